Context: an optimization exercise on an open-source flow, tuned for small area. The choices shown serve that exercise and are no tape-out recipe. Function was checked by simulation only, so behaviour that the tests miss may differ from the original. The runs stand in the order in which they began. Some may have run side by side, so a run need not build on the results above it, and the first need not be the original design. The series may have gaps, and a smaller design here may also do less where the tests do not look. The flow treats the clock pin as an ideal source, which a real chip does not have.

==> flow/design.v <==
package mdio_pkg;
   typedef logic [5-1:0] mdio_addr_t;    
   typedef logic [16-1:0] mdio_word_t;    
   typedef enum logic [1:0]
   {
      op_write = 2'b01,
      op_read  = 2'b10
   } mdio_op_t;
   typedef struct packed
   {
      mdio_addr_t addr;     
      mdio_word_t data;     
   } mdio_reg_req_t;
endpackage
`timescale 1ns/1ps
module mdio_slave
(
   input  logic          mdc,
   input  logic          reset,
   input  logic          mdio,           
   input  mdio_pkg::mdio_addr_t    dev_addr,       
   output mdio_pkg::mdio_reg_req_t reg_req,
   output logic          reg_read,
   output logic          reg_write,
   input  mdio_pkg::mdio_word_t    reg_rdata,
   output logic          mdio_data,
   output logic          mdio_enable
);
   localparam logic [4:0] pre_last  = 5'(32 - 1);
   localparam logic [4:0] op_last   = 5'd1;
   localparam logic [4:0] addr_last = 5'(5 - 1);
   localparam logic [4:0] data_last = 5'(16 - 1);
   localparam logic [4:0] data_end  = 5'(16);    
   typedef enum logic [3:0]
   {
      st_wait,           
      st_preamble,       
      st_start,          
      st_opcode,
      st_phy_addr,
      st_reg_addr,
      st_turn,           
      st_turn_wr,        
      st_rd_load,        
      st_rd_data,        
      st_wr_data,
      st_wr_strobe       
   } state_t;
   state_t     state;
   logic [4:0] bit_cnt;        
   mdio_pkg::mdio_op_t   op_q;           
   logic [1:0] op_bits;        
   mdio_pkg::mdio_addr_t phy_q;          
   logic [16:0] out_shift;    
   assign op_bits = {op_q[0], mdio};
   always_ff @(posedge mdc or posedge reset)
   begin
      if (reset)
      begin
         state       <= st_wait;
         bit_cnt     <= '0;
         op_q        <= mdio_pkg::op_read;
         mdio_enable <= 1'b0;
      end
      else
      begin
         case (state)
            st_wait:
            begin
               bit_cnt <= '0;
               if (mdio)
                  state <= st_preamble;      
            end
            st_preamble:
            begin
               if (mdio)
               begin
                  if (bit_cnt != pre_last)
                     bit_cnt <= bit_cnt + 5'd1;    
               end
               else if (bit_cnt == pre_last)
                  state <= st_start;         
               else
                  state <= st_wait;          
            end
            st_start:
            begin
               bit_cnt <= '0;
               state   <= mdio ? st_opcode : st_wait;
            end
            st_opcode:
            begin
               op_q <= mdio_pkg::mdio_op_t'(op_bits);
               if (bit_cnt != op_last)
                  bit_cnt <= bit_cnt + 5'd1;
               else
               begin
                  bit_cnt <= '0;
                  if (op_bits == mdio_pkg::op_read || op_bits == mdio_pkg::op_write)
                     state <= st_phy_addr;
                  else
                     state <= st_wait;       
               end
            end
            st_phy_addr:
            begin
               if (bit_cnt != addr_last)
                  bit_cnt <= bit_cnt + 5'd1;
               else
               begin
                  bit_cnt <= '0;
                  state   <= st_reg_addr;
               end
            end
            st_reg_addr:
            begin
               if (bit_cnt != addr_last)
                  bit_cnt <= bit_cnt + 5'd1;
               else
               begin
                  bit_cnt <= '0;
                  state   <= (phy_q == dev_addr) ? st_turn : st_wait;
               end
            end
            st_turn:
            begin
               if (!mdio)
                  state <= st_wait;          
               else if (op_q == mdio_pkg::op_read)
                  state <= st_rd_load;
               else
                  state <= st_turn_wr;
            end
            st_turn_wr:
               state <= mdio ? st_wait : st_wr_data;
            st_rd_load:
            begin
               mdio_enable <= 1'b1;          
               bit_cnt     <= '0;
               state       <= st_rd_data;
            end
            st_rd_data:
            begin
               if (bit_cnt == data_end)
               begin
                  mdio_enable <= 1'b0;       
                  state       <= st_wait;
               end
               else
                  bit_cnt <= bit_cnt + 5'd1;
            end
            st_wr_data:
            begin
               if (bit_cnt != data_last)
                  bit_cnt <= bit_cnt + 5'd1;
               else
                  state <= st_wr_strobe;     
            end
            st_wr_strobe:
               state <= st_wait;
            default:
               state <= st_wait;
         endcase
      end
   end
   always_ff @(posedge mdc)
   begin
      if (state == st_phy_addr)
         phy_q <= {phy_q[5-2:0], mdio};
      if (state == st_reg_addr)
         reg_req.addr <= {reg_req.addr[5-2:0], mdio};
      if (state == st_wr_data)
         reg_req.data <= {reg_req.data[16-2:0], mdio};    
   end
   always_ff @(posedge mdc)
   begin
      if (state == st_rd_load)
         out_shift <= {1'b0, reg_rdata};
      else if (state == st_rd_data)
         out_shift <= {out_shift[16-1:0], 1'b0};
   end
   assign mdio_data = out_shift[16];    
   assign reg_read  = (state == st_rd_load);
   assign reg_write = (state == st_wr_strobe);
endmodule
`timescale 1ns/1ps
module mdio_reg_file
(
   input  logic          mdc,
   input  logic          reset,
   input  mdio_pkg::mdio_reg_req_t reg_req,
   input  logic          reg_read,
   input  logic          reg_write,
   output mdio_pkg::mdio_word_t    reg_rdata
);
   localparam mdio_pkg::mdio_addr_t ctrl_addr = 5'd0;
   localparam mdio_pkg::mdio_addr_t id1_addr  = 5'd2;
   localparam mdio_pkg::mdio_addr_t id2_addr  = 5'd3;
   mdio_pkg::mdio_word_t regs [32];
   mdio_pkg::mdio_word_t rd_value;
   logic       soft_reset;
   logic       id_hit;         
   assign soft_reset = reg_write && (reg_req.addr == ctrl_addr) && reg_req.data[15];
   assign id_hit     = (reg_req.addr == id1_addr) || (reg_req.addr == id2_addr);
   always_ff @(posedge mdc or posedge reset)
   begin
      if (reset)
      begin
         for (int i = 0; i < 32; i++)
            regs[i] <= (i == 0) ? 16'h1140 : '0;
      end
      else if (soft_reset)
      begin
         for (int i = 0; i < 32; i++)
            regs[i] <= (i == 0) ? 16'h1140 : '0;
      end
      else if (reg_write && !id_hit)
         regs[reg_req.addr] <= reg_req.data;
   end
   always_comb
   begin
      rd_value = regs[reg_req.addr];
      if (reg_req.addr == id1_addr)
         rd_value = 16'h2a5c;
      else if (reg_req.addr == id2_addr)
         rd_value = 16'h3e91;
   end
   assign reg_rdata = reg_read ? rd_value : '0;    
endmodule
`timescale 1ns/1ps
module top_mdio_slave
(
   input  logic       mdc,
   input  logic       reset,
   input  logic       mdio,           
   input  logic [4:0] dev_addr,         
   output logic       mdio_data,      
   output logic       mdio_enable     
);
   mdio_pkg::mdio_reg_req_t reg_req;
   logic          reg_read;
   logic          reg_write;
   mdio_pkg::mdio_word_t    reg_rdata;
   mdio_slave mdio_slave_inst
   (
      .mdc         (mdc),
      .reset       (reset),
      .mdio        (mdio),
      .dev_addr    (dev_addr),
      .reg_req     (reg_req),
      .reg_read    (reg_read),
      .reg_write   (reg_write),
      .reg_rdata   (reg_rdata),
      .mdio_data   (mdio_data),
      .mdio_enable (mdio_enable)
   );
   mdio_reg_file mdio_reg_file_inst
   (
      .mdc         (mdc),
      .reset       (reset),
      .reg_req     (reg_req),
      .reg_read    (reg_read),
      .reg_write   (reg_write),
      .reg_rdata   (reg_rdata)
   );
endmodule
==> flow/run.sh <==
#!/bin/bash
# synth_recipe.tcl (not shown) runs the flow's synth.tcl, then flattens the netlist and writes it again
# the make line also repeats each setting of config.mk as NAME=value (left out here)
make -C /OpenROAD-flow-scripts/flow DESIGN_CONFIG=/design/flow/config.mk WORK_HOME=/design/flow/orfs CLKGATE_MAP_FILE= SYNTH_SCRIPT=/design/flow/synth_recipe.tcl finish
==> flow/config.mk <==
export PLATFORM = sky130hd
export DESIGN_NAME = top_mdio_slave
export DESIGN_NICKNAME = top_mdio_slave
export VERILOG_FILES = /design/flow/design.v
export SDC_FILE = /design/flow/constraint.sdc
export NUM_CORES = 4
export LEC_CHECK = 0
export CAP_MARGIN = 20
export CORE_MARGIN = 2
export CORE_UTILIZATION = 40
export SLEW_MARGIN = 20
==> flow/constraint.sdc <==
create_clock -name core_clock -period 10.0 [get_ports {mdc}]
set_input_delay 2.0000 -clock core_clock [delete_from_list [all_inputs] [get_ports {mdc}]]
set_output_delay 2.0000 -clock core_clock [all_outputs]
set_load 0.01 [all_outputs]
==> flow_summary.json, run 1 <==
{
  "status": "timing/DRC/antenna clean",
  "layout-drive-gt1-share_pct": 9.01,
  "finalHoldViolations": 0,
  "final_power_w": 0.00542,
  "path_class": "reg2reg",
  "timing.critical_path.to_type": "register",
  "netlist_area_um2": 25400,
  "power.density_cell_area_nw_per_um2": 192,
  "final_antenna_net_count": 0,
  "cp-start-kind": "register",
  "synthToLayoutAreaGrowth_pct": 11.5,
  "finalCriticalPeriod_ns": 4.59,
  "vias_per_cell": 6.29,
  "core_area_um2": 63000,
  "synth-edff-count": 42,
  "postRouteWirelength_um": 109000,
  "drv.max_cap_violation_count": 0,
  "grt_use_met2_pct": 47.6,
  "critical_path_required_ns": 10.48,
  "layout_commonest_cell": "nand2_1",
  "grt_first_pass_wirelength_um": 156000,
  "crit_slowest_cell": "and2_4",
  "post_cts_resize_count": 0,
  "synthFlopType": "dfrtp_1",
  "final_cell_mix": "913 x nand2_1, 488 x dfrtp_1, 444 x a21oi_1",
  "floorplan_die_area_um2": 65500,
  "die_width_um": 256,
  "worst_hold_class": "reg2reg",
  "antenna_violations_before_repair": 6,
  "critPathBufInv": 3,
  "cts_htree_levels": 2,
  "yosys_register_bits": 535,
  "synthDistinctLibCells": 84,
  "ctsRootBufferMaster": "clkbuf_16",
  "grt_pass1_vias": 21576,
  "rsz_0062_raised_after_global_routing": "false",
  "placement_rows": 92,
  "mappedNetlistNets": 2854,
  "cpLargestDelayFamily": "simple AND/OR/NAND/NOR gates",
  "yosys-top-cells-area": "dfrtp_1 48%, nand2_1 14%, a21oi_1 8.8%, edfxtp_1 5.0%, a22oi_1 3.7%",
  "cts_hold_repair.buffers": 0,
  "fin_nets": 2766,
  "grt_use_total_pct": 32.7,
  "layout_worst_path_cycle_share_pct": 45.9,
  "asyncSetResetFlopFracSynth_pct": 92.0,
  "max_slew.worst_pin.slew_ns": 1.29,
  "first_iter_violations": 3455,
  "route.detailed.wl_per_inst_um": 29.9,
  "grt_max_degree": 253,
  "numCtsBuffers": 58,
  "total_gr_overflow": 0,
  "io_buffer_count": 9,
  "synth-seq-area-share_pct": 53.5,
  "ir_worst_vdd_uv": 163,
  "worstSkewPairLatency_ns": 0.63,
  "met3_usage_pct": 9.10,
  "avg_cell_area_syn_um2": 8.94,
  "clock-skew-final_ns": 0.0144,
  "post_cts_buffers": 0,
  "worst_setup_hold_path_clk_slew_ns": 0.06,
  "syn-instance-count": 2841,
  "p_leak_nw": 11.8,
  "drt_first_pass_iters": 9,
  "die_h_um": 256,
  "critical_path_arrival_ns": 5.07,
  "tns_ns": 0,
  "relSlewSlack_pct": 13.6,
  "ys_warn_count": 3,
  "cp_cell_sequence": "buf_4 -> or2_1 -> nor2_2 -> and3_1 -> and2_4 -> buf_12 -> buf_16 -> nor3_1",
  "tritoncts_sink_count": 535,
  "drt_drc_violations_left": 0,
  "synth_largest_type_area_fraction_pct": 48.1,
  "drv_slew": 0,
  "placed_instance_area_um2": 26200,
  "yosys.area.top_type": "dfrtp_1",
  "design_area_um2": 28300,
  "floorplan.initialDensity_pct": 40.3,
  "dp.final_hpwl_um": 66300,
  "setup_viol_count_final": 0,
  "critPathMaxFanout": 149,
  "grt_busiest_layer": "met2",
  "clock.fmax_mhz": 218,
  "io_pins": 10,
  "routabilityCongestion": 0.993,
  "slowest_delay_ns": 0.69,
  "vias": 22905,
  "share_of_the_core_filled_with_cells_pct": 45.0,
  "fillers": 6077,
  "clock_path_buffers": 3,
  "use_met1_pct": 43.6,
  "tritoncts_clock_tree": "built"
}
-- sequential cells by signal (all words and copies together), names as in the netlist --
name	count
mdio_slave_inst.reg_req	21
mdio_slave_inst.op_q	2
mdio_slave_inst.out_shift	17
mdio_slave_inst.bit_cnt	5
mdio_reg_file_inst.regs	480
mdio_slave_inst.mdio_enable	1
mdio_slave_inst.phy_q	5
mdio_slave_inst.state	4
-- routing by layer --
metal | vias to the layer above | part of all wire, %
li1 | 9582 | -
met1 | 11319 | 38
met2 | 1631 | 43
met3 | 371 | 13
met4 | 2 | 6.5
met5 | - | 0.012
-- kinds of logic after synthesis --
logic type | synth area share [%]
and+or+nand+nor | 21.7
adders and majority gates | 0.246
DFF | 53.5
xor gates and xnor gates | 0.207
AOI/OAI and AO/OA | 17.2
muxes | 2.45
buffers and inverters | 4.60
-- report_power, final --
part           internal [W]  switching (W)
sequential          0.00223      0.0000568
combinational      0.000184       0.000657
clock               0.00136       0.000933
total               0.00378        0.00165
-- cell usage after synthesis, drive strengths merged, types with 6 or more instances --
master and count:
nand2 917, nor2 127, nand4 31, mux2 10, a211oi 9, nand3b 19, dfrtp 488, nand2b 18
and3 10, mux2i 51, buf 142, a32oi 10, o21ai 28, edfxtp 42, clkbuf 99, nor3 74
and2 15, a22o 26, a31oi 6, nand3 16, a221oi 22, a222oi 7, a21oi 445, a22oi 125
nor2b 7, inv 12
-- cell type report --
cell class | count | area (um^2) | area share, %
Antenna cell | 2 | 5.00 | 0.0177
Clock buffer | 84 | 1750 | 6.19
Clock inverter | 19 | 249 | 0.880
Inverter | 12 | 48.8 | 0.172
Multi-Input combinational cell | 2053 | 10800 | 38.0
Sequential cell | 535 | 13600 | 48.0
Tap cell | 846 | 1060 | 3.74
Timing Repair Buffer | 93 | 836 | 2.95
-- stage by stage --
| step | setup slack, ns | cells | hold WS, ns |
|---|---|---|---|
| finish | 5.41 | 3644 | 0.454 |
| global route | 5.35 | 3642 | 0.464 |
| CTS | 5.67 | 3637 | 0.453 |
| detailed placement | 5.13 | 3534 | 0.438 |
| global placement | 5.16 | 3532 | 0.435 |
| floorplan | 1.33 | 2841 | 0.421 |
-- path summary, 6_finish.rpt --
| kind | start | slack [ns] | to | cells past startpoint |
|---|---|---|---|---|
| max in group asynchronous | reset | 5.82 | mdio_reg_file_inst.regs[11][10] | 4 |
| worst min-delay path | mdio_slave_inst.reg_req[14] | 0.45 | mdio_slave_inst.reg_req[15] | 0 |
| worst max-delay path | mdio_slave_inst.reg_req[18] | 5.41 | mdio_reg_file_inst.regs[26][15] | 8 |
| worst max register to register | mdio_slave_inst.reg_req[18] | 5.41 | mdio_reg_file_inst.regs[26][15] | 8 |
| worst min register to register | mdio_slave_inst.reg_req[14] | 0.45 | mdio_slave_inst.reg_req[15] | 0 |
| min in group asynchronous | reset | 1.86 | mdio_slave_inst.bit_cnt[2] | 2 |
==> run 2: changes to the inputs <==
==> flow/design.v (replaced) <==
package mdio_pkg;
   typedef logic [5-1:0] mdio_addr_t;    
   typedef logic [16-1:0] mdio_word_t;    
   typedef enum logic [1:0]
   {
      op_write = 2'b01,
      op_read  = 2'b10
   } mdio_op_t;
   typedef struct packed
   {
      mdio_addr_t addr;     
      mdio_word_t data;     
   } mdio_reg_req_t;
endpackage
`timescale 1ns/1ps
module top_mdio_slave
(
   input  logic       mdc,
   input  logic       reset,
   input  logic       mdio,           
   input  logic [4:0] dev_addr,       
   output logic       mdio_data,      
   output logic       mdio_enable     
);
   localparam logic [15:0] ctrl_def = 16'h1140;
   localparam logic [15:0] id1      = 16'h2a5c;
   localparam logic [15:0] id2      = 16'h3e91;
   logic       pa;             
   logic       fr;             
   logic [4:0] cnt;
   logic       opb;            
   logic       mis;            
   logic [4:0] addr;           
   logic [3:0] ph;             
   logic [3:0] cap;            
   logic       en;
   always_ff @(posedge mdc or posedge reset)
   begin
      if (reset)
      begin
         pa <= 1'b0;
         fr <= 1'b0;
         en <= 1'b0;
         ph <= '0;
      end
      else
      begin
         ph <= ph + 4'd1;
         en <= fr && !opb && (cnt >= 5'd14) && (cnt != 5'd31);
         if (!fr)
         begin
            if (mdio)
               pa <= 1'b1;
            else
            begin
               pa <= 1'b0;
               if (pa && cnt == 5'd31)
                  fr <= 1'b1;
            end
         end
         else
         begin
            case (cnt)
               5'd0:  if (!mdio) fr <= 1'b0;
               5'd2:  if (mdio == opb) fr <= 1'b0;
               5'd12: if (mis) fr <= 1'b0;
               5'd13: if (!mdio) fr <= 1'b0;
               5'd14: if (opb && mdio) fr <= 1'b0;
               5'd31: fr <= 1'b0;
               default: ;
            endcase
         end
      end
   end
   always_ff @(posedge mdc)
   begin
      if (!fr)
      begin
         if (!pa)
            cnt <= '0;
         else if (!mdio)
            cnt <= '0;
         else if (cnt != 5'd31)
            cnt <= cnt + 5'd1;
      end
      else
         cnt <= cnt + 5'd1;
      if (fr && (cnt == 5'd1 || cnt == 5'd2))
         opb <= mdio;
      if (fr && cnt >= 5'd3 && cnt <= 5'd7)
         mis <= ((cnt == 5'd3) ? 1'b0 : mis) | (mdio ^ dev_addr[3'(5'd7 - cnt)]);
      if (fr && cnt >= 5'd8 && cnt <= 5'd12)
         addr <= {addr[3:0], mdio};
      if (fr && cnt == 5'd11)
         cap <= ph + 4'd5;
   end
   logic win, mclr, wpend, clrp;
   logic wpend_in, clrp_in;
   assign wpend_in = wpend | (fr && cnt == 5'd14 && opb && !mdio);
   assign clrp_in  = clrp  | (fr && cnt == 5'd15 && opb && addr == 5'd0 && mdio);
   always_ff @(posedge mdc or posedge reset)
   begin
      if (reset)
      begin
         win   <= 1'b1;
         mclr  <= 1'b1;
         wpend <= 1'b0;
         clrp  <= 1'b0;
      end
      else if (ph == 4'd15)
      begin
         win   <= wpend_in | clrp_in;
         mclr  <= clrp_in;
         wpend <= 1'b0;
         clrp  <= 1'b0;
      end
      else
      begin
         wpend <= wpend_in;
         clrp  <= clrp_in;
      end
   end
   logic [14:0] dl;
   logic [15:0] taps;
   logic [3:0]  dsel;
   logic        dbit;
   always_ff @(posedge mdc)
      dl <= {dl[13:0], mdio};
   assign taps = {dl, mdio};
   assign dsel = 4'd1 - cap;
   assign dbit = taps[dsel];
   logic [31:0][15:0] s;
   logic [31:0][3:0]  tq;        
   logic [31:0]       tsel;
   genvar r;
   generate
      for (r = 0; r < 32; r++)
      begin : g_reg
         if (r == 2 || r == 3)
         begin : g_id
            assign s[r]  = '0;
            assign tsel[r] = tsel[r - 2];
         end
         else
         begin : g_ring
            logic wsel, wbit;
            assign wsel = win && (mclr || addr == 5'(r));
            if (r == 0)
               assign wbit = mclr ? ctrl_def[4'd15 - ph] : dbit;
            else
               assign wbit = !mclr && dbit;
            always_ff @(posedge mdc)
               s[r] <= {s[r][14:0], wsel ? wbit : s[r][15]};
            assign tq[r]   = {s[r][11], s[r][7], s[r][3], s[r][15]};
            assign tsel[r] = tq[r][cap[3:2]];
         end
      end
   endgenerate
   logic x, x1, x2, x3, y;
   logic [3:0] xs;
   assign x = tsel[addr];
   always_ff @(posedge mdc)
   begin
      x1 <= x;
      x2 <= x1;
      x3 <= x2;
   end
   assign xs = {x3, x2, x1, x};
   assign y  = xs[cap[1:0]];
   logic idb;
   assign idb = addr[0] ? id2[~cnt[3:0]] : id1[~cnt[3:0]];
   assign mdio_data   = cnt[4] && ((addr[4:1] == 4'd1) ? idb : y);
   assign mdio_enable = en;
endmodule
==> run 2 against run 1 <==
  * Synthesized cell count decreased by 68%
  * Via count decreased by 73%
  * Largest cell class unchanged
  * Non-clock buffer count shrank 83
  * Critical path depth decreased by 1
  * Critical endpoint is now mdio_data
  * Highest routed layer is now met4
  * Still clean on timing, DRC and antenna
  * Sequential share of layout area grew 21 points
  * Core utilization increased by 2.4 points
  * Critical path type is now reg2out
  * Synthesized area down 47%
==> flow_summary.json, run 2 <==
{
  "vias": 6244,
  "asyncSetResetFlopFracSynth_pct": 2.10,
  "grt_first_pass_wirelength_um": 34300,
  "yosys.area_share.xor_xnor_pct": 0.393,
  "layout_worst_path_cycle_share_pct": 58.8,
  "final_antenna_net_count": 0,
  "synth-edff-count": 16,
  "post_synth_fa_ha_maj_area_fraction_pct": 1.31,
  "grt_pass1_vias": 6172,
  "largest_registers": "s x480, dl x15",
  "numCtsBuffers": 47,
  "placement_rows": 66,
  "tns_ns": 0,
  "relSlewSlack_pct": 24.4,
  "slowest_delay_ns": 1.10,
  "yosys.area.top_type": "dfxtp_1",
  "core_area_um2": 32700,
  "cts_htree_levels": 2,
  "worstSkewPairLatency_ns": 0.55,
  "grt_use_total_pct": 12.5,
  "registers.top_by_ff_count": "s",
  "yosys-top-cells-area": "dfxtp_1 74%, mux4_2 4.0%, edfxtp_1 3.6%, mux2i_1 2.4%, o21ai_0 2.4%",
  "floorplan.initialDensity_pct": 40.9,
  "drt_drc_violations_left": 0,
  "route.detailed.wl_per_inst_um": 15.1,
  "max_slew.worst_pin.slew_ns": 1.13,
  "synth_comb_area_leader": "multiplexers",
  "critPathMaxFanout": 28,
  "post_cts_resize_count": 0,
  "clock_path_buffers": 3,
  "synthToLayoutAreaGrowth_pct": 15.8,
  "synthFlopType": "dfxtp_1",
  "tritoncts_sink_count": 525,
  "crit_slowest_cell": "edfxtp_1",
  "final_cell_mix": "498 x dfxtp_1, 64 x o21ai_0, 49 x clkbuf_16",
  "tritoncts_clock_tree": "built",
  "mappedNetlistNets": 932,
  "floorplan_die_area_um2": 34900,
  "antenna_violations_before_repair": 0,
  "io_buffer_count": 9,
  "drv.max_cap_violation_count": 0,
  "synth_simple_gate_area_share_pct": 5.23,
  "cp-start-kind": "register",
  "die_width_um": 187,
  "finalHoldWorstSlack_ns": 0.319,
  "dpl.cell_count": 1332,
  "post_cts_buffers": 0,
  "largest_reg_flops": 480,
  "layout_commonest_cell": "dfxtp_1",
  "number_of_non_filler_instances_in_the_completed_layout": 1418,
  "synthDistinctLibCells": 50,
  "vias_per_cell": 4.40,
  "synth.top_cells.by_count": "498 x dfxtp_1, 64 x o21ai_0, 48 x nand2_1, 44 x nor2_1, 32 x mux2i_1",
  "setup_viol_count_final": 0,
  "yosys-mux-area-fraction_pct": 6.52,
  "clock.fmax_mhz": 170,
  "die_h_um": 187,
  "ys_warn_count": 11,
  "synth_largest_type_area_fraction_pct": 74.5,
  "ctsRootBufferMaster": "clkbuf_16",
  "yosysMostFrequentCell": "dfxtp_1",
  "antenna_cells_inserted": 0,
  "yosys_register_bits": 525,
  "status": "timing/DRC/antenna clean",
  "io_pins": 10,
  "design_area_um2": 15500,
  "layout-drive-gt1-share_pct": 10.5,
  "critical_path_required_ns": 8.00,
  "drv_slew": 0,
  "first_iter_violations": 377,
  "path_class": "reg2out",
  "worst_hold_class": "reg2reg",
  "total_gr_overflow": 0,
  "clock-skew-final_ns": 0.0168,
  "fin_nets": 961,
  "postRouteWirelength_um": 21400,
  "share_of_the_synthesized_area_in_compound_gates_ao_oa_aoi_oai_pct": 4.81,
  "critical_path_arrival_ns": 3.88,
  "synth-seq-area-share_pct": 80.2,
  "finalCriticalPeriod_ns": 5.88,
  "netlist_area_um2": 13400,
  "rsz_0062_raised_after_global_routing": "false",
  "fillers": 2899,
  "syn-instance-count": 910,
  "finalHoldViolations": 0,
  "placed_instance_area_um2": 13900,
  "timing.critical_path.to_type": "output port",
  "cp_cell_sequence": "nor2b_1 -> a22oi_1 -> a211oi_1 -> nor4bb_1 -> a32oi_1 -> a31oi_1 -> clkdlybuf4s50_1",
  "cts_hold_repair.buffers": 0,
  "drt_first_pass_iters": 4,
  "avg_cell_area_syn_um2": 14.7,
  "grt_max_degree": 46,
  "worst_setup_hold_path_clk_slew_ns": 0.06,
  "routabilityCongestion": 0.791,
  "dp.final_hpwl_um": 13600
}
[run 2: changes by cell type in the layout (fill, tap and decap cells not counted), sizes merged, moves of 29 or more]
cell | before | now
nand4 | 31 | 2
o21ai | 28 | 64
dfxtp | 1 | 498
buf | 84 | 1
dfrtp | 488 | 9
nor3 | 74 | 11
nor2 | 127 | 44
nand2 | 917 | 48
a21oi | 445 | 13
a22oi | 125 | 13
[run 2: cell type report]
type	instances	area (um^2)	area share [%]
sequential	525	10700	69.2
timing repair buffer	10	97.6	0.630
multi-input combinational	337	2440	15.8
inverter	18	67.6	0.436
clock inverter	16	224	1.45
clock buffer	70	1390	8.94
tap	442	553	3.57
[run 2: critical path: cells and delay by family (launching register included)]
kind,cells,cell delay [ns]
DFF,1,1.10
AOI/OAI and AO/OA,4,0.93
and+or+nand+nor,2,0.70
buffers and inverters,1,0.60
[run 2: layer usage]
metal / up-vias / GRT usage, % / share of wire [%]
met5: - / 0 / 0
met4: 0 / 4.73 / 2.7
met3: 45 / 2.53 / 4.1
met2: 101 / 18.7 / 43
met1: 2970 / 18.0 / 50
li1: 3128 / - / -
[run 2: final timing paths]
path / startpoint / cells after the start / slack [ns] / end
setup / recovery: addr[1] / 7 / 4.12 / mdio_data
hold / removal: s[126] / 0 / 0.32 / s[127]
setup reg to reg: cap[2] / 8 / 6.11 / s[240]
hold reg to reg: s[126] / 0 / 0.32 / s[127]
max in group asynchronous: reset / 2 / 7.92 / win
min in group asynchronous: reset / 2 / 1.75 / en
[run 2: metrics by stage]
stage | setup slack [ns] | utilization, %
final | 4.12 | 47.4
after global routing | 4.04 | 47.4
after CTS | 4.18 | 47.4
after detailed placement | 4.80 | 42.5
after global placement | 4.83 | 42.5
after floorplan | 5.88 | -
[run 2: cell families after synthesis]
logic type | after synthesis
adder cells (fa/ha/maj) | 14
XOR/XNOR | 6
AND/OR/NAND/NOR | 150
AO/OA/AOI/OAI | 110
buffers and inverters | 48
multiplexers | 57
flip-flops | 525
Power of run 2 is not shown: the default activity estimate is doubtful for this run.
==> run 3: changes to the inputs <==
--- a/flow/config.mk
+++ b/flow/config.mk
@@ -9,3 +9,5 @@
 export CORE_MARGIN = 2
 export CORE_UTILIZATION = 40
+export CTS_BUF_LIST = sky130_fd_sc_hd__clkbuf_4
+export CTS_CLUSTER_SIZE = 20
 export SLEW_MARGIN = 20
==> run 3 against run 2 <==
  * Setup slack got worse by 0.099 ns
  * Via count up 7.1%
  * Synthesized area unchanged
  * Highest routed layer unchanged
  * Register-to-register slack worse by 0.03 ns
==> flow_summary.json, run 3 <==
{
  "total_gr_overflow": 0,
  "worst_setup_hold_path_clk_slew_ns": 0.07,
  "mappedNetlistNets": 932,
  "hold_path_end": "s[127]",
  "io_pins": 10,
  "core_area_um2": 32700,
  "synthToLayoutAreaGrowth_pct": 15.0,
  "synth-edff-count": 16,
  "first_iter_violations": 340,
  "worst-r2r-setup-slack_ns": 6.08,
  "drv.max_cap_violation_count": 0,
  "registers.top_by_ff_count": "s",
  "timing.critical_path.to_type": "output port",
  "grt_max_degree": 46,
  "min_path_cells": 0,
  "relSlewSlack_pct": 25.7,
  "post_cts_buffers": 0,
  "final_cell_mix": "498 x dfxtp_1, 179 x clkbuf_4, 64 x o21ai_0",
  "grt_use_total_pct": 13.1,
  "floorplan.initialDensity_pct": 40.9,
  "tritoncts_sink_count": 525,
  "yosys_register_bits": 525,
  "critPathMaxFanout": 28,
  "setup_viol_count_final": 0,
  "layout_commonest_cell": "dfxtp_1",
  "cp-start-kind": "register",
  "asyncSetResetFlopFracSynth_pct": 2.10,
  "cts_htree_levels": 3,
  "cts_hold_repair.buffers": 0,
  "die_h_um": 187,
  "post_cts_resize_count": 0,
  "worstSkewPairLatency_ns": 0.78,
  "critical_path_arrival_ns": 3.98,
  "synth.top_cells.by_count": "498 x dfxtp_1, 64 x o21ai_0, 48 x nand2_1, 44 x nor2_1, 32 x mux2i_1",
  "tns_ns": 0,
  "largest_registers": "s x480, dl x15",
  "io_buffer_count": 9,
  "worst_r2r_endpoint": "s[240]",
  "avg_cell_area_syn_um2": 14.7,
  "route.detailed.wl_per_inst_um": 14.3,
  "largest_reg_flops": 480,
  "ys_warn_count": 11,
  "final_antenna_net_count": 0,
  "vias_per_cell": 4.34,
  "rr_worst_depth": 8,
  "routabilityCongestion": 0.791,
  "drv_slew": 0,
  "worst_hold_class": "reg2reg",
  "vias": 6686,
  "synthFlopType": "dfxtp_1",
  "layout-drive-gt1-share_pct": 19.8,
  "critical_path_required_ns": 8.00,
  "path_class": "reg2out",
  "netlist_area_um2": 13400,
  "floorplan_die_area_um2": 34900,
  "clock-skew-final_ns": 0.0602,
  "dp.final_hpwl_um": 13600,
  "rsz_0062_raised_after_global_routing": "false",
  "synth-seq-area-share_pct": 80.2,
  "status": "timing/DRC/antenna clean",
  "drt_first_pass_iters": 5,
  "fin_nets": 1031,
  "postRouteWirelength_um": 22100,
  "numCtsBuffers": 117,
  "clock_path_buffers": 3,
  "clock.fmax_mhz": 167,
  "finalHoldWorstSlack_ns": 0.288,
  "yosys.area.top_type": "dfxtp_1",
  "finalCriticalPeriod_ns": 5.98,
  "synth_largest_type_area_fraction_pct": 74.5,
  "layout_worst_path_cycle_share_pct": 59.8,
  "max_slew.worst_pin.slew_ns": 1.11,
  "antenna_violations_before_repair": 2,
  "regToRegStartpoint": "cap[2]",
  "drt_drc_violations_left": 0,
  "hold_start": "s[126]",
  "placement_rows": 66,
  "tritoncts_clock_tree": "built",
  "syn-instance-count": 910,
  "synthDistinctLibCells": 50,
  "die_width_um": 187,
  "finalHoldViolations": 0,
  "yosys-top-cells-area": "dfxtp_1 74%, mux4_2 4.0%, edfxtp_1 3.6%, mux2i_1 2.4%, o21ai_0 2.4%",
  "grt_pass1_vias": 6858,
  "yosysMostFrequentCell": "dfxtp_1",
  "ctsRootBufferMaster": "clkbuf_4",
  "grt_first_pass_wirelength_um": 35700
}
-- run 3: area by class of cell --
type	instances	area (um^2)
Antenna cell	2	5.00
Clock buffer	179	1340
Clock inverter	29	156
Fill cell	2990	17300
Inverter	18	67.6
Multi-Input combinational cell	337	2440
Sequential cell	525	10700
Tap cell	442	553
Timing Repair Buffer	10	97.6
-- run 3: worst max-delay path, stage by stage (launching register included) --
cell and delay (ns):
edfxtp_1 1.09, mux4_2 0.39, mux4_2 0.23, nor2_1 0.05, or4_1 0.57, a31oi_1 0.28, clkdlybuf4s50_1 0.60
-- run 3: cells by family after synthesis --
| group | Yosys count | share of synthesized area (%) |
|---|---|---|
| AO/OA/AOI/OAI | 110 | 4.81 |
| XOR/XNOR | 6 | 0.393 |
| adder cells (fa/ha/maj) | 14 | 1.31 |
| buffers and inverters | 48 | 1.58 |
| flip-flops | 525 | 80.2 |
| multiplexers | 57 | 6.52 |
| AND/OR/NAND/NOR | 150 | 5.23 |
-- run 3: per-stage QoR --
stage	utilization [%]	cell area, um^2	setup slack (ns)	std cells
2_1_floorplan	-	13400	5.88	910
6_report	47.1	15400	4.02	1542
3_5_place_dp	42.5	13900	4.80	1332
5_1_grt	47.1	15400	3.78	1542
3_3_place_gp	42.5	13900	4.83	1332
4_1_cts	47.1	15400	3.96	1540
-- run 3: worst max-delay path by stage --
stage                       start        end  slack, ns  depth (start not counted)
after floorplan           addr[1]  mdio_data       5.88                          7
after global placement     cap[3]  mdio_data       4.83                          7
after detailed placement   cap[3]  mdio_data       4.80                          7
after CTS                 addr[1]  mdio_data       3.96                          6
after global routing      addr[1]  mdio_data       3.78                          7
final                     addr[1]  mdio_data       4.02                          6
-- run 3: per-layer routing --
layer / vias to the layer above / global-route usage (%) / share of wire (%)
li1: 3343 / - / -
met1: 3165 / 17.6 / 49
met2: 151 / 19.1 / 44
met3: 27 / 4.71 / 4.9
met4: 0 / 5.71 / 1.7
met5: - / 0 / 0
Power of run 3 is not shown: the default activity estimate is doubtful for this run.
==> run 4: changes to the inputs <==
--- a/flow/config.mk
+++ b/flow/config.mk
@@ -9,5 +9,5 @@
 export CORE_MARGIN = 2
 export CORE_UTILIZATION = 40
-export CTS_BUF_LIST = sky130_fd_sc_hd__clkbuf_4
-export CTS_CLUSTER_SIZE = 20
+export CTS_BUF_LIST = sky130_fd_sc_hd__clkbuf_8
+export CTS_CLUSTER_SIZE = 30
 export SLEW_MARGIN = 20
==> run 4 against run 3 <==
  * Synthesized area unchanged
  * Sequential share of layout area down 0.56 points
  * Synthesized cell count unchanged
  * Non-clock buffer count unchanged
  * Clock skew down 0.034 ns
  * Critical path type unchanged
  * Largest cell class unchanged
==> flow_summary.json, run 4 <==
{
  "synthToLayoutAreaGrowth_pct": 16.0,
  "synth_largest_type_area_fraction_pct": 74.5,
  "synth-seq-area-share_pct": 80.2,
  "multi_input_comb_area_um2": 2440,
  "synth-edff-count": 16,
  "avg_cell_area_syn_um2": 14.7,
  "critical_path_arrival_ns": 3.87,
  "grt_first_pass_wirelength_um": 35300,
  "vias_per_cell": 4.42,
  "critPathBufInv": 1,
  "numCtsBuffers": 78,
  "cts_hold_repair.buffers": 0,
  "final_antenna_net_count": 0,
  "post_cts_buffers": 0,
  "dp.final_hpwl_um": 13600,
  "endpoint": "mdio_data",
  "path_class": "reg2out",
  "seq_area_um2": 10700,
  "synthDistinctLibCells": 50,
  "grt_pass1_vias": 6537,
  "dp_slack_ns": 4.80,
  "cpLargestDelayFamily": "flip-flops",
  "syn-instance-count": 910,
  "layout-drive-gt1-share_pct": 14.7,
  "largest_registers": "s x480, dl x15",
  "setup_viol_count_final": 0,
  "worstSetupPathDepth": 7,
  "total_gr_overflow": 0,
  "yosysMostFrequentCell": "dfxtp_1",
  "fin_nets": 992,
  "yosys_register_bits": 525,
  "worst_hold_class": "reg2reg",
  "relSlewSlack_pct": 26.5,
  "floorplan.initialDensity_pct": 40.9,
  "max_slew.worst_pin.slew_ns": 1.10,
  "grt_max_degree": 46,
  "largest_reg_flops": 480,
  "cp-start-kind": "register",
  "final_cell_mix": "498 x dfxtp_1, 102 x clkbuf_8, 64 x o21ai_0",
  "cts_htree_levels": 3,
  "worst_setup_hold_path_clk_slew_ns": 0.07,
  "yosys.area.top_type": "dfxtp_1",
  "layout_commonest_cell": "dfxtp_1",
  "worst_r2r_endpoint": "s[240]",
  "ctsRootBufferMaster": "clkbuf_8",
  "status": "timing/DRC/antenna clean",
  "yosys-top-cells-area": "dfxtp_1 74%, mux4_2 4.0%, edfxtp_1 3.6%, mux2i_1 2.4%, o21ai_0 2.4%",
  "io_pins": 10,
  "registers.top_by_ff_count": "s",
  "postRouteWirelength_um": 22200,
  "synth.top_cells.by_count": "498 x dfxtp_1, 64 x o21ai_0, 48 x nand2_1, 44 x nor2_1, 32 x mux2i_1",
  "tritoncts_sink_count": 525,
  "antenna_violations_before_repair": 0,
  "finalCriticalPeriod_ns": 5.87,
  "clock-skew-final_ns": 0.0260,
  "grt_use_total_pct": 13.0,
  "drv.max_cap_violation_count": 0,
  "asyncSetResetFlopFracSynth_pct": 2.10,
  "crit_start": "addr[1]",
  "rr_worst_depth": 8,
  "rsz_0062_raised_after_global_routing": "false",
  "hold_start": "s[222]",
  "vias": 6502,
  "tns_ns": 0,
  "worst_slack_ns": 4.13,
  "routabilityCongestion": 0.791,
  "finalHoldWorstSlack_ns": 0.308,
  "tritoncts_clock_tree": "built",
  "drv_slew": 0,
  "ys_warn_count": 11,
  "finalHoldViolations": 0,
  "clock_path_buffers": 3,
  "cp_cell_sequence": "nor2b_1 -> a22oi_1 -> a211oi_1 -> nor4bb_1 -> a32oi_1 -> a31oi_1 -> clkdlybuf4s50_1",
  "worstSkewPairLatency_ns": 0.60,
  "post_cts_resize_count": 0,
  "layout_worst_path_cycle_share_pct": 58.7,
  "critical_path_required_ns": 8.00,
  "die_width_um": 187,
  "crit_slowest_cell": "edfxtp_1",
  "drt_drc_violations_left": 0,
  "worst-r2r-setup-slack_ns": 6.08,
  "floorplan_die_area_um2": 34900,
  "drt_first_pass_iters": 4,
  "core_area_um2": 32700,
  "netlist_area_um2": 13400,
  "clock.fmax_mhz": 170,
  "first_iter_violations": 347,
  "timing.critical_path.to_type": "output port",
  "fillers": 2912,
  "die_h_um": 187,
  "critPathMaxFanout": 28,
  "regToRegStartpoint": "cap[2]",
  "mappedNetlistNets": 932,
  "slowest_delay_ns": 1.08,
  "antenna_cells_inserted": 0,
  "synthFlopType": "dfxtp_1",
  "placement_rows": 66,
  "route.detailed.wl_per_inst_um": 15.1,
  "io_buffer_count": 9
}
[run 4: cell count changes in the layout (fill, tap and decap cells not counted)]
cell / change
clkinv_1: -20
bufinv_16: +1
clkbuf_4: -179
clkbuf_8: +102
inv_1: +16
clkinv_2: +9
inv_6: +3
clkinv_4: -2
diode_2: -2
[run 4: final cells by class]
type                            count  share of cell area (%)
Clock buffer                      102                    9.05
Clock inverter                     36                    1.45
Inverter                           18                   0.435
Multi-Input combinational cell    337                    15.7
Sequential cell                   525                    69.1
Tap cell                          442                    3.56
Timing Repair Buffer               10                   0.629
[run 4: logic make-up (layout without fill, tap and decap cells)]
kind of cell / after synthesis / after routing / share of synthesized area, %
flops: 525 / 525 / 80.2
buf+inv: 48 / 166 / 1.58
mux: 57 / 57 / 6.52
compound gates: 110 / 110 / 4.81
fa+ha+maj: 14 / 14 / 1.31
xor+xnor: 6 / 6 / 0.393
simple gates: 150 / 150 / 5.23
[run 4: through the flow]
stage / util (%) / instances / cell area (um^2)
5_1_grt: 47.5 / 1470 / 15500
3_5_place_dp: 42.5 / 1332 / 13900
6_report: 47.5 / 1470 / 15500
2_1_floorplan: - / 910 / 13400
4_1_cts: 47.5 / 1470 / 15500
3_3_place_gp: 42.5 / 1332 / 13900
[run 4: how the worst min path moves through the flow]
| stage | end | cells past startpoint | slack, ns |
|---|---|---|---|
| 6_report | s[223] | 0 | 0.31 |
| 5_1_grt | s[323] | 0 | 0.32 |
| 4_1_cts | s[223] | 0 | 0.30 |
| 3_5_place_dp | s[151] | 0 | 0.31 |
| 3_3_place_gp | s[259] | 0 | 0.31 |
| 2_1_floorplan | s[101] | 0 | 0.31 |
[run 4: routing by layer]
metal  wire length (um)  global-route usage, %  vias to the layer above
li1                   -                      -                     3199
met5                  0                      0                        -
met3               1030                   3.55                       47
met2               9610                   19.1                      133
met1              11000                   17.9                     3123
met4                595                   5.80                        0
Power of run 4 is not shown: the default activity estimate is doubtful for this run.
==> run 5: changes to the inputs <==
--- a/flow/config.mk
+++ b/flow/config.mk
@@ -9,5 +9,6 @@
 export CORE_MARGIN = 2
 export CORE_UTILIZATION = 40
-export CTS_BUF_LIST = sky130_fd_sc_hd__clkbuf_8
-export CTS_CLUSTER_SIZE = 30
+export CTS_BUF_LIST = sky130_fd_sc_hd__clkbuf_16
+export CTS_CLUSTER_DIAMETER = 80
+export CTS_CLUSTER_SIZE = 25
 export SLEW_MARGIN = 20
==> run 5 against run 4 <==
  * Global-route usage shrank 0.90 points
  * Sequential share of layout area grew 4.6 points
  * Sequential cell count is the same
==> flow_summary.json, run 5 <==
{
  "status": "timing/DRC/antenna clean",
  "cts_hold_repair.buffers": 0,
  "finalCriticalPeriod_ns": 5.78,
  "yosys.area_share.xor_xnor_pct": 0.393,
  "yosys_register_bits": 525,
  "grt_first_pass_wirelength_um": 33500,
  "clock-skew-final_ns": 0.0213,
  "registers.top_by_ff_count": "s",
  "yosysMostFrequentCell": "dfxtp_1",
  "netlist_area_um2": 13400,
  "number_of_non_filler_instances_in_the_completed_layout": 1363,
  "io_pins": 10,
  "critPathMaxFanout": 28,
  "core_area_um2": 32700,
  "post_cts_buffers": 0,
  "rsz_0062_raised_after_global_routing": "false",
  "clock.fmax_mhz": 173,
  "synth_comb_area_leader": "multiplexers",
  "regToRegStartpoint": "cap[2]",
  "drt_drc_violations_left": 0,
  "synth-edff-count": 16,
  "relSlewSlack_pct": 27.3,
  "worstSkewPairLatency_ns": 0.55,
  "synth.top_cells.by_count": "498 x dfxtp_1, 64 x o21ai_0, 48 x nand2_1, 44 x nor2_1, 32 x mux2i_1",
  "crit_start": "addr[1]",
  "tns_ns": 0,
  "synth_simple_gate_area_share_pct": 5.23,
  "layout_commonest_cell": "dfxtp_1",
  "cts_htree_levels": 1,
  "critical_path_arrival_ns": 3.78,
  "syn-instance-count": 910,
  "max_slew.worst_pin.slew_ns": 1.09,
  "share_of_the_synthesized_area_in_compound_gates_ao_oa_aoi_oai_pct": 4.81,
  "cp-start-kind": "register",
  "die_h_um": 187,
  "post_synth_fa_ha_maj_area_fraction_pct": 1.31,
  "synth-seq-area-share_pct": 80.2,
  "mappedNetlistNets": 932,
  "floorplan.initialDensity_pct": 40.9,
  "floorplan_die_area_um2": 34900,
  "timing.critical_path.to_type": "output port",
  "synth_largest_type_area_fraction_pct": 74.5,
  "yosys.area.top_type": "dfxtp_1",
  "final_antenna_net_count": 0,
  "first_iter_violations": 374,
  "vias": 6088,
  "antenna_violations_before_repair": 0,
  "finalHoldViolations": 0,
  "path_class": "reg2out",
  "route.detailed.wl_per_inst_um": 15.3,
  "tritoncts_sink_count": 525,
  "antenna_cells_inserted": 0,
  "asyncSetResetFlopFracSynth_pct": 2.10,
  "largest_registers": "s x480, dl x15",
  "io_buffer_count": 9,
  "routabilityCongestion": 0.791,
  "dp.final_hpwl_um": 13600,
  "avg_cell_area_syn_um2": 14.7,
  "grt_use_total_pct": 12.1,
  "layout-drive-gt1-share_pct": 6.19,
  "drv.max_cap_violation_count": 0,
  "largest_reg_flops": 480,
  "final_cell_mix": "498 x dfxtp_1, 64 x o21ai_0, 48 x nand2_1",
  "drt_first_pass_iters": 4,
  "synthDistinctLibCells": 50,
  "grt_max_degree": 46,
  "placement_rows": 66,
  "numCtsBuffers": 25,
  "clock_path_buffers": 3,
  "ys_warn_count": 11,
  "drv_slew": 0,
  "tritoncts_clock_tree": "built",
  "postRouteWirelength_um": 20900,
  "ctsRootBufferMaster": "clkbuf_16",
  "yosys-top-cells-area": "dfxtp_1 74%, mux4_2 4.0%, edfxtp_1 3.6%, mux2i_1 2.4%, o21ai_0 2.4%",
  "critical_path_required_ns": 8.00,
  "yosys-mux-area-fraction_pct": 6.52,
  "setup_viol_count_final": 0,
  "layout_worst_path_cycle_share_pct": 57.8,
  "synthFlopType": "dfxtp_1",
  "fin_nets": 939,
  "synthToLayoutAreaGrowth_pct": 8.77,
  "die_width_um": 187,
  "hold_start": "s[94]",
  "vias_per_cell": 4.47,
  "dpl.cell_count": 1332,
  "worst_setup_hold_path_clk_slew_ns": 0.10,
  "grt_pass1_vias": 5913,
  "total_gr_overflow": 0,
  "worst_hold_class": "reg2reg",
  "post_cts_resize_count": 0
}
==> run 5: area by class of cell <==
class | instances | area (um^2)
inverter | 18 | 67.6
sequential | 525 | 10700
fill | 2960 | 18100
timing repair buffer | 10 | 97.6
clock inverter | 6 | 41.3
tap | 442 | 553
clock buffer | 25 | 626
multi-input combinational | 337 | 2440
==> run 5: worst paths after layout <==
path | to | slack (ns) | cells after the start
setup reg to reg | s[240] | 6.05 | 8
max in group asynchronous | win | 7.94 | 2
hold reg to reg | s[95] | 0.32 | 0
min in group asynchronous | en | 1.73 | 2
setup / recovery | mdio_data | 4.22 | 6
hold / removal | s[95] | 0.32 | 0
==> run 5: logic make-up after synthesis <==
kind of cell    after synthesis
compound gates              110
buf+inv                      48
fa+ha+maj                    14
simple gates                150
mux                          57
flops                       525
xor+xnor                      6
==> run 5: metal layers <==
layer	wire, um	track usage, %	up-vias	part of all wire, %
li1	-	-	3047	-
met1	10800	18.1	2912	52
met2	8880	18.3	95	43
met3	678	1.80	34	3.3
met4	505	3.24	0	2.4
met5	0	0	-	0
==> run 5: critical path: stages (launching register included) <==
cell,delay (ns)
edfxtp_1,1.08
mux4_2,0.38
mux4_2,0.23
nor2_1,0.05
or4_1,0.57
a31oi_1,0.30
clkdlybuf4s50_1,0.60
==> run 5: metrics by stage <==
step	area (um^2)	hold WS [ns]	util [%]	setup slack, ns
6_report	14600	0.324	44.5	4.22
5_1_grt	14600	0.325	44.5	4.03
4_1_cts	14600	0.323	44.5	4.18
3_5_place_dp	13900	0.312	42.5	4.80
3_3_place_gp	13900	0.310	42.5	4.83
2_1_floorplan	13400	0.310	-	5.88
Power of run 5 is not shown: the default activity estimate is doubtful for this run.
==> run 6: changes to the inputs <==
--- a/flow/config.mk
+++ b/flow/config.mk
@@ -9,6 +9,6 @@
 export CORE_MARGIN = 2
 export CORE_UTILIZATION = 40
-export CTS_BUF_LIST = sky130_fd_sc_hd__clkbuf_16
-export CTS_CLUSTER_DIAMETER = 80
-export CTS_CLUSTER_SIZE = 25
+export CTS_BUF_LIST = sky130_fd_sc_hd__clkbuf_8
+export CTS_CLUSTER_DIAMETER = 60
+export CTS_CLUSTER_SIZE = 20
 export SLEW_MARGIN = 20
==> run 6 against run 5 <==
  * Still clean
  * Clock skew increased by 0.012 ns
  * Setup slack got worse by 0.078 ns
  * Clock-buffer cell count increased by 10
  * Non-clock buffer count unchanged
  * Critical path depth increased by 1
  * Critical path type unchanged
  * Sequential share of layout area increased by 0.31 points
  * Register-to-register slack improved by 0.05 ns
  * Final cell count increased by 1.2%
==> flow_summary.json, run 6 <==
{
  "status": "timing/DRC/antenna clean",
  "setup_viol_count_final": 0,
  "ys_warn_count": 11,
  "yosys-top-cells-area": "dfxtp_1 74%, mux4_2 4.0%, edfxtp_1 3.6%, mux2i_1 2.4%, o21ai_0 2.4%",
  "tritoncts_sink_count": 525,
  "post_cts_buffers": 0,
  "synthToLayoutAreaGrowth_pct": 8.32,
  "drt_drc_violations_left": 0,
  "critPathMaxFanout": 28,
  "fin_nets": 948,
  "crit_slowest_cell": "edfxtp_1",
  "io_buffer_count": 9,
  "netlist_area_um2": 13400,
  "finalCriticalPeriod_ns": 5.86,
  "asyncSetResetFlopFracSynth_pct": 2.10,
  "finalHoldViolations": 0,
  "route.detailed.wl_per_inst_um": 15.2,
  "antenna_violations_before_repair": 0,
  "final_antenna_net_count": 0,
  "routabilityCongestion": 0.791,
  "design_area_um2": 14500,
  "tns_ns": 0,
  "final_cell_mix": "498 x dfxtp_1, 64 x o21ai_0, 48 x nand2_1",
  "rsz_0062_raised_after_global_routing": "false",
  "floorplan_die_area_um2": 34900,
  "synthDistinctLibCells": 50,
  "yosysMostFrequentCell": "dfxtp_1",
  "relSlewSlack_pct": 24.8,
  "placement_rows": 66,
  "syn-instance-count": 910,
  "hold_path_end": "s[257]",
  "fillers": 2986,
  "core_area_um2": 32700,
  "grt_pass1_vias": 5958,
  "postRouteWirelength_um": 20900,
  "io_pins": 10,
  "path_class": "reg2out",
  "cts_htree_levels": 2,
  "share_of_the_core_filled_with_cells_pct": 44.3,
  "floorplan.initialDensity_pct": 40.9,
  "synthFlopType": "dfxtp_1",
  "registers.top_by_ff_count": "s",
  "min_path_cells": 0,
  "layout_commonest_cell": "dfxtp_1",
  "cts_hold_repair.buffers": 0,
  "synth-edff-count": 16,
  "critical_path_required_ns": 8.00,
  "clock.fmax_mhz": 171,
  "synth_largest_type_area_fraction_pct": 74.5,
  "dp.final_hpwl_um": 13600,
  "mappedNetlistNets": 932,
  "grt_first_pass_wirelength_um": 33300,
  "worst_r2r_endpoint": "s[240]",
  "cp-start-kind": "register",
  "rr_worst_depth": 8,
  "grt_use_total_pct": 12.2,
  "tritoncts_clock_tree": "built",
  "timing.critical_path.to_type": "output port",
  "numCtsBuffers": 34,
  "synth-seq-area-share_pct": 80.2,
  "drv.max_cap_violation_count": 0,
  "critical_path_arrival_ns": 3.86,
  "cp_cell_sequence": "nor2b_1 -> a22oi_1 -> a211oi_1 -> nor4bb_1 -> a32oi_1 -> a31oi_1 -> clkdlybuf4s50_1",
  "worst-r2r-setup-slack_ns": 6.10,
  "worst_setup_hold_path_clk_slew_ns": 0.12,
  "max_slew.worst_pin.slew_ns": 1.13,
  "hold_start": "s[256]",
  "yosys.area.top_type": "dfxtp_1",
  "clock_path_buffers": 3,
  "synth.top_cells.by_count": "498 x dfxtp_1, 64 x o21ai_0, 48 x nand2_1, 44 x nor2_1, 32 x mux2i_1",
  "layout_worst_path_cycle_share_pct": 58.6,
  "worstSkewPairLatency_ns": 0.57,
  "die_width_um": 187,
  "slowest_delay_ns": 1.12,
  "vias": 6143,
  "clock-skew-final_ns": 0.0336,
  "antenna_cells_inserted": 0,
  "avg_cell_area_syn_um2": 14.7,
  "first_iter_violations": 317,
  "placed_instance_area_um2": 13900,
  "die_h_um": 187,
  "drv_slew": 0,
  "largest_registers": "s x480, dl x15",
  "largest_reg_flops": 480,
  "regToRegStartpoint": "cap[2]",
  "worst_hold_class": "reg2reg",
  "post_cts_resize_count": 0,
  "yosys_register_bits": 525,
  "layout-drive-gt1-share_pct": 7.90,
  "drt_first_pass_iters": 4,
  "grt_max_degree": 46,
  "vias_per_cell": 4.45,
  "total_gr_overflow": 0,
  "ctsRootBufferMaster": "clkbuf_8"
}
[run 6: cells by family after synthesis]
| logic type | synth area share (%) |
|---|---|
| AOI/OAI and AO/OA | 4.81 |
| xor gates and xnor gates | 0.393 |
| adders and majority gates | 1.31 |
| buffers and inverters | 1.58 |
| DFF | 80.2 |
| muxes | 6.52 |
| and+or+nand+nor | 5.23 |
[run 6: worst max-delay path by stage]
stage | start | endpoint | slack, ns
finish | addr[1] | mdio_data | 4.14
global route | addr[1] | mdio_data | 3.99
CTS | addr[1] | mdio_data | 4.14
detailed placement | cap[3] | mdio_data | 4.80
global placement | cap[3] | mdio_data | 4.83
floorplan | addr[1] | mdio_data | 5.88
[run 6: layout make-up]
cell class / count / area, um^2 / area share (%)
clock buffer: 35 / 482 / 3.32
clock inverter: 12 / 125 / 0.863
inverter: 18 / 67.6 / 0.466
multi-input combinational: 337 / 2440 / 16.9
sequential: 525 / 10700 / 74.0
tap: 442 / 553 / 3.81
timing repair buffer: 10 / 97.6 / 0.673
[run 6: worst max-delay path: cells and delay by family, from the launching register on]
family | cells | cell delay [ns]
and+or+nand+nor | 2 | 0.68
AOI/OAI and AO/OA | 4 | 0.88
DFF | 1 | 1.12
buffers and inverters | 1 | 0.60
[run 6: stage by stage]
step	instances	hold slack [ns]	setup slack, ns
after floorplan	910	0.310	5.88
after global placement	1332	0.310	4.83
after detailed placement	1332	0.312	4.80
after CTS	1379	0.326	4.14
after global routing	1379	0.318	3.99
final	1379	0.321	4.14
[run 6: metal layers]
layer | part of all wire [%] | track usage [%]
met1 | 52 | 18.0
met3 | 3.1 | 2.18
met2 | 42 | 18.0
met4 | 2.4 | 4.12
met5 | 0 | 0
Power of run 6 is not shown: the default activity estimate is doubtful for this run.
==> run 7: changes to the inputs <==
--- a/flow/config.mk
+++ b/flow/config.mk
@@ -8,5 +8,5 @@
 export CAP_MARGIN = 20
 export CORE_MARGIN = 2
-export CORE_UTILIZATION = 40
+export CORE_UTILIZATION = 60
 export CTS_BUF_LIST = sky130_fd_sc_hd__clkbuf_8
 export CTS_CLUSTER_DIAMETER = 60
==> run 7 against run 6 <==
  * Non-clock buffer count rose by 2
  * Via count rose by 2.8%
  * Synthesized area did not move
  * Sequential share of layout area rose by 1.5 points
  * Hold slack improved by 0.0090 ns
==> flow_summary.json, run 7 <==
{
  "numCtsBuffers": 31,
  "finalHoldWorstSlack_ns": 0.330,
  "die_width_um": 153,
  "yosysMostFrequentCell": "dfxtp_1",
  "fin_nets": 947,
  "final_cell_mix": "498 x dfxtp_1, 64 x o21ai_0, 48 x nand2_1",
  "placement_rows": 54,
  "drv_slew": 0,
  "worst_slack_ns": 4.36,
  "tns_ns": 0,
  "synthDistinctLibCells": 50,
  "post_cts_buffers": 0,
  "registers.top_by_ff_count": "s",
  "status": "timing/DRC/antenna clean",
  "synth_largest_type_area_fraction_pct": 74.5,
  "antenna_violations_before_repair": 0,
  "finalHoldViolations": 0,
  "floorplan_die_area_um2": 23500,
  "number_of_non_filler_instances_in_the_completed_layout": 1211,
  "clock-skew-final_ns": 0.0206,
  "first_iter_violations": 375,
  "vias_per_cell": 5.21,
  "vias": 6315,
  "rsz_0062_raised_after_global_routing": "false",
  "critical_path_required_ns": 8.00,
  "critical_path_arrival_ns": 3.64,
  "netlist_area_um2": 13400,
  "max_slew.worst_pin.slew_ns": 0.760,
  "worst_hold_class": "reg2reg",
  "synthFlopType": "dfxtp_1",
  "avg_cell_area_syn_um2": 14.7,
  "min_path_cells": 0,
  "clock.fmax_mhz": 177,
  "cts_hold_repair.buffers": 0,
  "syn-instance-count": 910,
  "antenna_cells_inserted": 0,
  "post_cts_resize_count": 0,
  "core_area_um2": 21900,
  "regToRegStartpoint": "cap[2]",
  "worstSkewPairLatency_ns": 0.62,
  "finalCriticalPeriod_ns": 5.64,
  "total_gr_overflow": 0,
  "route.detailed.wl_per_inst_um": 17.4,
  "synth-edff-count": 16,
  "drt_drc_violations_left": 0,
  "io_pins": 10,
  "fillers": 1629,
  "cts_htree_levels": 1,
  "yosys_register_bits": 525,
  "die_h_um": 153,
  "grt_first_pass_wirelength_um": 34400,
  "worst-r2r-setup-slack_ns": 6.33,
  "tritoncts_clock_tree": "built",
  "synth.top_cells.by_count": "498 x dfxtp_1, 64 x o21ai_0, 48 x nand2_1, 44 x nor2_1, 32 x mux2i_1",
  "final_antenna_net_count": 0,
  "postRouteWirelength_um": 21100,
  "timing.critical_path.to_type": "output port",
  "grt_pass1_vias": 6397,
  "worst_setup_hold_path_clk_slew_ns": 0.11,
  "grt_use_total_pct": 18.4,
  "rr_worst_depth": 8,
  "drv.max_cap_violation_count": 0,
  "clock_path_buffers": 3,
  "mappedNetlistNets": 932,
  "floorplan.initialDensity_pct": 61.1,
  "worst_r2r_endpoint": "s[208]",
  "largest_registers": "s x480, dl x15",
  "largest_reg_flops": 480,
  "grt_max_degree": 35,
  "asyncSetResetFlopFracSynth_pct": 2.10,
  "setup_viol_count_final": 0,
  "io_buffer_count": 9,
  "synthToLayoutAreaGrowth_pct": 6.12,
  "routabilityCongestion": 0.830,
  "critPathMaxFanout": 20,
  "cp-start-kind": "register",
  "drt_first_pass_iters": 6,
  "yosys.area.top_type": "dfxtp_1",
  "layout_worst_path_cycle_share_pct": 56.4,
  "ys_warn_count": 11,
  "yosys-top-cells-area": "dfxtp_1 74%, mux4_2 4.0%, edfxtp_1 3.6%, mux2i_1 2.4%, o21ai_0 2.4%",
  "layout-drive-gt1-share_pct": 7.20,
  "dp_slack_ns": 4.80,
  "path_class": "reg2out",
  "synth-seq-area-share_pct": 80.2,
  "relSlewSlack_pct": 49.4,
  "tritoncts_sink_count": 525,
  "dpl.cell_count": 1171,
  "hold_path_end": "s[394]",
  "hold_start": "s[393]",
  "ctsRootBufferMaster": "clkbuf_8",
  "dp.final_hpwl_um": 14000,
  "layout_commonest_cell": "dfxtp_1"
}
-- run 7: cell counts after synthesis --
No cell type changed its count.
-- run 7: how the worst max path moves through the flow --
stage	start	cells after the start	slack [ns]	to
2_1_floorplan	addr[1]	7	5.88	mdio_data
3_3_place_gp	addr[1]	6	4.87	mdio_data
3_5_place_dp	addr[1]	6	4.80	mdio_data
4_1_cts	addr[1]	6	4.10	mdio_data
5_1_grt	addr[0]	7	4.13	mdio_data
6_report	addr[0]	7	4.36	mdio_data
-- run 7: metal layers --
| metal | share of wire (%) | global-route usage, % | up-vias |
|---|---|---|---|
| li1 | - | - | 3061 |
| met1 | 48 | 26.7 | 3057 |
| met2 | 45 | 29.1 | 152 |
| met3 | 4.1 | 2.67 | 45 |
| met4 | 3.0 | 5.59 | 0 |
| met5 | 0 | 0 | - |
-- run 7: critical path: stages (launching register included) --
cell and delay (ns):
edfxtp_1 0.78, inv_1 0.33, ha_1 0.35, mux4_2 0.44
a21oi_1 0.16, o221ai_1 0.12, a31oi_1 0.25, clkdlybuf4s50_1 0.59
-- run 7: cells by family (layout without fill, tap and decap cells) --
logic type / count (synthesis) / count (layout) / synth area share (%)
compound gates: 110 / 110 / 4.81
simple gates: 150 / 150 / 5.23
fa+ha+maj: 14 / 14 / 1.31
xor+xnor: 6 / 6 / 0.393
buf+inv: 48 / 69 / 1.58
mux: 57 / 57 / 6.52
flops: 525 / 525 / 80.2
-- run 7: area by class of cell --
type	count	area (um^2)	share of cell area (%)
clock buffers	31	427	3.00
clock inverters	8	66.3	0.467
inverters	18	67.6	0.476
multi-input cells	337	2440	17.2
flip-flops and latches	525	10700	75.5
well taps	280	350	2.47
repair buffers	12	120	0.846
-- run 7: stage by stage --
step                util, %  cell area (um^2)
floorplan                 -             13400
global placement       62.6             13700
detailed placement     62.6             13700
CTS                    64.8             14200
global route           64.9             14200
finish                 64.9             14200
Power of run 7 is not shown: the default activity estimate is doubtful for this run.
==> run 8: changes to the inputs <==
--- a/flow/config.mk
+++ b/flow/config.mk
@@ -8,7 +8,7 @@
 export CAP_MARGIN = 20
 export CORE_MARGIN = 2
-export CORE_UTILIZATION = 60
-export CTS_BUF_LIST = sky130_fd_sc_hd__clkbuf_8
-export CTS_CLUSTER_DIAMETER = 60
-export CTS_CLUSTER_SIZE = 20
+export CORE_UTILIZATION = 40
+export CTS_BUF_LIST = sky130_fd_sc_hd__clkbuf_16
+export CTS_CLUSTER_DIAMETER = 90
+export CTS_CLUSTER_SIZE = 32
 export SLEW_MARGIN = 20
==> run 8 against run 7 <==
  * Critical endpoint unchanged
  * Synthesized area unchanged
  * Critical path depth down 1
  * Sequential cell count unchanged
  * Final area up 1.9%
  * Highest routed layer unchanged
==> flow_summary.json, run 8 <==
{
  "status": "timing/DRC/antenna clean",
  "setup_viol_count_final": 0,
  "registers.top_by_ff_count": "s",
  "yosys-top-cells-area": "dfxtp_1 74%, mux4_2 4.0%, edfxtp_1 3.6%, mux2i_1 2.4%, o21ai_0 2.4%",
  "largest_reg_flops": 480,
  "clock_path_buffers": 3,
  "largest_registers": "s x480, dl x15",
  "synth.top_cells.by_count": "498 x dfxtp_1, 64 x o21ai_0, 48 x nand2_1, 44 x nor2_1, 32 x mux2i_1",
  "worst_slack_ns": 4.18,
  "cp_cell_sequence": "mux4_2 -> mux4_2 -> nor2_1 -> or4_1 -> a31oi_1 -> clkdlybuf4s50_1",
  "drt_first_pass_iters": 4,
  "path_class": "reg2out",
  "first_iter_violations": 370,
  "synthFlopType": "dfxtp_1",
  "drv_slew": 0,
  "worst_r2r_endpoint": "s[240]",
  "syn-instance-count": 910,
  "avg_cell_area_syn_um2": 14.7,
  "grt_max_degree": 46,
  "tritoncts_sink_count": 525,
  "layout_worst_path_cycle_share_pct": 58.2,
  "finalHoldViolations": 0,
  "relSlewSlack_pct": 25.0,
  "synthDistinctLibCells": 50,
  "synth-seq-area-share_pct": 80.2,
  "critPathMaxFanout": 28,
  "floorplan.initialDensity_pct": 40.9,
  "synth_largest_type_area_fraction_pct": 74.5,
  "timing.critical_path.to_type": "output port",
  "yosysMostFrequentCell": "dfxtp_1",
  "worstSkewPairLatency_ns": 0.55,
  "synth-edff-count": 16,
  "antenna_cells_inserted": 0,
  "critPathBufInv": 1,
  "worst-r2r-setup-slack_ns": 6.09,
  "slowest_delay_ns": 1.12,
  "worst_hold_class": "reg2reg",
  "synthToLayoutAreaGrowth_pct": 8.12,
  "rr_worst_depth": 8,
  "cts_htree_levels": 1,
  "ys_warn_count": 11,
  "rsz_0062_raised_after_global_routing": "false",
  "vias": 6058,
  "crit_slowest_cell": "edfxtp_1",
  "clock-skew-final_ns": 0.0335,
  "routabilityCongestion": 0.791,
  "asyncSetResetFlopFracSynth_pct": 2.10,
  "worst_setup_hold_path_clk_slew_ns": 0.12,
  "ctsRootBufferMaster": "clkbuf_16",
  "fin_nets": 934,
  "clock.fmax_mhz": 172,
  "mappedNetlistNets": 932,
  "placement_rows": 66,
  "tns_ns": 0,
  "post_cts_buffers": 0,
  "grt_use_total_pct": 12.0,
  "numCtsBuffers": 20,
  "final_cell_mix": "498 x dfxtp_1, 64 x o21ai_0, 48 x nand2_1",
  "yosys_register_bits": 525,
  "post_cts_resize_count": 0,
  "dp_slack_ns": 4.80,
  "finalCriticalPeriod_ns": 5.82,
  "floorplan_die_area_um2": 34900,
  "cts_hold_repair.buffers": 0,
  "postRouteWirelength_um": 20900,
  "regToRegStartpoint": "cap[2]",
  "cp-start-kind": "register",
  "critical_path_required_ns": 8.00,
  "antenna_violations_before_repair": 0,
  "final_antenna_net_count": 0,
  "io_buffer_count": 9,
  "netlist_area_um2": 13400,
  "drv.max_cap_violation_count": 0,
  "hold_path_end": "s[133]",
  "fillers": 2979,
  "cpLargestDelayFamily": "flip-flops",
  "total_gr_overflow": 0,
  "dp.final_hpwl_um": 13600,
  "drt_drc_violations_left": 0,
  "die_width_um": 187,
  "route.detailed.wl_per_inst_um": 15.4,
  "hold_start": "s[132]",
  "min_path_cells": 0,
  "crit_top_cell": "mux4_2",
  "yosys.area.top_type": "dfxtp_1",
  "tritoncts_clock_tree": "built",
  "die_h_um": 187,
  "vias_per_cell": 4.46,
  "layout-drive-gt1-share_pct": 5.68,
  "core_area_um2": 32700,
  "grt_pass1_vias": 5827,
  "critical_path_arrival_ns": 3.82,
  "io_pins": 10,
  "max_slew.worst_pin.slew_ns": 1.13,
  "grt_first_pass_wirelength_um": 33100,
  "layout_commonest_cell": "dfxtp_1"
}
run 8: worst reg2reg max path, stage by stage (launching register included):
cell and delay (ns):
edfxtp_1 0.88, inv_1 0.27, ha_1 0.44, mux4_2 0.36, mux2i_1 0.06, mux2_2 0.30
nor3b_2 0.52, nand3_1 0.46, o21ai_0 0.49
run 8: kinds of logic after synthesis:
family                   count (synthesis)  share of synthesized area, %
flip-flops                             525                          80.2
multiplexers                            57                          6.52
buffers and inverters                   48                          1.58
adder cells (fa/ha/maj)                 14                          1.31
AND/OR/NAND/NOR                        150                          5.23
AO/OA/AOI/OAI                          110                          4.81
XOR/XNOR                                 6                         0.393
run 8: metrics by stage:
stage	cell area [um^2]	cells	hold WS, ns	util, %
2_1_floorplan	13400	910	0.310	-
3_3_place_gp	13900	1332	0.310	42.5
3_5_place_dp	13900	1332	0.312	42.5
4_1_cts	14500	1357	0.322	44.2
5_1_grt	14500	1357	0.329	44.2
6_report	14500	1357	0.319	44.2
run 8: layout make-up:
type,instances,area (um^2),area share (%)
timing repair buffer,10,97.6,0.675
clock inverter,4,53.8,0.372
clock buffer,21,526,3.63
inverter,18,67.6,0.467
sequential,525,10700,74.1
multi-input combinational,337,2440,16.9
tap,442,553,3.82
run 8: worst max path at each step:
stage | cells past startpoint | slack [ns] | start | to
6_report | 6 | 4.18 | addr[1] | mdio_data
3_5_place_dp | 7 | 4.80 | cap[3] | mdio_data
2_1_floorplan | 7 | 5.88 | addr[1] | mdio_data
5_1_grt | 7 | 4.02 | addr[0] | mdio_data
3_3_place_gp | 7 | 4.83 | cap[3] | mdio_data
4_1_cts | 6 | 4.17 | addr[1] | mdio_data
run 8: layer usage:
layer / vias up / global-route usage (%) / share of wire (%)
li1: 3032 / - / -
met1: 2927 / 18.1 / 53
met4: 0 / 3.39 / 2.2
met3: 29 / 1.76 / 2.8
met2: 70 / 18.0 / 42
met5: - / 0 / 0
Power of run 8 is not shown: the default activity estimate is doubtful for this run.
==> run 9: changes to the inputs <==
--- a/flow/design.v
+++ b/flow/design.v
@@ -42,5 +42,5 @@
          fr <= 1'b0;
          en <= 1'b0;
-         ph <= '0;
+         ph <= 4'd5;
       end
       else
@@ -73,4 +73,6 @@
       end
    end
+   logic [7:0] dv;
+   assign dv = {dev_addr[0], dev_addr[1], dev_addr[2], dev_addr[3], dev_addr[4], 3'b000};
    always_ff @(posedge mdc)
    begin
@@ -89,45 +91,48 @@
          opb <= mdio;
       if (fr && cnt >= 5'd3 && cnt <= 5'd7)
-         mis <= ((cnt == 5'd3) ? 1'b0 : mis) | (mdio ^ dev_addr[3'(5'd7 - cnt)]);
+         mis <= ((cnt == 5'd3) ? 1'b0 : mis) | (mdio ^ dv[cnt[2:0]]);
+      else if (fr && cnt == 5'd15)
+         mis <= (addr == 5'd0) && mdio;         
       if (fr && cnt >= 5'd8 && cnt <= 5'd12)
          addr <= {addr[3:0], mdio};
       if (fr && cnt == 5'd11)
-         cap <= ph + 4'd5;
+         cap <= ph;
    end
-   logic win, mclr, wpend, clrp;
-   logic wpend_in, clrp_in;
-   assign wpend_in = wpend | (fr && cnt == 5'd14 && opb && !mdio);
-   assign clrp_in  = clrp  | (fr && cnt == 5'd15 && opb && addr == 5'd0 && mdio);
+   logic win, mclr;
+   logic wr_go, clr_go;
+   assign wr_go  = fr && opb && ((cnt == 5'd14 && !mdio) || (cnt >= 5'd15 && cnt <= 5'd29));
+   assign clr_go = fr && opb && ((cnt == 5'd15 && addr == 5'd0 && mdio) ||
+                                 (cnt >= 5'd16 && cnt <= 5'd30 && mis));
    always_ff @(posedge mdc or posedge reset)
    begin
       if (reset)
       begin
-         win   <= 1'b1;
-         mclr  <= 1'b1;
-         wpend <= 1'b0;
-         clrp  <= 1'b0;
+         win  <= 1'b1;
+         mclr <= 1'b1;
       end
-      else if (ph == 4'd15)
+      else if (ph == 4'd4)
       begin
-         win   <= wpend_in | clrp_in;
-         mclr  <= clrp_in;
-         wpend <= 1'b0;
-         clrp  <= 1'b0;
-      end
-      else
-      begin
-         wpend <= wpend_in;
-         clrp  <= clrp_in;
+         win  <= wr_go || clr_go;
+         mclr <= clr_go;
       end
    end
    logic [14:0] dl;
    logic [15:0] taps;
-   logic [3:0]  dsel;
    logic        dbit;
+   logic        x;
    always_ff @(posedge mdc)
-      dl <= {dl[13:0], mdio};
+      dl <= {dl[13:0], opb ? mdio : x};
    assign taps = {dl, mdio};
-   assign dsel = 4'd1 - cap;
-   assign dbit = taps[dsel];
+   logic [15:0] tperm;
+   logic [15:0] crot;
+   genvar k;
+   generate
+      for (k = 0; k < 16; k++)
+      begin : g_perm
+         assign tperm[k] = taps[(17 - k) % 16];
+         assign crot[k]  = ctrl_def[(20 - k) % 16];
+      end
+   endgenerate
+   assign dbit = tperm[cap];
    logic [31:0][15:0] s;
    logic [31:0][3:0]  tq;        
@@ -147,5 +152,5 @@
             assign wsel = win && (mclr || addr == 5'(r));
             if (r == 0)
-               assign wbit = mclr ? ctrl_def[4'd15 - ph] : dbit;
+               assign wbit = mclr ? crot[ph] : dbit;
             else
                assign wbit = !mclr && dbit;
@@ -157,14 +162,8 @@
       end
    endgenerate
-   logic x, x1, x2, x3, y;
+   logic y;
    logic [3:0] xs;
-   assign x = tsel[addr];
-   always_ff @(posedge mdc)
-   begin
-      x1 <= x;
-      x2 <= x1;
-      x3 <= x2;
-   end
-   assign xs = {x3, x2, x1, x};
+   assign x  = tsel[addr];
+   assign xs = {dl[2:0], x};
    assign y  = xs[cap[1:0]];
    logic idb;
==> run 9 against run 8 <==
  * Still clean
  * Clock-buffer cell count unchanged
  * Synthesized cell count down 2.5%
  * Setup slack worse by 0.35 ns
  * Wire length about the same
  * Register-to-register slack better by 0.86 ns
  * Critical path depth up 2
  * Final cell count down 1.6%
  * Clock skew down 0.011 ns
  * Hold slack better by 0.0012 ns
  * Critical path type unchanged
  * Critical endpoint unchanged
==> flow_summary.json, run 9 <==
{
  "critical_path_arrival_ns": 4.17,
  "worstSkewPairLatency_ns": 0.55,
  "synth_comb_area_leader": "multiplexers",
  "fin_nets": 907,
  "critPathBufInv": 2,
  "cts_hold_repair.buffers": 0,
  "post_cts_buffers": 0,
  "grt_pass1_vias": 5931,
  "regToRegStartpoint": "cap[3]",
  "relSlewSlack_pct": 41.3,
  "synth_largest_type_area_fraction_pct": 74.4,
  "finalHoldWorstSlack_ns": 0.320,
  "vias": 6159,
  "largest_registers": "s x480, dl x15",
  "design_area_um2": 14400,
  "finalHoldViolations": 0,
  "io_buffer_count": 9,
  "path_class": "reg2out",
  "tritoncts_clock_tree": "built",
  "synth-edff-count": 16,
  "finalCriticalPeriod_ns": 6.17,
  "netlist_area_um2": 13300,
  "synth-seq-area-share_pct": 79.7,
  "max_slew.worst_pin.slew_ns": 0.873,
  "mappedNetlistNets": 907,
  "floorplan.initialDensity_pct": 40.7,
  "setup_viol_count_final": 0,
  "yosys-top-cells-area": "dfxtp_1 74%, mux4_2 3.7%, edfxtp_1 3.6%, a22o_1 2.2%, nor2_1 1.5%",
  "cpLargestDelayFamily": "buffers and inverters",
  "avg_cell_area_syn_um2": 15.0,
  "timing.critical_path.to_type": "output port",
  "drv_slew": 0,
  "worst_setup_hold_path_clk_slew_ns": 0.11,
  "grt_first_pass_wirelength_um": 33300,
  "die_width_um": 186,
  "route.detailed.wl_per_inst_um": 15.6,
  "synth_simple_gate_area_share_pct": 5.20,
  "cts_htree_levels": 1,
  "grt_max_degree": 35,
  "tns_ns": 0,
  "routabilityCongestion": 0.839,
  "synthFlopType": "dfxtp_1",
  "synthDistinctLibCells": 54,
  "cp_cell_sequence": "buf_4 -> mux4_1 -> o21ai_1 -> or4_1 -> or4_1 -> o311a_1 -> a41oi_2 -> clkdlybuf4s50_1",
  "yosys.area_share.xor_xnor_pct": 0.395,
  "ctsRootBufferMaster": "clkbuf_16",
  "post_synth_fa_ha_maj_area_fraction_pct": 1.13,
  "syn-instance-count": 887,
  "tritoncts_sink_count": 520,
  "critPathMaxFanout": 28,
  "worst_slack_ns": 3.83,
  "clock-skew-final_ns": 0.0229,
  "layout_worst_path_cycle_share_pct": 61.7,
  "final_cell_mix": "495 x dfxtp_1, 52 x nor2_1, 35 x o21ai_0",
  "dp.final_hpwl_um": 14100,
  "critical_path_required_ns": 8.00,
  "first_iter_violations": 368,
  "layout_commonest_cell": "dfxtp_1",
  "yosys_register_bits": 520,
  "registers.top_by_ff_count": "s",
  "crit_top_cell": "or4_1",
  "placed_instance_area_um2": 13800,
  "ys_warn_count": 11,
  "layout-drive-gt1-share_pct": 6.72,
  "vias_per_cell": 4.61,
  "die_h_um": 186,
  "asyncSetResetFlopFracSynth_pct": 1.73,
  "core_area_um2": 32700,
  "drt_first_pass_iters": 5,
  "status": "timing/DRC/antenna clean",
  "total_gr_overflow": 0,
  "antenna_cells_inserted": 0,
  "floorplan_die_area_um2": 34800,
  "synth.top_cells.by_count": "495 x dfxtp_1, 52 x nor2_1, 35 x o21ai_0, 34 x a22o_1, 33 x nand2_1",
  "clock_path_buffers": 3,
  "cp-start-kind": "register",
  "hold_start": "s[217]",
  "placement_rows": 66,
  "clock.fmax_mhz": 162,
  "share_of_the_synthesized_area_in_compound_gates_ao_oa_aoi_oai_pct": 5.86,
  "antenna_violations_before_repair": 0,
  "synthToLayoutAreaGrowth_pct": 8.07,
  "drv.max_cap_violation_count": 0,
  "yosysMostFrequentCell": "dfxtp_1",
  "crit_slowest_cell": "edfxtp_1",
  "crit_start": "cap[3]",
  "rsz_0062_raised_after_global_routing": "false",
  "worst_hold_class": "reg2reg",
  "post_cts_resize_count": 0,
  "dp_slack_ns": 4.13,
  "yosys-mux-area-fraction_pct": 6.20,
  "grt_use_total_pct": 12.0,
  "postRouteWirelength_um": 20900,
  "io_pins": 10,
  "yosys.area.top_type": "dfxtp_1",
  "slowest_delay_ns": 0.80,
  "drt_drc_violations_left": 0,
  "largest_reg_flops": 480,
  "final_antenna_net_count": 0,
  "numCtsBuffers": 20
}
## run 9: path summary, 6_finish.rpt
check                      slack, ns  cells past startpoint         to
setup / recovery                3.83                      8  mdio_data
hold / removal                  0.32                      0     s[218]
setup reg to reg                6.95                      7      dl[0]
hold reg to reg                 0.32                      0     s[218]
max in group asynchronous       7.99                      2        win
min in group asynchronous       1.70                      2         en
## run 9: routing by layer
layer,part of all wire (%),up-vias,global-route usage [%]
met1,52,3005,17.8
met5,0,-,0
met2,43,105,18.4
met4,1.9,0,3.24
met3,3.5,27,1.69
li1,-,3022,-
## run 9: metrics by stage
| stage | std cells | utilization [%] |
|---|---|---|
| final | 1335 | 44.0 |
| after global routing | 1335 | 44.0 |
| after CTS | 1334 | 44.0 |
| after detailed placement | 1306 | 42.2 |
| after global placement | 1306 | 42.2 |
| after floorplan | 887 | - |
## run 9: worst reg2reg max path: stages, from the launching register on
cell and delay [ns]:
edfxtp_1 0.80, buf_4 0.50, mux4_1 0.26, o21ai_1 0.08
or4_1 0.53, or4_1 0.45, o311a_1 0.17, o21bai_1 0.16
## run 9: layout make-up
| type | count | area [um^2] |
|---|---|---|
| inverter | 8 | 30.0 |
| clock inverter | 7 | 43.8 |
| tap | 442 | 553 |
| sequential | 520 | 10600 |
| multi-input combinational | 325 | 2500 |
| fill | 2973 | 18300 |
| timing repair buffer | 12 | 120 |
| clock buffer | 21 | 526 |
## run 9: logic make-up (layout without fill, tap and decap cells)
kind of cell,Yosys count,in the layout
xor gates and xnor gates,6,6
muxes,48,48
buffers and inverters,42,48
DFF,520,520
and+or+nand+nor,147,147
AOI/OAI and AO/OA,112,112
adders and majority gates,12,12
Power of run 9 is not shown: the default activity estimate is doubtful for this run.
==> run 10: changes to the inputs <==
==> flow/flow/run.sh (new file) <==
#!/bin/bash
set -euo pipefail
export CTS_ARGS="-sink_clustering_enable -repair_clock_nets -sink_clustering_size 32 -sink_clustering_max_diameter 90 -buf_list sky130_fd_sc_hd__clkbuf_16 -dont_use_dummy_load"
bash standard.sh > standard_flow.log 2>&1
==> flow/standard.sh (new file) <==
#!/bin/bash
# synth_recipe.tcl (not shown) runs the flow's synth.tcl, then flattens the netlist and writes it again
# the make line also repeats each setting of config.mk as NAME=value (left out here)
make -C /OpenROAD-flow-scripts/flow DESIGN_CONFIG=/design/flow/config.mk WORK_HOME=/design/flow/orfs CLKGATE_MAP_FILE= SYNTH_SCRIPT=/design/flow/synth_recipe.tcl "${@:-finish}"
removed: flow/run.sh
==> run 10 against run 9 <==
  * Critical path type unchanged
  * Wire length fell by 0.44%
  * Non-clock buffer count unchanged
  * First-iteration DRC count fell by 3.0%
  * Clock skew is 0.019 ns higher
  * Still clean
  * Via count is 0.45% lower
  * Core utilization fell by 0.21 points
  * Maximum frequency up 0.21%
  * Synthesized cell count did not move
==> flow_summary.json, run 10 <==
{
  "share_of_the_core_filled_with_cells_pct": 43.8,
  "avg_cell_area_syn_um2": 15.0,
  "grt_max_degree": 35,
  "post_cts_buffers": 0,
  "placement_rows": 66,
  "worstSetupPathDepth": 8,
  "fin_nets": 907,
  "clock.fmax_mhz": 162,
  "dp.final_hpwl_um": 14100,
  "io_buffer_count": 9,
  "floorplan_die_area_um2": 34800,
  "drt_first_pass_iters": 4,
  "worst_r2r_endpoint": "dl[0]",
  "setup_viol_count_final": 0,
  "worst_hold_class": "reg2reg",
  "status": "timing/DRC/antenna clean",
  "finalHoldViolations": 0,
  "multi_input_comb_area_um2": 2500,
  "synth_largest_type_area_fraction_pct": 74.4,
  "antenna_cells_inserted": 0,
  "floorplan.initialDensity_pct": 40.7,
  "vias": 6131,
  "antenna_violations_before_repair": 0,
  "regToRegStartpoint": "cap[3]",
  "endpoint": "mdio_data",
  "registers.top_by_ff_count": "s",
  "mappedNetlistNets": 907,
  "path_class": "reg2out",
  "asyncSetResetFlopFracSynth_pct": 1.73,
  "yosys.area.top_type": "dfxtp_1",
  "grt_first_pass_wirelength_um": 33300,
  "worst_setup_hold_path_clk_slew_ns": 0.11,
  "io_pins": 10,
  "syn-instance-count": 887,
  "critPathBufInv": 2,
  "postRouteWirelength_um": 20800,
  "synthFlopType": "dfxtp_1",
  "seq_area_um2": 10600,
  "final_cell_mix": "495 x dfxtp_1, 52 x nor2_1, 35 x o21ai_0",
  "tns_ns": 0,
  "tritoncts_clock_tree": "built",
  "yosys_register_bits": 520,
  "synth-seq-area-share_pct": 79.7,
  "share_of_the_synthesized_area_in_compound_gates_ao_oa_aoi_oai_pct": 5.86,
  "grt_use_total_pct": 12.0,
  "synthDistinctLibCells": 54,
  "first_iter_violations": 357,
  "grt_pass1_vias": 5958,
  "worst-r2r-setup-slack_ns": 6.94,
  "crit_top_cell": "or4_1",
  "route.detailed.wl_per_inst_um": 15.7,
  "timing.critical_path.to_type": "output port",
  "clock_path_buffers": 3,
  "post_cts_resize_count": 0,
  "synth-edff-count": 16,
  "cpLargestDelayFamily": "buffers and inverters",
  "synth.top_cells.by_count": "495 x dfxtp_1, 52 x nor2_1, 35 x o21ai_0, 34 x a22o_1, 33 x nand2_1",
  "critPathMaxFanout": 28,
  "critical_path_required_ns": 8.00,
  "ctsRootBufferMaster": "clkbuf_16",
  "synth_simple_gate_area_share_pct": 5.20,
  "cts_htree_levels": 1,
  "yosys-mux-area-fraction_pct": 6.20,
  "drv_slew": 0,
  "largest_registers": "s x480, dl x15",
  "worst_slack_ns": 3.84,
  "layout_worst_path_cycle_share_pct": 61.6,
  "drt_drc_violations_left": 0,
  "drv.max_cap_violation_count": 0,
  "finalCriticalPeriod_ns": 6.16,
  "slowest_delay_ns": 0.80,
  "layout-drive-gt1-share_pct": 6.33,
  "yosys.area_share.xor_xnor_pct": 0.395,
  "clock-skew-final_ns": 0.0417,
  "die_width_um": 186,
  "total_gr_overflow": 0,
  "synth_comb_area_leader": "multiplexers",
  "routabilityCongestion": 0.839,
  "cp-start-kind": "register",
  "layout_commonest_cell": "dfxtp_1",
  "yosysMostFrequentCell": "dfxtp_1",
  "post_synth_fa_ha_maj_area_fraction_pct": 1.13,
  "finalHoldWorstSlack_ns": 0.303,
  "core_area_um2": 32700,
  "largest_reg_flops": 480,
  "vias_per_cell": 4.62,
  "rr_worst_depth": 7,
  "crit_start": "cap[3]",
  "ys_warn_count": 11,
  "tritoncts_sink_count": 520,
  "dp_slack_ns": 4.13,
  "crit_slowest_cell": "edfxtp_1",
  "die_h_um": 186,
  "worstSkewPairLatency_ns": 0.55,
  "final_antenna_net_count": 0,
  "netlist_area_um2": 13300,
  "cp_cell_sequence": "buf_4 -> mux4_1 -> o21ai_1 -> or4_1 -> or4_1 -> o311a_1 -> a41oi_2 -> clkdlybuf4s50_1",
  "fillers": 2979,
  "yosys-top-cells-area": "dfxtp_1 74%, mux4_2 3.7%, edfxtp_1 3.6%, a22o_1 2.2%, nor2_1 1.5%",
  "cts_hold_repair.buffers": 0,
  "max_slew.worst_pin.slew_ns": 0.892,
  "rsz_0062_raised_after_global_routing": "false",
  "relSlewSlack_pct": 40.0,
  "synthToLayoutAreaGrowth_pct": 7.55,
  "numCtsBuffers": 20,
  "critical_path_arrival_ns": 4.16
}
## run 10: cell counts after synthesis
Identical to the previous run, type by type.
## run 10: cells by family after synthesis
group,count (synthesis)
fa+ha+maj,12
mux,48
flops,520
buf+inv,42
xor+xnor,6
compound gates,112
simple gates,147
## run 10: worst min-delay path by stage
stage                 from  endpoint  slack (ns)  depth (start not counted)
finish              s[345]    s[346]        0.30                          0
global route          s[9]     s[10]        0.31                          0
CTS                 s[345]    s[346]        0.30                          0
detailed placement  s[232]    s[233]        0.31                          0
global placement    s[280]    s[281]        0.31                          0
floorplan           s[100]    s[101]        0.31                          0
## run 10: area by class of cell
| type | count | area share [%] |
|---|---|---|
| sequential | 520 | 74.1 |
| multi-input combinational | 325 | 17.5 |
| tap | 442 | 3.86 |
| clock buffer | 20 | 3.49 |
| timing repair buffer | 12 | 0.838 |
| inverter | 8 | 0.210 |
## run 10: metrics by stage
stage | instances | area, um^2
after floorplan | 887 | 13300
after global placement | 1306 | 13800
after detailed placement | 1306 | 13800
after CTS | 1326 | 14300
after global routing | 1327 | 14300
final | 1327 | 14300
## run 10: routing by layer
layer / GRT usage [%] / vias up / share of wire (%)
met2: 18.5 / 137 / 43
met4: 3.30 / 0 / 1.9
met5: 0 / - / 0
met1: 17.7 / 2955 / 51
li1: - / 3013 / -
met3: 1.67 / 26 / 4.0
Power of run 10 is not shown: the default activity estimate is doubtful for this run.
==> run 11: changes to the inputs <==
==> flow/run.sh (new file) <==
#!/bin/bash
# synth_recipe.tcl (not shown) runs the flow's synth.tcl, then flattens the netlist and writes it again
# the make line also repeats each setting of config.mk as NAME=value (left out here)
make -C /OpenROAD-flow-scripts/flow DESIGN_CONFIG=/design/flow/config.mk WORK_HOME=/design/flow/orfs CLKGATE_MAP_FILE= SYNTH_SCRIPT=/design/flow/synth_recipe.tcl finish
--- a/flow/config.mk
+++ b/flow/config.mk
@@ -8,7 +8,7 @@
 export CAP_MARGIN = 20
 export CORE_MARGIN = 2
-export CORE_UTILIZATION = 40
+export CORE_UTILIZATION = 60
 export CTS_BUF_LIST = sky130_fd_sc_hd__clkbuf_16
-export CTS_CLUSTER_DIAMETER = 90
-export CTS_CLUSTER_SIZE = 32
+export CTS_CLUSTER_DIAMETER = 70
+export CTS_CLUSTER_SIZE = 30
 export SLEW_MARGIN = 20
removed: flow/flow/run.sh
removed: flow/standard.sh
==> run 11 against run 10 <==
  * Critical path type unchanged
  * Synthesized cell count did not move
  * Critical path depth unchanged
  * Register-to-register slack improved by 0.16 ns
==> flow_summary.json, run 11 <==
{
  "post_cts_resize_count": 0,
  "vias_per_cell": 5.32,
  "cp-start-kind": "register",
  "path_class": "reg2out",
  "ctsRootBufferMaster": "clkbuf_16",
  "clock-skew-final_ns": 0.0226,
  "rsz_0062_raised_after_global_routing": "false",
  "synthFlopType": "dfxtp_1",
  "synthToLayoutAreaGrowth_pct": 6.45,
  "layout_worst_path_cycle_share_pct": 60.4,
  "registers.top_by_ff_count": "s",
  "setup_viol_count_final": 0,
  "tns_ns": 0,
  "vias": 6232,
  "synth_largest_type_area_fraction_pct": 74.4,
  "first_iter_violations": 311,
  "largest_reg_flops": 480,
  "io_pins": 10,
  "synth-seq-area-share_pct": 79.7,
  "fin_nets": 907,
  "drv_slew": 0,
  "clock.fmax_mhz": 165,
  "grt_max_degree": 42,
  "drt_first_pass_iters": 5,
  "grt_first_pass_wirelength_um": 34300,
  "grt_use_total_pct": 18.6,
  "layout-drive-gt1-share_pct": 6.61,
  "relSlewSlack_pct": 27.5,
  "cts_hold_repair.buffers": 0,
  "asyncSetResetFlopFracSynth_pct": 1.73,
  "numCtsBuffers": 21,
  "cts_htree_levels": 1,
  "synth-edff-count": 16,
  "max_slew.worst_pin.slew_ns": 1.08,
  "floorplan.initialDensity_pct": 61.0,
  "syn-instance-count": 887,
  "grt_pass1_vias": 6086,
  "die_width_um": 153,
  "share_of_the_core_filled_with_cells_pct": 65.0,
  "yosys.area.top_type": "dfxtp_1",
  "status": "timing/DRC/antenna clean",
  "postRouteWirelength_um": 21800,
  "die_h_um": 153,
  "clock_path_buffers": 3,
  "total_gr_overflow": 0,
  "route.detailed.wl_per_inst_um": 18.6,
  "synth.top_cells.by_count": "495 x dfxtp_1, 52 x nor2_1, 35 x o21ai_0, 34 x a22o_1, 33 x nand2_1",
  "antenna_violations_before_repair": 1,
  "drt_drc_violations_left": 0,
  "mappedNetlistNets": 907,
  "drv.max_cap_violation_count": 0,
  "yosys-top-cells-area": "dfxtp_1 74%, mux4_2 3.7%, edfxtp_1 3.6%, a22o_1 2.2%, nor2_1 1.5%",
  "antenna_cells_inserted": 0,
  "worst_setup_hold_path_clk_slew_ns": 0.10,
  "final_antenna_net_count": 0,
  "worst_hold_class": "reg2reg",
  "critical_path_required_ns": 8.00,
  "dp.final_hpwl_um": 14400,
  "tritoncts_sink_count": 520,
  "routabilityCongestion": 0.908,
  "timing.critical_path.to_type": "output port",
  "largest_registers": "s x480, dl x15",
  "avg_cell_area_syn_um2": 15.0,
  "placement_rows": 54,
  "critPathMaxFanout": 26,
  "layout_commonest_cell": "dfxtp_1",
  "critical_path_arrival_ns": 4.04,
  "synthDistinctLibCells": 54,
  "finalCriticalPeriod_ns": 6.04,
  "io_buffer_count": 9,
  "yosys_register_bits": 520,
  "tritoncts_clock_tree": "built",
  "finalHoldViolations": 0,
  "ys_warn_count": 11,
  "netlist_area_um2": 13300,
  "post_cts_buffers": 0,
  "worstSkewPairLatency_ns": 0.55,
  "core_area_um2": 21800,
  "floorplan_die_area_um2": 23400,
  "final_cell_mix": "495 x dfxtp_1, 52 x nor2_1, 35 x o21ai_0",
  "yosysMostFrequentCell": "dfxtp_1"
}
==> run 11: changes by cell type in the layout (fill, tap and decap cells not counted), sizes merged <==
cell	change
inv	+5
buf	-1
clkinv	+2
clkbuf	+1
==> run 11: final cells by class <==
class | instances | area [um^2]
fillers | 1563 | 7640
clock buffers | 21 | 526
repair buffers | 11 | 105
clock inverters | 7 | 46.3
inverters | 8 | 30.0
well taps | 280 | 350
multi-input cells | 325 | 2500
flip-flops and latches | 520 | 10600
==> run 11: path summary, 6_finish.rpt <==
| kind | slack (ns) | cells after the start | startpoint | end |
|---|---|---|---|---|
| min | 0.32 | 0 | s[96] | s[97] |
| min in group asynchronous | 1.73 | 2 | reset | ph[1] |
| min reg2reg | 0.32 | 0 | s[96] | s[97] |
| max in group asynchronous | 7.94 | 2 | reset | mclr |
| max | 3.96 | 8 | cap[2] | mdio_data |
| max reg2reg | 7.10 | 7 | cap[2] | dl[0] |
==> run 11: metal layers <==
layer | vias to the layer above | part of all wire [%] | global-route usage [%]
met5 | - | 0 | 0
met4 | 0 | 1.6 | 4.23
met3 | 31 | 4.4 | 3.06
met2 | 152 | 43 | 28.1
met1 | 3033 | 51 | 28.7
li1 | 3016 | - | -
==> run 11: cell families (layout without fill, tap and decap cells) <==
family	after synthesis	count (layout)	synth area share, %
AND/OR/NAND/NOR	147	147	5.20
XOR/XNOR	6	6	0.395
AO/OA/AOI/OAI	112	112	5.86
flip-flops	520	520	79.7
adder cells (fa/ha/maj)	12	12	1.13
buffers and inverters	42	47	1.48
multiplexers	48	48	6.20
==> run 11: worst max-delay path, cell delays in order (launching register included) <==
cell and delay, ns:
edfxtp_1 0.67, buf_4 0.47, mux4_1 0.31, o21ai_1 0.07, or4_1 0.51, or4_1 0.45
o311a_1 0.20, a41oi_2 0.24, clkdlybuf4s50_1 0.56
==> run 11: through the flow <==
| step | area [um^2] | std cells | setup slack (ns) | hold slack, ns |
|---|---|---|---|---|
| 6_report | 14200 | 1172 | 3.96 | 0.323 |
| 5_1_grt | 14200 | 1172 | 3.71 | 0.327 |
| 4_1_cts | 14200 | 1172 | 3.88 | 0.323 |
| 3_5_place_dp | 13600 | 1144 | 4.50 | 0.312 |
| 3_3_place_gp | 13600 | 1144 | 4.58 | 0.310 |
| 2_1_floorplan | 13300 | 887 | 5.87 | 0.310 |
Power of run 11 is not shown: the default activity estimate is doubtful for this run.
==> run 12: changes to the inputs <==
--- a/flow/design.v
+++ b/flow/design.v
@@ -138,4 +138,13 @@
    logic [31:0][3:0]  tq;        
    logic [31:0]       tsel;
+   logic [3:0]        gsel;      
+   logic [31:0]       rsel;      
+   always_comb
+   begin
+      for (int i = 0; i < 4; i++)
+         gsel[i] = cap[3:2] == 2'(i);
+      for (int i = 0; i < 32; i++)
+         rsel[i] = addr == 5'(i);
+   end
    genvar r;
    generate
@@ -145,5 +154,5 @@
          begin : g_id
             assign s[r]  = '0;
-            assign tsel[r] = tsel[r - 2];
+            assign tsel[r] = 1'b0;
          end
          else
@@ -158,5 +167,5 @@
                s[r] <= {s[r][14:0], wsel ? wbit : s[r][15]};
             assign tq[r]   = {s[r][11], s[r][7], s[r][3], s[r][15]};
-            assign tsel[r] = tq[r][cap[3:2]];
+            assign tsel[r] = |(tq[r] & gsel);
          end
       end
@@ -164,5 +173,5 @@
    logic y;
    logic [3:0] xs;
-   assign x  = tsel[addr];
+   assign x  = |(tsel & rsel);
    assign xs = {dl[2:0], x};
    assign y  = xs[cap[1:0]];
==> flow/flow/run.sh (new file) <==
#!/bin/bash
set -euo pipefail
export CTS_ARGS="-sink_clustering_enable -repair_clock_nets -sink_clustering_size 32 -sink_clustering_max_diameter 90 -buf_list sky130_fd_sc_hd__clkbuf_16 -dont_use_dummy_load"
bash standard.sh > standard_flow.log 2>&1
==> flow/standard.sh (new file) <==
#!/bin/bash
# synth_recipe.tcl (not shown) runs the flow's synth.tcl, then flattens the netlist and writes it again
# the make line also repeats each setting of config.mk as NAME=value (left out here)
make -C /OpenROAD-flow-scripts/flow DESIGN_CONFIG=/design/flow/config.mk WORK_HOME=/design/flow/orfs CLKGATE_MAP_FILE= SYNTH_SCRIPT=/design/flow/synth_recipe.tcl "${@:-finish}"
--- a/flow/config.mk
+++ b/flow/config.mk
@@ -8,7 +8,7 @@
 export CAP_MARGIN = 20
 export CORE_MARGIN = 2
-export CORE_UTILIZATION = 60
+export CORE_UTILIZATION = 40
 export CTS_BUF_LIST = sky130_fd_sc_hd__clkbuf_16
-export CTS_CLUSTER_DIAMETER = 70
-export CTS_CLUSTER_SIZE = 30
+export CTS_CLUSTER_DIAMETER = 90
+export CTS_CLUSTER_SIZE = 32
 export SLEW_MARGIN = 20
removed: flow/run.sh
==> run 12 against run 11 <==
  * Wire length fell by 4.4%
  * Maximum frequency is 5.3% higher
  * Critical path depth unchanged
  * Final cell count grew 11%
  * Synthesized area decreased by 0.54%
  * Non-clock buffer count is 2 higher
  * Global-route usage down 6.3 points
  * Hold slack worse by 0.058 ns
==> flow_summary.json, run 12 <==
{
  "status": "timing/DRC/antenna clean",
  "netlist_area_um2": 13200,
  "drv_slew": 0,
  "layout_worst_path_cycle_share_pct": 57.4,
  "die_width_um": 186,
  "largest_reg_flops": 480,
  "finalCriticalPeriod_ns": 5.74,
  "placement_rows": 66,
  "synthDistinctLibCells": 55,
  "final_cell_mix": "495 x dfxtp_1, 45 x nor2_1, 35 x o21ai_0",
  "io_pins": 10,
  "clock-skew-final_ns": 0.0566,
  "synthFlopType": "dfxtp_1",
  "yosys-top-cells-area": "dfxtp_1 75%, mux4_2 5.1%, edfxtp_1 3.6%, a22o_1 2.2%, o21ai_0 1.3%",
  "drt_first_pass_iters": 4,
  "post_cts_buffers": 0,
  "crit_slowest_cell": "mux4_2",
  "cts_hold_repair.buffers": 0,
  "route.detailed.wl_per_inst_um": 16.0,
  "fin_nets": 882,
  "dp.final_hpwl_um": 13500,
  "final_antenna_net_count": 0,
  "mappedNetlistNets": 883,
  "post_cts_resize_count": 0,
  "grt_first_pass_wirelength_um": 32600,
  "vias": 5876,
  "ys_warn_count": 3,
  "grt_max_degree": 37,
  "die_h_um": 186,
  "synth.top_cells.by_count": "495 x dfxtp_1, 45 x nor2_1, 35 x o21ai_0, 33 x a22o_1, 30 x mux4_2",
  "max_slew.worst_pin.slew_ns": 0.786,
  "worst_hold_class": "reg2reg",
  "floorplan.initialDensity_pct": 40.7,
  "postRouteWirelength_um": 20900,
  "grt_use_total_pct": 12.3,
  "setup_viol_count_final": 0,
  "core_area_um2": 32500,
  "cp-start-kind": "register",
  "antenna_cells_inserted": 0,
  "critical_path_required_ns": 8.00,
  "vias_per_cell": 4.51,
  "asyncSetResetFlopFracSynth_pct": 1.73,
  "critPathMaxFanout": 36,
  "worstSkewPairLatency_ns": 0.54,
  "clock_path_buffers": 3,
  "synth_largest_type_area_fraction_pct": 74.8,
  "finalHoldViolations": 0,
  "layout-drive-gt1-share_pct": 7.91,
  "tritoncts_clock_tree": "built",
  "grt_pass1_vias": 5669,
  "tns_ns": 0,
  "io_buffer_count": 9,
  "largest_registers": "s x480, dl x15",
  "synth-seq-area-share_pct": 80.2,
  "synthToLayoutAreaGrowth_pct": 7.61,
  "registers.top_by_ff_count": "s",
  "worst_setup_hold_path_clk_slew_ns": 0.11,
  "layout_commonest_cell": "dfxtp_1",
  "yosysMostFrequentCell": "dfxtp_1",
  "avg_cell_area_syn_um2": 15.4,
  "cts_htree_levels": 1,
  "critical_path_arrival_ns": 3.74,
  "relSlewSlack_pct": 47.2,
  "numCtsBuffers": 20,
  "tritoncts_sink_count": 520,
  "drv.max_cap_violation_count": 0,
  "drt_drc_violations_left": 0,
  "first_iter_violations": 375,
  "timing.critical_path.to_type": "output port",
  "yosys_register_bits": 520,
  "ctsRootBufferMaster": "clkbuf_16",
  "total_gr_overflow": 0,
  "cp_cell_sequence": "buf_4 -> mux4_2 -> a22oi_1 -> nor2_1 -> nor3b_1 -> nand4_1 -> o221a_1 -> clkdlybuf4s50_1",
  "antenna_violations_before_repair": 0,
  "rsz_0062_raised_after_global_routing": "false",
  "synth-edff-count": 16,
  "slowest_delay_ns": 0.60,
  "floorplan_die_area_um2": 34600,
  "yosys.area.top_type": "dfxtp_1",
  "clock.fmax_mhz": 174,
  "path_class": "reg2out",
  "routabilityCongestion": 0.818,
  "syn-instance-count": 863
}
==> run 12: cell types whose count changed in the layout (fill, tap and decap cells not counted), sizes merged, moves of 4 or more <==
cell / before / now
nor2: 52 / 46
nor2b: 8 / 2
nor3b: 2 / 6
nor3: 15 / 6
mux2i: 18 / 9
nand2: 33 / 24
mux4: 26 / 30
a221oi: 0 / 4
==> run 12: kinds of logic after synthesis <==
| family | count (synthesis) | synth area share, % |
|---|---|---|
| buffers and inverters | 46 | 1.53 |
| DFF | 520 | 80.2 |
| xor gates and xnor gates | 4 | 0.264 |
| and+or+nand+nor | 123 | 4.67 |
| muxes | 46 | 6.40 |
| adders and majority gates | 12 | 1.13 |
| AOI/OAI and AO/OA | 112 | 5.84 |
==> run 12: through the flow <==
step,worst slack [ns],hold slack (ns),cells,util (%),instance area (um^2)
after global placement,4.82,0.310,1282,42.3,13800
after global routing,4.03,0.273,1302,43.8,14300
after floorplan,5.96,0.310,863,-,13200
after detailed placement,4.80,0.312,1282,42.3,13800
final,4.26,0.265,1302,43.8,14300
after CTS,4.19,0.268,1302,43.8,14300
==> run 12: worst max-delay path: cells and delay by family, from the launching register on <==
family	cells	cell delay, ns
compound gates	2	0.54
buf+inv	2	1.04
flops	1	0.34
mux	1	0.60
simple gates	3	0.66
==> run 12: final timing paths <==
| kind | start | to | slack, ns | cells past startpoint |
|---|---|---|---|---|
| min in group asynchronous | reset | ph[1] | 1.75 | 2 |
| worst max-delay path | cap[2] | mdio_data | 4.26 | 8 |
| worst min register to register | s[352] | s[353] | 0.26 | 0 |
| max in group asynchronous | reset | fr | 7.91 | 2 |
| worst min-delay path | s[352] | s[353] | 0.26 | 0 |
| worst max register to register | cap[2] | dl[0] | 7.18 | 7 |
==> run 12: layer usage <==
metal  global-route usage [%]  up-vias  share of wire (%)
li1                         -     2924                  -
met1                     18.6     2854                 52
met2                     18.4       80                 42
met3                     1.84       18                4.3
met4                     3.46        0                1.4
met5                        0        -                  0
==> run 12: cell type report <==
class | instances | area (um^2)
inverter | 10 | 37.5
fill | 2924 | 18300
timing repair buffer | 13 | 120
clock buffer | 20 | 500
tap | 442 | 553
multi-input combinational | 297 | 2430
sequential | 520 | 10600
Power of run 12 is not shown: the default activity estimate is doubtful for this run.
==> run 13: changes to the inputs <==
==> flow/flow/run.sh (replaced) <==
#!/bin/bash
set -euo pipefail
export CTS_ARGS="-sink_clustering_enable -repair_clock_nets -sink_clustering_size 20 -sink_clustering_max_diameter 55 -buf_list sky130_fd_sc_hd__clkbuf_8 -dont_use_dummy_load"
export BUFFER_PORTS_ARGS="-buffer_cell sky130_fd_sc_hd__buf_1"
bash standard.sh > standard_flow.log 2>&1
--- a/flow/config.mk
+++ b/flow/config.mk
@@ -8,7 +8,4 @@
 export CAP_MARGIN = 20
 export CORE_MARGIN = 2
-export CORE_UTILIZATION = 40
-export CTS_BUF_LIST = sky130_fd_sc_hd__clkbuf_16
-export CTS_CLUSTER_DIAMETER = 90
-export CTS_CLUSTER_SIZE = 32
+export CORE_UTILIZATION = 60
 export SLEW_MARGIN = 20
==> run 13 against run 12 <==
  * Critical path depth did not move
  * Via count increased by 4.0%
  * Sequential cell count stayed put
  * Synthesized cell count did not move
  * First-iteration DRC count fell by 22%
  * Wire length is 1.8% higher
  * Clock skew barely moved
  * Final cell count decreased by 11%
  * Maximum frequency down 3.2%
  * Critical endpoint unchanged
==> flow_summary.json, run 13 <==
{
  "tns_ns": 0,
  "grt_busiest_layer": "met1",
  "numCtsBuffers": 35,
  "worst_setup_hold_path_clk_slew_ns": 0.11,
  "max_slew.worst_pin.slew_ns": 0.952,
  "critical_path_arrival_ns": 3.93,
  "total_gr_overflow": 0,
  "crit_start": "cap[2]",
  "yosys_register_bits": 520,
  "grt_first_pass_wirelength_um": 33700,
  "antenna_violations_before_repair": 0,
  "critPathMaxFanout": 21,
  "grt_pass1_vias": 6153,
  "layout_worst_path_cycle_share_pct": 59.3,
  "met3_usage_pct": 3.10,
  "netlist_area_um2": 13200,
  "yosys-mux-area-fraction_pct": 6.40,
  "fillers": 1568,
  "regToRegStartpoint": "cap[2]",
  "avg_cell_area_syn_um2": 15.4,
  "cp_cell_sequence": "buf_4 -> mux4_2 -> a22oi_1 -> nor2_1 -> nor3b_1 -> nand4_1 -> o221a_1 -> buf_1",
  "drv.max_cap_violation_count": 0,
  "syn-instance-count": 863,
  "worstSkewPairLatency_ns": 0.56,
  "clock_path_buffers": 3,
  "grt_use_total_pct": 18.5,
  "finalHoldViolations": 0,
  "io_pins": 10,
  "yosys.area_share.xor_xnor_pct": 0.264,
  "synth-seq-area-share_pct": 80.2,
  "finalHoldWorstSlack_ns": 0.298,
  "route.detailed.wl_per_inst_um": 18.4,
  "largest_registers": "s x480, dl x15",
  "vias": 6110,
  "asyncSetResetFlopFracSynth_pct": 1.73,
  "synth_largest_type_area_fraction_pct": 74.8,
  "worst_hold_class": "reg2reg",
  "post_cts_buffers": 0,
  "io_buffer_count": 9,
  "critPathBufInv": 2,
  "finalCriticalPeriod_ns": 5.93,
  "tritoncts_sink_count": 520,
  "ctsRootBufferMaster": "clkbuf_8",
  "synth_comb_area_leader": "multiplexers",
  "setup_viol_count_final": 0,
  "largest_reg_flops": 480,
  "routabilityCongestion": 0.812,
  "fin_nets": 898,
  "post_cts_resize_count": 0,
  "tritoncts_clock_tree": "built",
  "synth-edff-count": 16,
  "synthDistinctLibCells": 55,
  "registers.top_by_ff_count": "s",
  "final_antenna_net_count": 0,
  "grt_use_met2_pct": 27.3,
  "hold_start": "s[321]",
  "rsz_0062_raised_after_global_routing": "false",
  "layout_commonest_cell": "dfxtp_1",
  "synth_simple_gate_area_share_pct": 4.67,
  "synthFlopType": "dfxtp_1",
  "floorplan.initialDensity_pct": 60.9,
  "ys_warn_count": 3,
  "path_class": "reg2out",
  "rr_worst_depth": 7,
  "timing.critical_path.to_type": "output port",
  "worst_r2r_endpoint": "dl[0]",
  "layout-drive-gt1-share_pct": 9.59,
  "number_of_non_filler_instances_in_the_completed_layout": 1156,
  "yosysMostFrequentCell": "dfxtp_1",
  "use_met1_pct": 28.3,
  "dpl.cell_count": 1121,
  "slowest_delay_ns": 0.98,
  "critical_path_required_ns": 8.00,
  "vias_per_cell": 5.29,
  "floorplan_die_area_um2": 23300,
  "cp-start-kind": "register",
  "postRouteWirelength_um": 21200,
  "cpLargestDelayFamily": "flip-flops",
  "placement_rows": 54,
  "yosys.area.top_type": "dfxtp_1",
  "synth.top_cells.by_count": "495 x dfxtp_1, 45 x nor2_1, 35 x o21ai_0, 33 x a22o_1, 30 x mux4_2",
  "post_synth_fa_ha_maj_area_fraction_pct": 1.13,
  "crit_slowest_cell": "edfxtp_1",
  "cts_hold_repair.buffers": 0,
  "mappedNetlistNets": 883,
  "grt_max_degree": 36,
  "clock-skew-final_ns": 0.0562,
  "share_of_the_synthesized_area_in_compound_gates_ao_oa_aoi_oai_pct": 5.84,
  "worst-r2r-setup-slack_ns": 6.60,
  "antenna_cells_inserted": 0,
  "dp.final_hpwl_um": 13700,
  "die_width_um": 153,
  "min_path_cells": 0,
  "status": "timing/DRC/antenna clean",
  "drt_drc_violations_left": 0,
  "cts_htree_levels": 2,
  "first_iter_violations": 291,
  "synthToLayoutAreaGrowth_pct": 5.57,
  "drv_slew": 0,
  "hold_path_end": "s[322]",
  "final_cell_mix": "495 x dfxtp_1, 45 x nor2_1, 35 x o21ai_0, 35 x clkbuf_8, 33 x a22o_1",
  "yosys-top-cells-area": "dfxtp_1 75%, mux4_2 5.1%, edfxtp_1 3.6%, a22o_1 2.2%, o21ai_0 1.3%",
  "drt_first_pass_iters": 5,
  "core_area_um2": 21800,
  "die_h_um": 153,
  "clock.fmax_mhz": 169,
  "relSlewSlack_pct": 36.5
}
-- run 13: metal layers --
layer / routed length (um) / up-vias
li1: - / 2954
met1: 10800 / 2977
met2: 9140 / 138
met3: 913 / 41
met4: 424 / 0
met5: 0 / -
-- run 13: cell type report --
type | instances | area [um^2] | area share (%)
multi-input combinational | 297 | 2430 | 17.3
sequential | 520 | 10600 | 75.9
clock buffer | 35 | 482 | 3.44
timing repair buffer | 14 | 71.3 | 0.510
inverter | 10 | 37.5 | 0.268
tap | 280 | 350 | 2.50
-- run 13: cell families (layout without fill, tap and decap cells) --
family                     count (synthesis)  after routing
AOI/OAI and AO/OA                        112            112
DFF                                      520            520
xor gates and xnor gates                   4              4
and+or+nand+nor                          123            123
muxes                                     46             46
adders and majority gates                 12             12
buffers and inverters                     46             59
-- run 13: how the worst max path moves through the flow --
stage,to,cells after the start
after floorplan,mdio_data,8
after global placement,mdio_data,8
after detailed placement,mdio_data,8
after CTS,mdio_data,8
after global routing,mdio_data,8
final,mdio_data,8
-- run 13: metrics by stage --
stage                     worst slack [ns]  utilization (%)  cell area (um^2)
after floorplan                       5.96                -             13200
after detailed placement              4.51             62.1             13500
final                                 4.07             64.3             14000
after global placement                4.60             62.1             13500
after global routing                  3.86             64.3             14000
after CTS                             3.93             64.3             14000
Power of run 13 is not shown: the default activity estimate is doubtful for this run.
==> run 14: changes to the inputs <==
--- a/flow/config.mk
+++ b/flow/config.mk
@@ -8,4 +8,4 @@
 export CAP_MARGIN = 20
 export CORE_MARGIN = 2
-export CORE_UTILIZATION = 60
+export CORE_UTILIZATION = 50
 export SLEW_MARGIN = 20
==> run 14 against run 13 <==
  * Final area is essentially flat
  * Clock-buffer cell count shrank 4
  * Non-clock buffer count shrank 1
  * Synthesized area is the same
  * Core utilization shrank 11 points
  * Setup slack gained 0.44 ns
  * Final cell count grew 4.3%
  * Critical path depth is the same
  * Maximum frequency grew 8.1%
  * Still clean on timing, DRC and antenna
  * Clock skew shrank 0.0089 ns
  * Hold slack lost 0.019 ns
  * Global-route usage shrank 2.8 points
  * Critical path type unchanged
==> flow_summary.json, run 14 <==
{
  "status": "timing/DRC/antenna clean",
  "post_cts_buffers": 0,
  "seq_area_um2": 10600,
  "grt_use_total_pct": 15.7,
  "finalCriticalPeriod_ns": 5.48,
  "setup_viol_count_final": 0,
  "yosys-top-cells-area": "dfxtp_1 75%, mux4_2 5.1%, edfxtp_1 3.6%, a22o_1 2.2%, o21ai_0 1.3%",
  "cts_hold_repair.buffers": 0,
  "synth-edff-count": 16,
  "io_pins": 10,
  "fillers": 2105,
  "clock-skew-final_ns": 0.0473,
  "cp-start-kind": "register",
  "avg_cell_area_syn_um2": 15.4,
  "fin_nets": 893,
  "critical_path_required_ns": 8.00,
  "antenna_cells_inserted": 0,
  "registers.top_by_ff_count": "s",
  "postRouteWirelength_um": 21600,
  "floorplan.initialDensity_pct": 50.8,
  "layout_worst_path_cycle_share_pct": 54.8,
  "netlist_area_um2": 13200,
  "dpl.cell_count": 1175,
  "dp.final_hpwl_um": 14300,
  "design_area_um2": 14000,
  "worst_setup_hold_path_clk_slew_ns": 0.11,
  "drv_slew": 0,
  "synthToLayoutAreaGrowth_pct": 5.66,
  "synthDistinctLibCells": 55,
  "drv.max_cap_violation_count": 0,
  "grt_first_pass_wirelength_um": 34500,
  "antenna_violations_before_repair": 0,
  "synth_largest_type_area_fraction_pct": 74.8,
  "route.detailed.wl_per_inst_um": 17.9,
  "largest_registers": "s x480, dl x15",
  "cts_htree_levels": 1,
  "asyncSetResetFlopFracSynth_pct": 1.73,
  "synth-seq-area-share_pct": 80.2,
  "rsz_0062_raised_after_global_routing": "false",
  "tritoncts_clock_tree": "built",
  "syn-instance-count": 863,
  "timing.critical_path.to_type": "output port",
  "worst_r2r_endpoint": "dl[0]",
  "worst-r2r-setup-slack_ns": 7.14,
  "drt_first_pass_iters": 5,
  "total_gr_overflow": 0,
  "numCtsBuffers": 31,
  "cp_cell_sequence": "buf_4 -> mux4_2 -> a221oi_1 -> nor3_1 -> nor4_2 -> nand4_1 -> o221a_1 -> buf_1",
  "tritoncts_sink_count": 520,
  "critical_path_arrival_ns": 3.48,
  "post_cts_resize_count": 0,
  "clock_path_buffers": 3,
  "slowest_delay_ns": 0.93,
  "topRoutingLayerUsed": "met4",
  "min_path_cells": 0,
  "layout-drive-gt1-share_pct": 9.18,
  "yosysMostFrequentCell": "dfxtp_1",
  "worst_hold_class": "reg2reg",
  "cpLargestDelayFamily": "flip-flops",
  "wirelength_met1_um": 10900,
  "path_class": "reg2out",
  "finalHoldWorstSlack_ns": 0.279,
  "critPathBufInv": 2,
  "routabilityCongestion": 0.880,
  "synthFlopType": "dfxtp_1",
  "synth.top_cells.by_count": "495 x dfxtp_1, 45 x nor2_1, 35 x o21ai_0, 33 x a22o_1, 30 x mux4_2",
  "yosys.area.top_type": "dfxtp_1",
  "core_area_um2": 26100,
  "met2_wl_post_dr_um": 9180,
  "detailroute.wirelength.met3_um": 992,
  "final_cell_mix": "495 x dfxtp_1, 45 x nor2_1, 35 x o21ai_0",
  "mappedNetlistNets": 883,
  "vias": 6154,
  "placed_instance_area_um2": 13600,
  "grt_pass1_vias": 6217,
  "hold_start": "s[1]",
  "drt_drc_violations_left": 0,
  "io_buffer_count": 9,
  "die_h_um": 167,
  "relSlewSlack_pct": 39.0,
  "regToRegStartpoint": "cap[3]",
  "worstSkewPairLatency_ns": 0.60,
  "ys_warn_count": 3,
  "clock.fmax_mhz": 182,
  "placement_rows": 59,
  "largest_reg_flops": 480,
  "multi_input_comb_area_um2": 2430,
  "die_width_um": 167,
  "layout_commonest_cell": "dfxtp_1",
  "crit_slowest_cell": "edfxtp_1",
  "first_iter_violations": 434,
  "number_of_non_filler_instances_in_the_completed_layout": 1206,
  "max_slew.worst_pin.slew_ns": 0.912,
  "finalHoldViolations": 0,
  "ctsRootBufferMaster": "clkbuf_8",
  "vias_per_cell": 5.10,
  "yosys_register_bits": 520,
  "final_antenna_net_count": 0,
  "grt_max_degree": 34,
  "critPathMaxFanout": 19,
  "rr_worst_depth": 7,
  "hold_path_end": "s[2]",
  "tns_ns": 0,
  "floorplan_die_area_um2": 27800
}
-- run 14: cell counts after synthesis --
No cell type changed its count.
-- run 14: how the worst max path moves through the flow --
stage                start        end  slack (ns)  depth (start not counted)
floorplan           cap[3]  mdio_data        5.96                          8
global placement    cap[3]  mdio_data        5.22                          8
detailed placement  cap[3]  mdio_data        5.13                          8
CTS                 cap[3]  mdio_data        4.45                          8
global route        cap[3]  mdio_data        4.20                          8
finish              cap[3]  mdio_data        4.52                          8
-- run 14: layer usage --
| layer | vias to the layer above | global-route usage, % |
|---|---|---|
| li1 | 2943 | - |
| met1 | 3011 | 23.7 |
| met2 | 154 | 23.2 |
| met3 | 46 | 2.69 |
| met4 | 0 | 4.84 |
| met5 | - | 0 |
-- run 14: metrics by stage --
| stage | utilization, % | setup WS (ns) |
|---|---|---|
| finish | 53.7 | 4.52 |
| global route | 53.7 | 4.20 |
| CTS | 53.7 | 4.45 |
| detailed placement | 52.1 | 5.13 |
| global placement | 52.1 | 5.22 |
| floorplan | - | 5.96 |
-- run 14: cell type report --
type                    count  area share, %
multi-input cells         297           17.4
flip-flops and latches    520           75.9
inverters                  10          0.268
clock buffers              31           3.05
well taps                 335           2.99
repair buffers             13          0.456
-- run 14: logic make-up (layout without fill, tap and decap cells) --
family                   count (synthesis)  count (layout)  synth area share [%]
flip-flops                             520             520                  80.2
AND/OR/NAND/NOR                        123             123                  4.67
AO/OA/AOI/OAI                          112             112                  5.84
multiplexers                            46              46                  6.40
buffers and inverters                   46              54                  1.53
adder cells (fa/ha/maj)                 12              12                  1.13
XOR/XNOR                                 4               4                 0.264
-- run 14: worst reg2reg max path, cell delays in order, from the launching register on --
cell and delay (ns):
edfxtp_1 0.93, buf_4 0.39, mux4_2 0.34, a221oi_1 0.31, nor3_1 0.10, nor4_2 0.14, nand4_1 0.22, mux2_2 0.32
Power of run 14 is not shown: the default activity estimate is doubtful for this run.
==> run 15: changes to the inputs <==
==> flow/flow/run.sh (replaced) <==
#!/bin/bash
set -euo pipefail
export CTS_ARGS="-sink_clustering_enable -repair_clock_nets -sink_clustering_size 12 -sink_clustering_max_diameter 40 -buf_list sky130_fd_sc_hd__clkbuf_4 -dont_use_dummy_load"
export BUFFER_PORTS_ARGS="-buffer_cell sky130_fd_sc_hd__buf_1"
bash standard.sh > standard_flow.log 2>&1
--- a/flow/config.mk
+++ b/flow/config.mk
@@ -8,4 +8,4 @@
 export CAP_MARGIN = 20
 export CORE_MARGIN = 2
-export CORE_UTILIZATION = 50
+export CORE_UTILIZATION = 60
 export SLEW_MARGIN = 20
==> run 15 against run 14 <==
  * Via count increased by 1.2%
  * Setup slack got worse by 0.60 ns
  * Largest cell class unchanged
  * Final cell count decreased by 2.5%
  * Die area decreased by 16%
  * Final area decreased by 0.64%
  * Clock skew increased by 0.037 ns
  * First-iteration DRC count decreased by 23%
  * Wire length decreased by 1.9%
  * Highest routed layer unchanged
  * Register-to-register slack got worse by 0.60 ns
  * Maximum frequency decreased by 9.9%
  * Critical path type unchanged
==> flow_summary.json, run 15 <==
{
  "asyncSetResetFlopFracSynth_pct": 1.73,
  "post_cts_resize_count": 0,
  "synthFlopType": "dfxtp_1",
  "avg_cell_area_syn_um2": 15.4,
  "yosys.area.top_type": "dfxtp_1",
  "critical_path_required_ns": 8.00,
  "route.detailed.wl_per_inst_um": 18.0,
  "final_antenna_net_count": 0,
  "floorplan_die_area_um2": 23300,
  "drt_first_pass_iters": 5,
  "synth_largest_type_area_fraction_pct": 74.8,
  "floorplan.initialDensity_pct": 60.9,
  "critical_path_arrival_ns": 4.08,
  "max_slew.worst_pin.slew_ns": 0.935,
  "io_buffer_count": 9,
  "worst_hold_class": "reg2reg",
  "synthDistinctLibCells": 55,
  "grt_first_pass_wirelength_um": 33800,
  "tritoncts_clock_tree": "built",
  "layout-drive-gt1-share_pct": 11.4,
  "clock_path_buffers": 3,
  "yosys_register_bits": 520,
  "yosysMostFrequentCell": "dfxtp_1",
  "largest_reg_flops": 480,
  "vias_per_cell": 5.29,
  "synth-edff-count": 16,
  "placement_rows": 54,
  "setup_viol_count_final": 0,
  "worstSkewPairLatency_ns": 0.70,
  "fin_nets": 916,
  "crit_slowest_cell": "edfxtp_1",
  "post_cts_buffers": 0,
  "numCtsBuffers": 53,
  "die_width_um": 153,
  "slowest_delay_ns": 0.97,
  "syn-instance-count": 863,
  "drv_slew": 0,
  "routabilityCongestion": 0.812,
  "synth.top_cells.by_count": "495 x dfxtp_1, 45 x nor2_1, 35 x o21ai_0, 33 x a22o_1, 30 x mux4_2",
  "fillers": 1595,
  "status": "timing/DRC/antenna clean",
  "clock.fmax_mhz": 164,
  "finalHoldViolations": 0,
  "io_pins": 10,
  "final_cell_mix": "495 x dfxtp_1, 53 x clkbuf_4, 45 x nor2_1",
  "layout_commonest_cell": "dfxtp_1",
  "synthToLayoutAreaGrowth_pct": 4.98,
  "rsz_0062_raised_after_global_routing": "false",
  "layout_worst_path_cycle_share_pct": 60.8,
  "tns_ns": 0,
  "drv.max_cap_violation_count": 0,
  "synth-seq-area-share_pct": 80.2,
  "core_area_um2": 21800,
  "relSlewSlack_pct": 37.7,
  "ys_warn_count": 3,
  "first_iter_violations": 335,
  "total_gr_overflow": 0,
  "path_class": "reg2out",
  "vias": 6225,
  "critPathMaxFanout": 21,
  "cts_hold_repair.buffers": 0,
  "netlist_area_um2": 13200,
  "drt_drc_violations_left": 0,
  "grt_pass1_vias": 6252,
  "cp-start-kind": "register",
  "finalCriticalPeriod_ns": 6.08,
  "postRouteWirelength_um": 21200,
  "clock-skew-final_ns": 0.0847,
  "grt_use_total_pct": 18.4,
  "largest_registers": "s x480, dl x15",
  "antenna_violations_before_repair": 1,
  "finalHoldWorstSlack_ns": 0.284,
  "registers.top_by_ff_count": "s",
  "grt_max_degree": 36,
  "yosys-top-cells-area": "dfxtp_1 75%, mux4_2 5.1%, edfxtp_1 3.6%, a22o_1 2.2%, o21ai_0 1.3%",
  "mappedNetlistNets": 883,
  "tritoncts_sink_count": 520,
  "timing.critical_path.to_type": "output port",
  "die_h_um": 153,
  "dp.final_hpwl_um": 13700,
  "cp_cell_sequence": "buf_4 -> mux4_2 -> a22oi_1 -> nor2_1 -> nor3b_1 -> nand4_1 -> o221a_1 -> buf_1",
  "cts_htree_levels": 2,
  "ctsRootBufferMaster": "clkbuf_4",
  "worst_setup_hold_path_clk_slew_ns": 0.12
}
==> run 15: area by class of cell <==
cell class	count	area (um^2)	area share (%)
sequential	520	10600	76.4
multi-input combinational	297	2430	17.4
clock buffer	53	398	2.86
tap	280	350	2.52
timing repair buffer	14	71.3	0.513
inverter	10	37.5	0.270
antenna	2	5.00	0.0360
==> run 15: final timing paths <==
check                             from  cells after the start  slack [ns]         to
worst max-delay path            cap[2]                      8        3.92  mdio_data
worst min-delay path            s[462]                      0        0.28     s[463]
worst max register to register  cap[2]                      7        6.54      dl[0]
worst min register to register  s[462]                      0        0.28     s[463]
max in group asynchronous        reset                      2        8.38        win
min in group asynchronous        reset                      2        1.24         en
==> run 15: logic make-up (layout without fill, tap and decap cells) <==
logic type	Yosys count	after routing	synth area share, %
xor gates and xnor gates	4	4	0.264
buffers and inverters	46	77	1.53
other	0	2	0
muxes	46	46	6.40
adders and majority gates	12	12	1.13
and+or+nand+nor	123	123	4.67
DFF	520	520	80.2
AOI/OAI and AO/OA	112	112	5.84
==> run 15: critical path: cells and delay by family (launching register included) <==
kind	cells	cell delay, ns
flops	1	0.97
buf+inv	2	0.65
mux	1	0.56
simple gates	3	0.67
compound gates	2	0.55
==> run 15: metrics by stage <==
stage          utilization [%]  instances  instance area [um^2]  worst slack, ns
6_report                  63.9       1176                 13900             3.92
5_1_grt                   63.9       1176                 13900             3.68
4_1_cts                   63.9       1174                 13900             3.76
3_5_place_dp              62.1       1121                 13500             4.51
3_3_place_gp              62.1       1121                 13500             4.60
2_1_floorplan                -        863                 13200             5.96
==> run 15: layer usage <==
metal | global-route usage (%) | wire [um] | up-vias
met5 | 0 | 0 | -
met4 | 6.22 | 537 | 0
met3 | 3.92 | 1030 | 42
met2 | 26.8 | 9040 | 147
met1 | 27.8 | 10600 | 3021
li1 | - | - | 3015
Power of run 15 is not shown: the default activity estimate is doubtful for this run.

port drivers added, routing unchanged:
In the flow no input, the clock included, has a driving cell. The finished layouts below were timed again as built, in two steps. Step 1 sets driving cells, clkbuf_16 on the clock port and buf_2 on the other inputs (assumed; they add their load-dependent delay and slew). Step 2 times the ports against the registers' clock, not the clock port: input delays grow and output delays shrink by t, the midpoint of the rising clock arrivals with the driver on. Slacks: no drivers / after step 1 / after step 2; pairs: no drivers / after step 1.
| run | t, ns | slack for setup (ns) | hold WS [ns] | worst setup path after step 2 | worst data-port slew with drivers (ns) |
|---|---|---|---|---|---|
| run 1 | 0.688 | 5.406 / 5.406 / 5.157 | 0.454 / 0.454 / 0.454 | input, reset recovery | 0.04 |
| run 2 | 0.592 | 4.124 / 4.072 / 4.664 | 0.319 / 0.319 / 0.319 | register to output | 0.03 |
| run 3 | 0.786 | 4.025 / 3.978 / 4.764 | 0.288 / 0.288 / 0.288 | register to output | 0.03 |
| run 4 | 0.625 | 4.132 / 4.087 / 4.713 | 0.308 / 0.308 / 0.308 | register to output | 0.03 |
| run 5 | 0.587 | 4.217 / 4.170 / 4.758 | 0.324 / 0.324 / 0.324 | register to output | 0.03 |
| run 6 | 0.599 | 4.139 / 4.096 / 4.696 | 0.321 / 0.321 / 0.321 | register to output | 0.03 |
| run 7 | 0.646 | 4.361 / 4.318 / 4.964 | 0.330 / 0.330 / 0.330 | register to output | 0.03 |
| run 8 | 0.587 | 4.184 / 4.131 / 4.717 | 0.319 / 0.319 / 0.319 | register to output | 0.03 |
| run 9 | 0.582 | 3.832 / 3.782 / 4.364 | 0.320 / 0.320 / 0.320 | register to output | 0.03 |
| run 10 | 0.573 | 3.845 / 3.796 / 4.369 | 0.303 / 0.303 / 0.303 | register to output | 0.03 |
| run 11 | 0.587 | 3.958 / 3.910 / 4.497 | 0.323 / 0.323 / 0.323 | register to output | 0.03 |
| run 12 | 0.560 | 4.260 / 4.214 / 4.774 | 0.265 / 0.265 / 0.265 | register to output | 0.03 |
| run 13 | 0.577 | 4.072 / 4.028 / 4.605 | 0.298 / 0.298 / 0.298 | register to output | 0.03 |
| run 14 | 0.621 | 4.516 / 4.473 / 5.095 | 0.279 / 0.279 / 0.279 | register to output | 0.03 |
| run 15 | 0.699 | 3.915 / 3.876 / 4.575 | 0.284 / 0.284 / 0.284 | register to output | 0.03 |
After both steps setup and hold are still met in every run listed. For run 1, which loses most, drivers alone change the setup slack by 0.000 ns; drivers and shift together by -0.249 ns. Setup slack includes reset recovery checks.
